What follows belongs to an exercise in optimizing a design on an open flow for small area; a production flow would make more cautious choices.
In this exercise RTL edits were held to simulation tests only and were not proved equivalent to the original.
Order is by start time. A run may have started before the one above it ended, and the first run may already hold edits.
Some runs may be left out. An edit can pass the tests and still lose a function that they never use.
Power figures rest on the tool's default switching activity, not on a simulated workload.

## design/flow/run.sh

```bash
#!/bin/bash
# synth_recipe.tcl (not shown) runs the flow's synth.tcl, then flattens the netlist and writes it again
# the make line also repeats each setting of config.mk as NAME=value (left out here)
make -C /OpenROAD-flow-scripts/flow DESIGN_CONFIG=/design/flow/config.mk WORK_HOME=/design/flow/orfs CLKGATE_MAP_FILE= SYNTH_SCRIPT=/design/flow/synth_recipe.tcl finish
```

## design/flow/config.mk

```make
export PLATFORM = sky130hd
export DESIGN_NAME = sorted_priority_queue_unit
export DESIGN_NICKNAME = sorted_priority_queue_unit
export VERILOG_FILES = /design/flow/design.v
export SDC_FILE = /design/flow/constraint.sdc
export NUM_CORES = 4
export LEC_CHECK = 0
export CAP_MARGIN = 20
export CORE_MARGIN = 2
export CORE_UTILIZATION = 40
export SLEW_MARGIN = 20
```

## design/flow/constraint.sdc

```tcl
create_clock -name core_clock -period 10.0 [get_ports {i_clk}]
set_input_delay 2.0000 -clock core_clock [delete_from_list [all_inputs] [get_ports {i_clk}]]
set_output_delay 2.0000 -clock core_clock [all_outputs]
set_load 0.01 [all_outputs]
```

## design/flow/design.v

```verilog
package spq_pkg;
    localparam int CAPACITY   = 16;
    localparam int CNT_W      = $clog2(CAPACITY + 1);
    localparam int DATA_W     = 32;
    localparam int OUT_CNT_W  = 5;
    localparam logic       REQ_INSERT = 1'b0;
    localparam logic       REQ_REMOVE = 1'b1;
    localparam logic [1:0] STAT_DONE  = 2'd0;
    localparam logic [1:0] STAT_FULL  = 2'd1;
    localparam logic [1:0] STAT_EMPTY = 2'd2;
    typedef enum logic {
        ST_IDLE,
        ST_EXEC
    } t_state;
    typedef struct packed {
        logic capture;
        logic commit;
    } t_dp_cmd;
    typedef struct packed {
        logic out_free;
    } t_dp_sts;
endpackage
import spq_pkg::*;
module spq_ctrl (
    input  logic             i_clk,
    input  logic             i_rst_n,
    input  logic             i_in_valid,
    output logic             o_in_stall,
    input  spq_pkg::t_dp_sts i_sts,
    output spq_pkg::t_dp_cmd o_cmd
);
    spq_pkg::t_state r_state;
    spq_pkg::t_state n_state;
    always_ff @(posedge i_clk) begin
        if (!i_rst_n) begin
            r_state <= ST_IDLE;
        end else begin
            r_state <= n_state;
        end
    end
    always_comb begin
        n_state = r_state;
        case (r_state)
            ST_IDLE: begin
                if (i_in_valid) begin
                    n_state = ST_EXEC;
                end
            end
            ST_EXEC: begin
                if (i_sts.out_free) begin
                    n_state = ST_IDLE;
                end
            end
            default: begin
                n_state = ST_IDLE;
            end
        endcase
    end
    always_comb begin
        o_in_stall    = 1'b1;
        o_cmd.capture = 1'b0;
        o_cmd.commit  = 1'b0;
        case (r_state)
            ST_IDLE: begin
                o_in_stall    = 1'b0;
                o_cmd.capture = i_in_valid;
            end
            ST_EXEC: begin
                o_cmd.commit  = i_sts.out_free;
            end
            default: begin
                o_in_stall = 1'b1;
            end
        endcase
    end
endmodule
import spq_pkg::*;
module spq_datapath (
    input  logic                        i_clk,
    input  logic                        i_rst_n,
    input  spq_pkg::t_dp_cmd            i_cmd,
    output spq_pkg::t_dp_sts            o_sts,
    input  logic                        i_req_type,
    input  logic signed [31:0]          i_value,
    input  logic                        i_out_stall,
    output logic                        o_out_valid,
    output logic [1:0]                  o_status,
    output logic signed [31:0]          o_removed_value,
    output logic signed [31:0]          o_head_value,
    output logic                        o_head_valid,
    output logic [4:0]                  o_entry_count,
    output logic                        o_is_full,
    output logic                        o_is_empty
);
    logic                     r_req_type;
    logic signed [DATA_W-1:0] r_value;
    logic signed [DATA_W-1:0] r_entry [CAPACITY];
    logic signed [DATA_W-1:0] n_entry [CAPACITY];
    logic [CNT_W-1:0]         r_count;
    logic [CNT_W-1:0]         n_count;
    logic                     r_out_valid;
    logic [1:0]               n_status;
    logic signed [DATA_W-1:0] n_removed;
    logic [CAPACITY-1:0]      ge;
    logic                     cur_full;
    logic                     cur_empty;
    logic [CNT_W+OUT_CNT_W-1:0] cnt_ext;
    assign cur_full  = (r_count == CNT_W'(CAPACITY));
    assign cur_empty = (r_count == '0);
    always_comb begin
        for (int k = 0; k < CAPACITY; k++) begin
            ge[k] = (CNT_W'(k) < r_count) && (r_entry[k] >= r_value);
        end
    end
    always_comb begin
        n_status  = STAT_DONE;
        n_removed = '0;
        n_count   = r_count;
        for (int k = 0; k < CAPACITY; k++) begin
            n_entry[k] = r_entry[k];
        end
        if (r_req_type == REQ_INSERT) begin
            if (cur_full) begin
                n_status = STAT_FULL;
            end else begin
                n_count = r_count + 1'b1;
                for (int k = 0; k < CAPACITY; k++) begin
                    if (ge[k]) begin
                        n_entry[k] = r_entry[k];
                    end else if (k == 0) begin
                        n_entry[k] = r_value;
                    end else if (ge[(k == 0) ? 0 : k - 1]) begin
                        n_entry[k] = r_value;
                    end else begin
                        n_entry[k] = r_entry[(k == 0) ? 0 : k - 1];
                    end
                end
            end
        end else begin
            if (cur_empty) begin
                n_status = STAT_EMPTY;
            end else begin
                n_count   = r_count - 1'b1;
                n_removed = r_entry[0];
                for (int k = 0; k < CAPACITY - 1; k++) begin
                    n_entry[k] = r_entry[k + 1];
                end
            end
        end
    end
    assign cnt_ext = {{OUT_CNT_W{1'b0}}, n_count};
    always_ff @(posedge i_clk) begin
        if (i_cmd.capture) begin
            r_req_type <= i_req_type;
            r_value    <= i_value;
        end
        if (i_cmd.commit) begin
            for (int k = 0; k < CAPACITY; k++) begin
                r_entry[k] <= n_entry[k];
            end
            o_status        <= n_status;
            o_removed_value <= n_removed;
            o_head_value    <= (n_count != '0) ? n_entry[0] : '0;
            o_head_valid    <= (n_count != '0);
            o_entry_count   <= cnt_ext[OUT_CNT_W-1:0];
            o_is_full       <= (n_count == CNT_W'(CAPACITY));
            o_is_empty      <= (n_count == '0);
        end
    end
    always_ff @(posedge i_clk) begin
        if (!i_rst_n) begin
            r_count     <= '0;
            r_out_valid <= 1'b0;
        end else begin
            if (i_cmd.commit) begin
                r_count     <= n_count;
                r_out_valid <= 1'b1;
            end else if (!i_out_stall) begin
                r_out_valid <= 1'b0;
            end
        end
    end
    assign o_sts.out_free = !r_out_valid || !i_out_stall;
    assign o_out_valid    = r_out_valid;
endmodule
import spq_pkg::*;
module sorted_priority_queue_unit (
    input  logic               i_clk,
    input  logic               i_rst_n,
    input  logic               i_in_valid,
    output logic               o_in_stall,
    input  logic               i_req_type,
    input  logic signed [31:0] i_value,
    output logic               o_out_valid,
    input  logic               i_out_stall,
    output logic [1:0]         o_status,
    output logic signed [31:0] o_removed_value,
    output logic signed [31:0] o_head_value,
    output logic               o_head_valid,
    output logic [4:0]         o_entry_count,
    output logic               o_is_full,
    output logic               o_is_empty
);
    spq_pkg::t_dp_cmd cmd;
    spq_pkg::t_dp_sts sts;
    spq_ctrl u_ctrl (
        .i_clk      (i_clk),
        .i_rst_n    (i_rst_n),
        .i_in_valid (i_in_valid),
        .o_in_stall (o_in_stall),
        .i_sts      (sts),
        .o_cmd      (cmd)
    );
    spq_datapath u_datapath (
        .i_clk           (i_clk),
        .i_rst_n         (i_rst_n),
        .i_cmd           (cmd),
        .o_sts           (sts),
        .i_req_type      (i_req_type),
        .i_value         (i_value),
        .i_out_stall     (i_out_stall),
        .o_out_valid     (o_out_valid),
        .o_status        (o_status),
        .o_removed_value (o_removed_value),
        .o_head_value    (o_head_value),
        .o_head_valid    (o_head_valid),
        .o_entry_count   (o_entry_count),
        .o_is_full       (o_is_full),
        .o_is_empty      (o_is_empty)
    );
endmodule
```

==> flow_metrics.tcl, run 1 <==
set metrics [dict create \
    outcome "finished clean" \
    drtIter0Drc 3384 \
    wl_met2_um 67000 \
    antenna_found_initial 0 \
    tritoncts "done" \
    clockPowerShare 0.353 \
    cts-hold-fix-buffers 0 \
    nets 4879 \
    clock_latency_ns 0.65 \
    maxSlewHeadroom 0.196 \
    p_leak_nw 19.3 \
    finalCritPeriodShare 0.567 \
    fillCellCount 10400 \
    post_dp_cell_area_um2 47000 \
    combPwrFrac 0.210 \
    hold_viol 0 \
    post_cts.repair.setup_buffers 0 \
    path_buf_inv 2 \
    post_cts_resized 0 \
    power_frac_seq 0.436 \
    critPathRequiredTime_ns 10.27 \
    peakVddDrop_uv 137 \
    hpwl_um 101000 \
    clock_path_buffers 3 \
    synth_edf_count 619 \
    yosys.area.top_type_share 0.420 \
    wire_per_inst_um 24.3 \
    grt_max_degree 216 \
    vias_per_cell 5.96 \
    numCtsBuffers 73 \
    synth.distinct_cells 82 \
    worstPathMaxFanout 32 \
    tns_ns 0 \
    cp_common_cell "a21o_1" \
    post-synth-top-count-cell "edfxtp_1" \
    cts_root_buf "clkbuf_16" \
    wl_met3_um 8710 \
    hold_class "reg2reg" \
    fin_cells 5873 \
    dr.pass1.iters 5 \
    grt_setup_unrepaired "no" \
    hp-start "u_datapath.r_out_valid" \
    synth_largest_area_cell "edfxtp_1" \
    ys_seq_area_frac 0.423 \
    cap_violations 0 \
    antenna_left 0 \
    yosysWarnings 4 \
    stdcell_area_um2 49400 \
    fmax_mhz 176 \
    grt_pass1_vias 33600 \
    critPathTopFamily "compound AO/OA/AOI/OAI gates" \
    core_area_um2 110000 \
    synth_seq_cells 626 \
    ys_async_sr_fraction 0 \
    syn_area_um2 44300 \
    cpPeakStageDelay_ns 1.01 \
    clock_skew_ns 0.0192 \
    startpoint_type "register" \
    dieArea_um2 113000 \
    grt_pass1_wl_um 215000 \
    wl_um 143000 \
    hold_path_end "u_datapath.r_out_valid" \
    r2r_slack_ns 4.33 \
    die_x_um 337 \
    power.total_mw 7.72 \
    n_antenna_cell 0 \
    switching_share 0.310 \
    drc 0 \
    drive_above_1_share 0.0716 \
    regToRegEndpoint "u_datapath.r_entry[14][18]" \
    cp-end-kind "register" \
    hold_depth 2 \
    worstReg2RegStart "u_datapath.r_value[4]" \
    dp.cells 5737 \
    port_buffers 112 \
    rr_worst_depth 10 \
    multi_input_area_um2 24200 \
    netlist_top_cells_count "edfxtp_1 (619), ha_1 (515), nand2_1 (426)" \
    p_per_area_nw_per_um2 156 \
    synthFlopType "edfxtp_1" \
    h-tree-depth 3 \
    syn_area_per_cell_um2 10.2 \
    ys_top_cells_by_area "edfxtp_1 (42%), ha_1 (15%), mux2i_1 (8.7%)" \
    rows 122 \
    vias 35000 \
    dieHeight_um 337 \
    hold_slack_ns 0.570 \
    period_minus_slack_ns 5.67 \
    finalMaxSlewViolations 0 \
    path_cells "inv_1 -> ha_1 -> a21o_1 -> a21o_1 -> a211oi_1 -> nor3_1 -> o41ai_1 -> a41oi_4 -> a21oi_4 -> buf_4" \
    crit_arrival_ns 5.94 \
    ff_latch_area_um2 18700 \
    clk_pin_slew_ns 0.06 \
    m1WireLength_um 61600 \
    cp_slowest_cell "o41ai_1" \
    syn_nets 4912 \
    power.switching_mw 2.39 \
    setup-violations-final 0 \
    syn_inst 4360 \
    place.gp.congestion 0.904 \
    path_class "reg2reg" \
    grt-ovfl-total 0 \
    maxUsedRoutingLayer "met4" \
    tightest_slew_ns 1.19 \
    grt_usage 0.248 \
    start_util 0.402 \
    num_io_pins 113 \
    internal_power_mw 5.33 \
    clock-sinks 626 \
    area_growth_pct 11.5 \
]
worst register-to-register path: cells and delay by family, from the launching register on:
family	cells	cell delay (ns)
AOI/OAI and AO/OA	6	2.53
buffers and inverters	2	1.30
DFF	1	0.90
adders and majority gates	1	0.45
and+or+nand+nor	1	0.07
area by class of cell:
class                   count  share of cell area
clock buffers              83              0.0382
inverters                  70             0.00547
flip-flops and latches    626               0.379
multi-input cells        3350               0.491
clock inverters            50             0.00950
repair buffers            206              0.0389
well taps                1488              0.0377
worst max path at each step:
stage                           start                         end  cells after the start
3_3_place_gp    u_datapath.r_value[6]    u_datapath.r_entry[5][6]                      9
6_report        u_datapath.r_value[4]  u_datapath.r_entry[14][18]                     10
5_1_grt        u_datapath.r_value[31]  u_datapath.r_entry[10][19]                     10
2_1_floorplan             i_out_stall   u_datapath.r_entry[15][0]                      3
4_1_cts         u_datapath.r_value[6]  u_datapath.r_entry[14][10]                     10
3_5_place_dp    u_datapath.r_value[6]   u_datapath.r_entry[14][3]                     10
placed cells by master, fill, tap and decap left out, types with 77 or more instances in the layout:
master             n
edfxtp_1         619
ha_1             515
nand2_1          422
mux2i_1          384
nor2_1           352
a21oi_1          292
o21ai_0          279
nor3_1           147
clkdlybuf4s50_1  112
nand4_1          103
a21o_1            95
nor2b_1           93
nand3_1           88
buf_4             88
a211oi_1          77
through the flow:
stage,util,setup slack (ns)
after floorplan,-,1.69
after global placement,0.426,4.44
after detailed placement,0.426,4.46
after CTS,0.447,4.46
after global routing,0.448,4.26
final,0.448,4.33
cells by family (layout without fill, tap and decap cells):
group                      Yosys count  in the layout  share of synthesized area
and+or+nand+nor                   1312           1312                      0.136
DFF                                626            626                      0.423
xor gates and xnor gates             2              2                   0.000395
adders and majority gates          515            515                      0.145
muxes                              416            416                     0.0949
buffers and inverters              384            409                     0.0377
AOI/OAI and AO/OA                 1105           1105                      0.163
layer usage:
layer / GRT usage / up-vias
met2: 0.407 / 1268
met1: 0.331 / 17000
met3: 0.0308 / 270
met4: 0.0999 / 0
met5: 0 / -
li1: - / 16500
flip-flops by register name (all words and copies together), names as in the netlist:
register and count:
u_ctrl.r_state 1, u_datapath.o_entry_count 5, u_datapath.o_head_valid 1, u_datapath.o_head_value 32, u_datapath.o_is_empty 1, u_datapath.o_is_full 1
u_datapath.o_removed_value 32, u_datapath.o_status 2, u_datapath.r_count 5, u_datapath.r_entry 512, u_datapath.r_out_valid 1, u_datapath.r_req_type 1
u_datapath.r_value 32
power by group through the flow:
stage,clock network (mW),registers [mW],logic (mW)
after global placement,0,3.42,1.56
after CTS,2.78,3.36,1.61
after global routing,2.86,3.38,1.80
after detailed placement,0,3.42,1.60
after floorplan,0,3.33,1.12
final,2.73,3.37,1.62
==> inputs of run 2 (changes only) <==
==> design/flow/design.v (replaced) <==
package spq_pkg;
    localparam int CAPACITY   = 16;
    localparam int CNT_W      = $clog2(CAPACITY + 1);
    localparam int DATA_W     = 32;
    localparam int RING_N     = CAPACITY - 1;
    localparam logic       REQ_INSERT = 1'b0;
    localparam logic       REQ_REMOVE = 1'b1;
    localparam logic [1:0] STAT_DONE  = 2'd0;
    localparam logic [1:0] STAT_FULL  = 2'd1;
    localparam logic [1:0] STAT_EMPTY = 2'd2;
    localparam logic [DATA_W-1:0] VAL_MIN = {1'b1, {(DATA_W-1){1'b0}}};
endpackage
import spq_pkg::*;
module spq_ctrl (
    input  logic i_clk,
    input  logic i_rst_n,
    input  logic i_in_valid,
    input  logic i_req_type,
    input  logic i_out_stall,
    output logic o_in_stall,
    input  logic i_full,
    input  logic i_empty,
    input  logic i_slot_free,
    output logic o_acc,
    output logic o_ins_go,
    output logic o_rem_go,
    output logic o_scan,
    output logic o_clear,
    output logic o_out_valid
);
    logic       r_scan;
    logic       r_clear;
    logic [3:0] r_step;
    logic       r_out_valid;
    logic       last;
    logic       ready;
    assign last  = &r_step;
    assign ready = (i_req_type == REQ_REMOVE) || i_full || i_slot_free;
    assign o_in_stall = r_scan || r_clear || (r_out_valid && i_out_stall) || !ready;
    assign o_acc      = i_in_valid && !o_in_stall;
    assign o_ins_go   = o_acc && (i_req_type == REQ_INSERT) && !i_full;
    assign o_rem_go   = o_acc && (i_req_type == REQ_REMOVE) && !i_empty;
    assign o_scan     = r_scan;
    assign o_clear    = r_clear;
    assign o_out_valid = r_out_valid;
    always_ff @(posedge i_clk) begin
        if (!i_rst_n) begin
            r_scan      <= 1'b0;
            r_clear     <= 1'b1;
            r_step      <= '0;
            r_out_valid <= 1'b0;
        end else begin
            if (r_scan || r_clear) begin
                r_step <= r_step + 1'b1;
            end
            if (last) begin
                r_scan  <= 1'b0;
                r_clear <= 1'b0;
            end else if (o_rem_go) begin
                r_scan  <= 1'b1;
            end
            if (o_acc) begin
                r_out_valid <= !o_rem_go;
            end else if (r_scan && last) begin
                r_out_valid <= 1'b1;
            end else if (!i_out_stall) begin
                r_out_valid <= 1'b0;
            end
        end
    end
endmodule
import spq_pkg::*;
module spq_datapath (
    input  logic                        i_clk,
    input  logic                        i_rst_n,
    input  logic                        i_req_type,
    input  logic signed [DATA_W-1:0]    i_value,
    input  logic                        i_acc,
    input  logic                        i_ins_go,
    input  logic                        i_rem_go,
    input  logic                        i_scan,
    input  logic                        i_clear,
    output logic                        o_full,
    output logic                        o_empty,
    output logic                        o_slot_free,
    output logic [1:0]                  o_status,
    output logic signed [DATA_W-1:0]    o_removed_value,
    output logic signed [DATA_W-1:0]    o_head_value,
    output logic                        o_head_valid,
    output logic [4:0]                  o_entry_count,
    output logic                        o_is_full,
    output logic                        o_is_empty
);
    logic [DATA_W*RING_N-1:0]  r_ring;
    logic signed [DATA_W-1:0]  r_head;
    logic [CNT_W-1:0]          r_count;
    logic signed [DATA_W-1:0]  slot;
    logic signed [DATA_W-1:0]  cand;
    logic [DATA_W-1:0]         ring_in;
    logic                      gt;
    logic                      take_min;
    logic                      swap;
    assign slot        = r_ring[DATA_W-1:0];
    assign o_slot_free = (slot == VAL_MIN);
    assign o_full      = r_count[CNT_W-1];
    assign o_empty     = (r_count == '0);
    assign cand     = i_ins_go ? i_value : slot;
    assign gt       = (cand > r_head);
    assign take_min = i_clear || i_rem_go || (i_ins_go && o_empty);
    assign swap     = i_rem_go || (i_ins_go && o_empty) || ((i_scan || i_ins_go) && gt);
    assign ring_in  = take_min ? VAL_MIN : (swap ? r_head : cand);
    always_ff @(posedge i_clk) begin
        r_ring <= {ring_in, r_ring[DATA_W*RING_N-1:DATA_W]};
        if (swap) begin
            r_head <= cand;
        end
        if (i_acc) begin
            o_removed_value <= i_rem_go ? r_head : '0;
            o_status        <= (i_req_type == REQ_INSERT) ? (o_full ? STAT_FULL : STAT_DONE)
                                                          : (o_empty ? STAT_EMPTY : STAT_DONE);
        end
    end
    always_ff @(posedge i_clk) begin
        if (!i_rst_n) begin
            r_count <= '0;
        end else if (i_ins_go) begin
            r_count <= r_count + 1'b1;
        end else if (i_rem_go) begin
            r_count <= r_count - 1'b1;
        end
    end
    assign o_head_valid  = !o_empty;
    assign o_head_value  = o_empty ? '0 : r_head;
    assign o_entry_count = r_count;
    assign o_is_full     = o_full;
    assign o_is_empty    = o_empty;
endmodule
import spq_pkg::*;
module sorted_priority_queue_unit (
    input  logic               i_clk,
    input  logic               i_rst_n,
    input  logic               i_in_valid,
    output logic               o_in_stall,
    input  logic               i_req_type,
    input  logic signed [31:0] i_value,
    output logic               o_out_valid,
    input  logic               i_out_stall,
    output logic [1:0]         o_status,
    output logic signed [31:0] o_removed_value,
    output logic signed [31:0] o_head_value,
    output logic               o_head_valid,
    output logic [4:0]         o_entry_count,
    output logic               o_is_full,
    output logic               o_is_empty
);
    logic full, empty, slot_free;
    logic acc, ins_go, rem_go, scan, clear;
    spq_ctrl u_ctrl (
        .i_clk       (i_clk),
        .i_rst_n     (i_rst_n),
        .i_in_valid  (i_in_valid),
        .i_req_type  (i_req_type),
        .i_out_stall (i_out_stall),
        .o_in_stall  (o_in_stall),
        .i_full      (full),
        .i_empty     (empty),
        .i_slot_free (slot_free),
        .o_acc       (acc),
        .o_ins_go    (ins_go),
        .o_rem_go    (rem_go),
        .o_scan      (scan),
        .o_clear     (clear),
        .o_out_valid (o_out_valid)
    );
    spq_datapath u_datapath (
        .i_clk           (i_clk),
        .i_rst_n         (i_rst_n),
        .i_req_type      (i_req_type),
        .i_value         (i_value),
        .i_acc           (acc),
        .i_ins_go        (ins_go),
        .i_rem_go        (rem_go),
        .i_scan          (scan),
        .i_clear         (clear),
        .o_full          (full),
        .o_empty         (empty),
        .o_slot_free     (slot_free),
        .o_status        (o_status),
        .o_removed_value (o_removed_value),
        .o_head_value    (o_head_value),
        .o_head_valid    (o_head_valid),
        .o_entry_count   (o_entry_count),
        .o_is_full       (o_is_full),
        .o_is_empty      (o_is_empty)
    );
endmodule
==> flow_metrics.tcl, run 2 <==
set metrics [dict create \
    final_common_cell "dfxtp_1" \
    post_cts_resized 0 \
    tritoncts "done" \
    cpPeakStageDelay_ns 0.74 \
    hold_class "reg2reg" \
    post_cts.repair.setup_buffers 0 \
    startpoint_type "primary input" \
    fillCellCount 3059 \
    dr.pass1.iters 4 \
    cp_slowest_cell "and2_2" \
    port_buffers 112 \
    maxSlewHeadroom 0.416 \
    synth_edf_count 66 \
    yosys.area.top_type_share 0.681 \
    grt_pass1_vias 7056 \
    ys_async_sr_fraction 0 \
    path_class "in2reg" \
    start_util 0.407 \
    top_register "u_datapath.r_ring" \
    die_x_um 194 \
    tns_ns 0 \
    clk_pin_slew_ns 0.07 \
    path_cells "clkdlybuf4s50_1 -> nand2_1 -> nand3_2 -> nor3_1 -> and2_2 -> a21o_1 -> ha_1 -> a21oi_1 -> nand2_1 -> a21oi_1 -> or4b_2 -> a21oi_1 -> mux2i_4 -> a211o_1 -> buf_4" \
    period_minus_slack_ns 7.06 \
    ys_top_cells_by_area "dfxtp_1 (68%), edfxtp_1 (14%), ha_1 (3.1%)" \
    finalMaxSlewViolations 0 \
    h-tree-depth 2 \
    synth_seq_cells 558 \
    rows 69 \
    cap_violations 0 \
    core_area_um2 35600 \
    clock_path_buffers 3 \
    synth_largest_area_cell "dfxtp_1" \
    outcome "finished clean" \
    clock_latency_ns 0.55 \
    grt_usage 0.142 \
    drtIter0Drc 264 \
    syn_area_per_cell_um2 14.9 \
    place.gp.congestion 0.763 \
    dieHeight_um 194 \
    drive_above_1_share 0.0816 \
    setup-violations-final 0 \
    finalCritPeriodShare 0.706 \
    synth.distinct_cells 49 \
    crit_arrival_ns 7.28 \
    antenna_left 0 \
    n_antenna_cell 0 \
    ys_seq_area_frac 0.818 \
    critPathRequiredTime_ns 10.21 \
    yosysWarnings 2 \
    vias_per_cell 4.46 \
    numCtsBuffers 51 \
    syn_area_um2 14500 \
    cts_root_buf "clkbuf_16" \
    cp-end-kind "register" \
    clock-sinks 558 \
    cp_common_cell "a21oi_1" \
    grt_setup_unrepaired "no" \
    grt-ovfl-total 0 \
    vias 7202 \
    hpwl_um 17400 \
    area_growth_pct 22.6 \
    worstPathMaxFanout 37 \
    cts-hold-fix-buffers 0 \
    antenna_found_initial 0 \
    fmax_mhz 142 \
    netlist_top_cells_count "dfxtp_1 (492), nand2_1 (78), edfxtp_1 (66)" \
    synthFlopType "dfxtp_1" \
    stdcell_area_um2 17700 \
    hold_viol 0 \
    final_cell_mix "dfxtp_1 (492), clkdlybuf4s50_1 (112), nand2_1 (78)" \
    nets 1188 \
    tightest_slew_ns 0.875 \
    grt_pass1_wl_um 40800 \
    post_dp_cell_area_um2 16100 \
    reg_top3 "u_datapath.r_ring (480), u_datapath.o_removed_value (32), u_datapath.r_head (32)" \
    drc 0 \
    clock_skew_ns 0.0155 \
    num_io_pins 113 \
    syn_nets 1046 \
    dieArea_um2 37700 \
    post-synth-top-count-cell "dfxtp_1" \
    syn_inst 972 \
    wl_um 26600 \
    wire_per_inst_um 16.5 \
    grt_max_degree 69 \
    largest_reg_flops 480 \
]
run 2: final timing paths:
path	startpoint	end	slack, ns	cells after the start
hold / removal	u_datapath.r_ring[176]	u_datapath.r_ring[144]	0.32	0
hold reg to reg	u_datapath.r_ring[176]	u_datapath.r_ring[144]	0.32	0
setup / recovery	i_out_stall	u_datapath.r_head[19]	2.94	15
setup reg to reg	u_ctrl.r_scan	u_datapath.r_head[19]	4.16	14
run 2: cell families (layout without fill, tap and decap cells):
family | count (synthesis) | count (layout) | share of synthesized area
AO/OA/AOI/OAI | 76 | 76 | 0.0363
buffers and inverters | 68 | 248 | 0.0207
XOR/XNOR | 6 | 6 | 0.00363
flip-flops | 558 | 558 | 0.818
multiplexers | 35 | 35 | 0.0252
AND/OR/NAND/NOR | 192 | 192 | 0.0641
adder cells (fa/ha/maj) | 37 | 37 | 0.0325
run 2: critical path, delay by kind of cell:
kind / cells / cell delay, ns
simple gates: 6 / 2.59
fa+ha+maj: 1 / 0.26
mux: 1 / 0.28
buf+inv: 2 / 0.81
compound gates: 5 / 1.27
run 2: final cells by class:
type	instances	area, um2	share of cell area
inverter	39	146	0.00825
clock buffer	79	1580	0.0888
timing repair buffer	118	1170	0.0657
tap	461	577	0.0325
clock inverter	12	78.8	0.00444
multi-input combinational	346	2370	0.134
sequential	558	11800	0.667
run 2: metrics by stage:
step,cells,util,setup slack (ns),hold WS [ns]
final,1613,0.499,2.94,0.319
after global routing,1613,0.499,2.53,0.325
after CTS,1613,0.499,2.90,0.320
after detailed placement,1522,0.452,2.32,0.312
after global placement,1522,0.452,2.46,0.310
after floorplan,972,-,3.89,0.310
run 2: routing by layer:
layer,up-vias,routed length [um],global-route usage
met3,42,1530,0.0355
met4,0,578,0.0446
li1,3536,-,-
met5,-,0,0
met2,183,11400,0.214
met1,3441,13100,0.202
Power of run 2 is not shown: the default activity estimate is doubtful for this run.
==> inputs of run 3 (changes only) <==
--- a/design/flow/design.v
+++ b/design/flow/design.v
@@ -107,3 +107,12 @@
     assign cand     = i_ins_go ? i_value : slot;
-    assign gt       = (cand > r_head);
+    always_comb begin
+        gt = 1'b0;
+        for (int b = 0; b < DATA_W; b++) begin
+            if (b == DATA_W - 1) begin
+                gt = (r_head[b] & ~cand[b]) | (~(cand[b] ^ r_head[b]) & gt);
+            end else begin
+                gt = (cand[b] & ~r_head[b]) | (~(cand[b] ^ r_head[b]) & gt);
+            end
+        end
+    end
     assign take_min = i_clear || i_rem_go || (i_ins_go && o_empty);
@@ -116,4 +125,4 @@
         end
+        o_removed_value <= (r_head & {DATA_W{i_rem_go}}) | (o_removed_value & {DATA_W{!i_acc}});
         if (i_acc) begin
-            o_removed_value <= i_rem_go ? r_head : '0;
             o_status        <= (i_req_type == REQ_INSERT) ? (o_full ? STAT_FULL : STAT_DONE)
==> design/flow/flow/run.sh (new file) <==
#!/bin/bash
# Standard ORFS layout with two changes: port buffers use the smallest
# buffer cell, and clock tree synthesis uses larger sink clusters without
# dummy loads. Each tool's output is in the ORFS logs under orfs/logs; make's
# own output is in flow_make.log.
set -euo pipefail
export BUFFER_PORTS_ARGS="-buffer_cell sky130_fd_sc_hd__buf_1"
export CTS_ARGS="-sink_clustering_enable -repair_clock_nets -dont_use_dummy_load -buf_list sky130_fd_sc_hd__clkbuf_8 -sink_clustering_size 20 -sink_clustering_max_diameter 60"
bash standard.sh finish > flow_make.log 2>&1
mkdir -p logs_copy
cp -r orfs/logs/. logs_copy/ 2>/dev/null || true
==> design/flow/standard.sh (new file) <==
#!/bin/bash
# synth_recipe.tcl (not shown) runs the flow's synth.tcl, then flattens the netlist and writes it again
# the make line also repeats each setting of config.mk as NAME=value (left out here)
make -C /OpenROAD-flow-scripts/flow DESIGN_CONFIG=/design/flow/config.mk WORK_HOME=/design/flow/orfs CLKGATE_MAP_FILE= SYNTH_SCRIPT=/design/flow/synth_recipe.tcl "${@:-finish}"
removed: design/flow/run.sh
==> flow_metrics.tcl, run 3 <==
set metrics [dict create \
    outcome "finished clean" \
    path_buf_inv 3 \
    antenna_found_initial 0 \
    grt-ovfl-total 0 \
    syn_area_per_cell_um2 14.8 \
    fillCellCount 3181 \
    clk_pin_slew_ns 0.11 \
    synth_seq_cells 558 \
    place.gp.congestion 0.774 \
    syn_inst 955 \
    h-tree-depth 2 \
    setup-violations-final 0 \
    path_cells "buf_1 -> a211oi_1 -> nand3_1 -> nor3_4 -> buf_4 -> a21o_1 -> ha_1 -> a21o_1 -> a2111oi_0 -> o211ai_1 -> a211oi_2 -> a311oi_4 -> a211o_1 -> buf_4" \
    grt_pass1_vias 6691 \
    ys_seq_area_frac 0.813 \
    drive_above_1_share 0.0460 \
    top_register "u_datapath.r_ring" \
    tightest_slew_ns 0.642 \
    clock_skew_ns 0.0594 \
    antenna_left 0 \
    final_common_cell "dfxtp_1" \
    nets 1161 \
    post_cts_resized 0 \
    grt_setup_unrepaired "no" \
    grt_usage 0.136 \
    yosys.area.top_type_share 0.741 \
    core_area_um2 34700 \
    post_cts.repair.setup_buffers 0 \
    cp-end-kind "register" \
    crit_arrival_ns 6.15 \
    vias 6937 \
    critPathRequiredTime_ns 10.24 \
    period_minus_slack_ns 5.91 \
    clock-sinks 558 \
    cap_violations 0 \
    dieHeight_um 192 \
    hpwl_um 17400 \
    synth_largest_area_cell "dfxtp_1" \
    reg_top3 "u_datapath.r_ring (480), u_datapath.o_removed_value (32), u_datapath.r_head (32)" \
    critPathTopFamily "compound AO/OA/AOI/OAI gates" \
    grt_pass1_wl_um 37600 \
    grt_max_degree 65 \
    clock_latency_ns 0.57 \
    yosysWarnings 2 \
    rows 68 \
    vias_per_cell 4.50 \
    dr.pass1.iters 4 \
    port_buffers 112 \
    hold_viol 0 \
    drc 0 \
    finalCritPeriodShare 0.591 \
    ys_async_sr_fraction 0 \
    path_class "in2reg" \
    ys_top_cells_by_area "dfxtp_1 (74%), edfxtp_1 (7.2%), ha_1 (3.1%)" \
    syn_nets 1028 \
    clock_path_buffers 3 \
    final_cell_mix "dfxtp_1 (524), buf_1 (112), nand2_1 (73)" \
    startpoint_type "primary input" \
    n_antenna_cell 0 \
    netlist_top_cells_count "dfxtp_1 (524), nand2_1 (73), nor2_1 (40)" \
    cp_slowest_cell "a2111oi_0" \
    num_io_pins 113 \
    wire_per_inst_um 16.4 \
    drtIter0Drc 287 \
    worstPathMaxFanout 32 \
    fmax_mhz 169 \
    cts-hold-fix-buffers 0 \
    dieArea_um2 36900 \
    area_growth_pct 10.2 \
    post-synth-top-count-cell "dfxtp_1" \
    tns_ns 0 \
    synth.distinct_cells 47 \
    tritoncts "done" \
    cpPeakStageDelay_ns 0.62 \
    maxSlewHeadroom 0.561 \
    wl_um 25300 \
    hold_class "reg2reg" \
    largest_reg_flops 480 \
    die_x_um 192 \
    syn_area_um2 14200 \
    finalMaxSlewViolations 0 \
    cts_root_buf "clkbuf_8" \
    synthFlopType "dfxtp_1" \
    start_util 0.408 \
    synth_edf_count 34 \
    numCtsBuffers 36 \
]
## run 3: cell count changes in the layout (fill, tap and decap cells not counted), sizes merged, moves of 6 or more
cell,before,now
buf,6,119
clkdlybuf4s50,112,0
clkbuf,79,36
a22o,0,32
dfxtp,492,524
edfxtp,66,34
nor4,39,8
a21oi,18,7
clkinv,9,2
inv,42,36
## run 3: worst paths after layout
kind | start | endpoint | slack (ns) | cells after the start
worst max-delay path | i_out_stall | u_datapath.r_head[16] | 4.09 | 14
worst min register to register | u_datapath.r_ring[219] | u_datapath.r_ring[187] | 0.26 | 0
worst min-delay path | u_datapath.r_ring[219] | u_datapath.r_ring[187] | 0.26 | 0
worst max register to register | u_datapath.r_ring[10] | u_datapath.r_head[16] | 4.75 | 13
## run 3: cell type report
class	count	area, um2	area share
clock buffers	36	495	0.0318
well taps	455	569	0.0365
repair buffers	119	473	0.0303
flip-flops and latches	558	11500	0.738
inverters	38	143	0.00915
multi-input cells	335	2400	0.154
## run 3: layer usage
layer,part of all wire,track usage,up-vias,wire (um)
met3,0.048,0.0247,44,1210
met4,0.022,0.0390,0,559
li1,-,-,3409,-
met1,0.49,0.192,3340,12300
met5,0,0,-,0
met2,0.44,0.215,144,11200
## run 3: kinds of logic after synthesis
family | count (synthesis) | synth area share
adder cells (fa/ha/maj) | 36 | 0.0324
buffers and inverters | 62 | 0.0187
AND/OR/NAND/NOR | 150 | 0.0466
XOR/XNOR | 4 | 0.00248
flip-flops | 558 | 0.813
AO/OA/AOI/OAI | 112 | 0.0633
multiplexers | 33 | 0.0234
## run 3: stage by stage
step | cell area [um2] | hold WS [ns] | worst slack (ns) | instances | util
2_1_floorplan | 14200 | 0.310 | 4.26 | 955 | -
3_3_place_gp | 15100 | 0.310 | 3.58 | 1505 | 0.435
3_5_place_dp | 15100 | 0.312 | 3.50 | 1505 | 0.435
4_1_cts | 15600 | 0.253 | 4.07 | 1541 | 0.449
5_1_grt | 15600 | 0.246 | 3.75 | 1541 | 0.449
6_report | 15600 | 0.257 | 4.09 | 1541 | 0.449
Power of run 3 is not shown: the default activity estimate is doubtful for this run.
==> inputs of run 4 (changes only) <==
--- a/design/flow/design.v
+++ b/design/flow/design.v
@@ -10,3 +10,3 @@
     localparam logic [1:0] STAT_EMPTY = 2'd2;
-    localparam logic [DATA_W-1:0] VAL_MIN = {1'b1, {(DATA_W-1){1'b0}}};
+    localparam logic [DATA_W-1:0] VAL_MIN = '0;
 endpackage
@@ -94,6 +94,8 @@
     logic [DATA_W*RING_N-1:0]  r_ring;
-    logic signed [DATA_W-1:0]  r_head;
+    logic [DATA_W-1:0]         r_head;
     logic [CNT_W-1:0]          r_count;
-    logic signed [DATA_W-1:0]  slot;
-    logic signed [DATA_W-1:0]  cand;
+    logic [DATA_W-1:0]         slot;
+    logic [DATA_W-1:0]         in_ob;
+    logic [DATA_W-1:0]         head_val;
+    logic [DATA_W-1:0]         cand;
     logic [DATA_W-1:0]         ring_in;
@@ -106,15 +108,8 @@
     assign o_empty     = (r_count == '0);
-    assign cand     = i_ins_go ? i_value : slot;
-    always_comb begin
-        gt = 1'b0;
-        for (int b = 0; b < DATA_W; b++) begin
-            if (b == DATA_W - 1) begin
-                gt = (r_head[b] & ~cand[b]) | (~(cand[b] ^ r_head[b]) & gt);
-            end else begin
-                gt = (cand[b] & ~r_head[b]) | (~(cand[b] ^ r_head[b]) & gt);
-            end
-        end
-    end
+    assign in_ob    = {~i_value[DATA_W-1], i_value[DATA_W-2:0]};
+    assign head_val = {~r_head[DATA_W-1], r_head[DATA_W-2:0]};
+    assign cand     = slot | (in_ob & {DATA_W{i_ins_go}});
+    assign gt       = (cand > r_head);
     assign take_min = i_clear || i_rem_go || (i_ins_go && o_empty);
-    assign swap     = i_rem_go || (i_ins_go && o_empty) || ((i_scan || i_ins_go) && gt);
+    assign swap     = i_clear || i_rem_go || (i_ins_go && o_empty) || ((i_scan || i_ins_go) && gt);
     assign ring_in  = take_min ? VAL_MIN : (swap ? r_head : cand);
@@ -125,3 +120,3 @@
         end
-        o_removed_value <= (r_head & {DATA_W{i_rem_go}}) | (o_removed_value & {DATA_W{!i_acc}});
+        o_removed_value <= (head_val & {DATA_W{i_rem_go}}) | (o_removed_value & {DATA_W{!i_acc}});
         if (i_acc) begin
@@ -141,3 +136,3 @@
     assign o_head_valid  = !o_empty;
-    assign o_head_value  = o_empty ? '0 : r_head;
+    assign o_head_value  = {head_val[DATA_W-1] & !o_empty, head_val[DATA_W-2:0]};
     assign o_entry_count = r_count;
==> design/flow/flow/run.sh (replaced) <==
#!/bin/bash
# Layout flow: the standard synthesis, then the combinational cells
# between the registers are re-mapped for area with ABC (registers, their
# names and cell types are kept as the standard synthesis made them), then
# the standard ORFS layout with two changes: port buffers use the smallest
# buffer cell, and clock tree synthesis uses sink clusters without dummy loads.
# Logs: 1_standard_synth.log, 2_remap_yosys.log, 3_standard_finish.log here,
# and each ORFS step's log under orfs/logs.
set -euo pipefail
export BUFFER_PORTS_ARGS="-buffer_cell sky130_fd_sc_hd__buf_1"
export CTS_ARGS="-sink_clustering_enable -repair_clock_nets -dont_use_dummy_load -buf_list sky130_fd_sc_hd__clkbuf_8 -sink_clustering_size 20 -sink_clustering_max_diameter 60"
LIB=$FLOW_HOME/platforms/$FLOW_PLATFORM/lib/sky130_fd_sc_hd__tt_025C_1v80.lib
RES=orfs/results/$FLOW_PLATFORM/sorted_priority_queue_unit/base

bash standard.sh synth > 1_standard_synth.log 2>&1
cp $RES/1_2_yosys.v 1_2_yosys_standard.v

DU=""
for c in sky130_fd_sc_hd__probe_p_8 sky130_fd_sc_hd__probec_p_8 sky130_fd_sc_hd__lpflow_bleeder_1 sky130_fd_sc_hd__lpflow_clkbufkapwr_1 sky130_fd_sc_hd__lpflow_clkbufkapwr_16 sky130_fd_sc_hd__lpflow_clkbufkapwr_2 sky130_fd_sc_hd__lpflow_clkbufkapwr_4 sky130_fd_sc_hd__lpflow_clkbufkapwr_8 sky130_fd_sc_hd__lpflow_clkinvkapwr_1 sky130_fd_sc_hd__lpflow_clkinvkapwr_16 sky130_fd_sc_hd__lpflow_clkinvkapwr_2 sky130_fd_sc_hd__lpflow_clkinvkapwr_4 sky130_fd_sc_hd__lpflow_clkinvkapwr_8 sky130_fd_sc_hd__lpflow_decapkapwr_12 sky130_fd_sc_hd__lpflow_decapkapwr_3 sky130_fd_sc_hd__lpflow_decapkapwr_4 sky130_fd_sc_hd__lpflow_decapkapwr_6 sky130_fd_sc_hd__lpflow_decapkapwr_8 sky130_fd_sc_hd__lpflow_inputiso0n_1 sky130_fd_sc_hd__lpflow_inputiso0p_1 sky130_fd_sc_hd__lpflow_inputiso1n_1 sky130_fd_sc_hd__lpflow_inputiso1p_1 sky130_fd_sc_hd__lpflow_inputisolatch_1 sky130_fd_sc_hd__lpflow_isobufsrc_1 sky130_fd_sc_hd__lpflow_isobufsrc_16 sky130_fd_sc_hd__lpflow_isobufsrc_2 sky130_fd_sc_hd__lpflow_isobufsrc_4 sky130_fd_sc_hd__lpflow_isobufsrc_8 sky130_fd_sc_hd__lpflow_isobufsrckapwr_16 sky130_fd_sc_hd__lpflow_lsbuf_lh_hl_isowell_tap_1 sky130_fd_sc_hd__lpflow_lsbuf_lh_hl_isowell_tap_2 sky130_fd_sc_hd__lpflow_lsbuf_lh_hl_isowell_tap_4 sky130_fd_sc_hd__lpflow_lsbuf_lh_isowell_4 sky130_fd_sc_hd__lpflow_lsbuf_lh_isowell_tap_1 sky130_fd_sc_hd__lpflow_lsbuf_lh_isowell_tap_2 sky130_fd_sc_hd__lpflow_lsbuf_lh_isowell_tap_4 sky130_fd_sc_hd__fill_1 sky130_fd_sc_hd__fill_2 sky130_fd_sc_hd__fill_4 sky130_fd_sc_hd__fill_8 sky130_fd_sc_hd__conb_1 sky130_fd_sc_hd__conb_1 sky130_fd_sc_hd__buf_4 sky130_fd_sc_hd__buf_1 ; do DU="$DU -dont_use $c"; done
sed "s#@LIB@#$LIB#g; s#@DU@#$DU#; s#@IN@#1_2_yosys_standard.v#; s#@OUT@#1_2_yosys_remap.v#" flow/remap.ys.in > remap.ys
yosys -s remap.ys > 2_remap_yosys.log 2>&1
cp 1_2_yosys_remap.v $RES/1_2_yosys.v
rm -f $RES/1_synth.odb $RES/1_synth.sdc

bash standard.sh finish > 3_standard_finish.log 2>&1
==> design/flow/flow/area.abc (new file) <==
strash
&get -n
&deepsyn -J 150 -T 60
&dch -f
&nf -p -R 1000
&put
==> design/flow/flow/remap.ys.in (new file) <==
# re-map the combinational cells of the standard synthesis for area;
# sequential cells and tie cells stay as they are
read_liberty -ignore_miss_func @LIB@
blackbox sky130_fd_sc_hd__*df* sky130_fd_sc_hd__*dl* sky130_fd_sc_hd__conb_1
read_verilog @IN@
hierarchy -check -top sorted_priority_queue_unit
flatten
opt -purge
stat -liberty @LIB@
abc -liberty @LIB@ @DU@ -script flow/area.abc
setundef -zero
splitnets
opt_clean -purge
hilomap -singleton -hicell sky130_fd_sc_hd__conb_1 HI -locell sky130_fd_sc_hd__conb_1 LO
insbuf -buf sky130_fd_sc_hd__buf_4 A X
opt_clean -purge
stat -liberty @LIB@
check
write_verilog -noattr -noexpr -nohex -nodec @OUT@
==> flow_metrics.tcl, run 4 <==
set metrics [dict create \
    cts-hold-fix-buffers 0 \
    maxSlewHeadroom 0.362 \
    drive_above_1_share 0.0416 \
    area_growth_pct 7.26 \
    critPathRequiredTime_ns 10.17 \
    numCtsBuffers 34 \
    startpoint_type "primary input" \
    grt_max_degree 65 \
    grt_usage 0.120 \
    final_cell_mix "dfxtp_1 (524), buf_1 (112), a21oi_1 (46)" \
    drc 0 \
    period_minus_slack_ns 7.84 \
    wire_per_inst_um 14.8 \
    clk_pin_slew_ns 0.11 \
    cp-startpoint "i_out_stall" \
    post_cts.repair.setup_buffers 0 \
    path_class "in2reg" \
    dr.pass1.iters 5 \
    syn_nets 941 \
    largest_reg_flops 480 \
    post_cts_resized 0 \
    grt-ovfl-total 0 \
    syn_area_per_cell_um2 15.0 \
    r2r_slack_ns 2.48 \
    antenna_found_initial 0 \
    hold_class "reg2reg" \
    vias_per_cell 4.30 \
    use_met2 0.184 \
    finalMaxSlewViolations 0 \
    cpPeakStageDelay_ns 0.63 \
    rows 67 \
    dieArea_um2 35300 \
    setup-violations-final 0 \
    syn_area_um2 13500 \
    hold_viol 0 \
    top_usage_layer "met2" \
    grt_setup_unrepaired "no" \
    worstReg2RegStart "u_datapath.r_ring[6]" \
    n_antenna_cell 0 \
    h-tree-depth 2 \
    place.gp.congestion 0.755 \
    tns_ns 0 \
    vias 6171 \
    yosysWarnings 2 \
    cts_root_buf "clkbuf_8" \
    wl_um 21200 \
    clock_skew_ns 0.0721 \
    reg_top3 "u_datapath.r_ring (480), u_datapath.o_removed_value (32), u_datapath.r_head (32)" \
    endpoint "u_datapath.r_head[4]" \
    outcome "finished clean" \
    finalCritPeriodShare 0.784 \
    final_common_cell "dfxtp_1" \
    top_register "u_datapath.r_ring" \
    antenna_left 0 \
    syn_inst 904 \
    tightest_slew_ns 0.955 \
    use_met1 0.163 \
    port_buffers 112 \
    start_util 0.405 \
    nets 1025 \
    hpwl_um 14000 \
    regToRegEndpoint "u_datapath.r_head[4]" \
    num_io_pins 113 \
    rr_worst_depth 32 \
    use_met3 0.0324 \
    grt_pass1_vias 5859 \
    cp_slowest_cell "nand2b_2" \
    crit_arrival_ns 8.01 \
    drtIter0Drc 307 \
    fillCellCount 3046 \
    core_area_um2 33400 \
    cap_violations 0 \
    cp-end-kind "register" \
    worstPathMaxFanout 64 \
    clock_path_buffers 3 \
    die_x_um 188 \
    tritoncts "done" \
    grt_pass1_wl_um 32500 \
    fmax_mhz 128 \
    clock-sinks 558 \
    clock_latency_ns 0.57 \
    dieHeight_um 188 \
]
run 4: critical path: cells and delay by family:
family                 cells  cell delay, ns
buffers and inverters      3            1.00
and+or+nand+nor            6            1.33
AOI/OAI and AO/OA         22            3.58
run 4: stage by stage:
stage                     hold slack [ns]  std cells  instance area, um2  setup WS [ns]  utilization
final                               0.295       1434               14500           2.16        0.434
after detailed placement            0.312       1400               14100           1.56        0.420
after floorplan                     0.310        904               13500          0.279            -
after global placement              0.310       1400               14100           1.62        0.420
after CTS                           0.293       1434               14500           2.09        0.434
after global routing                0.293       1434               14500           1.47        0.434
run 4: worst min path at each step:
stage	slack, ns	cells past startpoint	start	endpoint
finish	0.29	0	u_datapath.r_ring[291]	u_datapath.r_ring[259]
global route	0.29	0	u_datapath.r_ring[54]	u_datapath.r_ring[22]
floorplan	0.31	0	u_datapath.r_ring[32]	u_datapath.r_ring[0]
detailed placement	0.31	0	u_datapath.r_ring[222]	u_datapath.r_ring[190]
CTS	0.29	0	u_datapath.r_ring[150]	u_datapath.r_ring[118]
global placement	0.31	0	u_datapath.r_ring[266]	u_datapath.r_ring[234]
run 4: cell type report:
cell class / count / area (um2) / share of cell area
flip-flops and latches: 558 / 11500 / 0.793
repair buffers: 116 / 450 / 0.0310
multi-input cells: 241 / 1390 / 0.0959
well taps: 448 / 561 / 0.0386
inverters: 37 / 139 / 0.00956
clock buffers: 34 / 468 / 0.0322
run 4: routing by layer:
metal / vias to the layer above / part of all wire
li1: 3084 / -
met1: 2913 / 0.48
met2: 128 / 0.43
met3: 46 / 0.061
met4: 0 / 0.028
met5: - / 0
Power of run 4 is not shown: the default activity estimate is doubtful for this run.
==> inputs of run 5 (changes only) <==
--- a/design/flow/flow/run.sh
+++ b/design/flow/flow/run.sh
@@ -10,3 +10,3 @@
 export BUFFER_PORTS_ARGS="-buffer_cell sky130_fd_sc_hd__buf_1"
-export CTS_ARGS="-sink_clustering_enable -repair_clock_nets -dont_use_dummy_load -buf_list sky130_fd_sc_hd__clkbuf_8 -sink_clustering_size 20 -sink_clustering_max_diameter 60"
+export CTS_ARGS="-sink_clustering_enable -repair_clock_nets -dont_use_dummy_load -buf_list sky130_fd_sc_hd__clkbuf_16 -sink_clustering_size 35 -sink_clustering_max_diameter 50"
 LIB=$FLOW_HOME/platforms/$FLOW_PLATFORM/lib/sky130_fd_sc_hd__tt_025C_1v80.lib
==> flow_metrics.tcl, run 5 <==
set metrics [dict create \
    outcome "finished clean" \
    hold_slack_ns 0.285 \
    num_io_pins 113 \
    startpoint_type "primary input" \
    drc 0 \
    worstReg2RegStart "u_datapath.r_ring[22]" \
    hold_path_end "u_datapath.r_ring[377]" \
    final_cell_mix "dfxtp_1 (524), buf_1 (112), a21oi_1 (46)" \
    final_common_cell "dfxtp_1" \
    cts-hold-fix-buffers 0 \
    dieHeight_um 188 \
    reg_top3 "u_datapath.r_ring (480), u_datapath.o_removed_value (32), u_datapath.r_head (32)" \
    dr.pass1.iters 4 \
    grt_setup_unrepaired "no" \
    stdcell_area_um2 14900 \
    setup-violations-final 0 \
    rows 67 \
    start_util 0.405 \
    hold_class "reg2reg" \
    critPathRequiredTime_ns 10.13 \
    place.gp.congestion 0.755 \
    area_growth_pct 10.3 \
    numCtsBuffers 35 \
    core_area_um2 33400 \
    clock_skew_ns 0.0570 \
    dieArea_um2 35300 \
    drtIter0Drc 292 \
    syn_area_um2 13500 \
    clock-sinks 558 \
    tightest_slew_ns 0.966 \
    tritoncts "done" \
    h-tree-depth 2 \
    syn_nets 941 \
    post_dp_cell_area_um2 14100 \
    cts_root_buf "clkbuf_16" \
    drive_above_1_share 0.0426 \
    grt_usage 0.119 \
    grt_pass1_wl_um 32400 \
    wl_um 21200 \
    port_buffers 112 \
    fmax_mhz 128 \
    largest_reg_flops 480 \
    grt_pass1_vias 5865 \
    vias_per_cell 4.32 \
    cp-end-kind "register" \
    top_register "u_datapath.r_ring" \
    hpwl_um 14000 \
    vias 6206 \
    yosysWarnings 2 \
    die_x_um 188 \
    maxSlewHeadroom 0.355 \
    regToRegEndpoint "u_datapath.r_head[4]" \
    post_cts_resized 0 \
    finalCritPeriodShare 0.781 \
    worstPathMaxFanout 64 \
    hp-start "u_datapath.r_ring[409]" \
    syn_area_per_cell_um2 15.0 \
    hold_viol 0 \
    path_class "in2reg" \
    hold_depth 0 \
    antenna_left 0 \
    cap_violations 0 \
    crit_arrival_ns 7.94 \
    n_antenna_cell 0 \
    rr_worst_depth 32 \
    antenna_found_initial 0 \
    tns_ns 0 \
    grt-ovfl-total 0 \
    period_minus_slack_ns 7.81 \
    cpPeakStageDelay_ns 0.63 \
    post_cts.repair.setup_buffers 0 \
    clk_pin_slew_ns 0.09 \
    cp_slowest_cell "nand2b_2" \
    clock_path_buffers 3 \
    grt_max_degree 65 \
    nets 1026 \
    syn_inst 904 \
    clock_latency_ns 0.53 \
    finalMaxSlewViolations 0 \
    r2r_slack_ns 2.49 \
    wire_per_inst_um 14.7 \
]
[run 5: metal layers]
layer | part of all wire | global-route usage | vias up
met1 | 0.48 | 0.160 | 2932
met2 | 0.44 | 0.185 | 123
met4 | 0.029 | 0.0418 | 0
li1 | - | - | 3101
met5 | 0 | 0 | -
met3 | 0.058 | 0.0335 | 50
[run 5: metrics by stage]
stage	std cells	util	setup slack, ns
after floorplan	904	-	0.279
after global placement	1400	0.420	1.62
after detailed placement	1400	0.420	1.56
after CTS	1435	0.446	2.05
after global routing	1435	0.446	1.43
final	1435	0.446	2.19
[run 5: area by class of cell]
cell class                 count  area, um2
fill                        2991      18500
sequential                   558      11500
multi-input combinational    241       1390
clock buffer                  35        876
tap                          448        561
timing repair buffer         116        450
inverter                      37        139
[run 5: worst max-delay path by stage]
stage	from	endpoint	slack, ns	cells after the start
after floorplan	i_out_stall	u_datapath.r_head[0]	0.28	28
after global routing	i_out_stall	u_datapath.r_ring[470]	1.43	32
after detailed placement	i_out_stall	u_datapath.r_head[4]	1.56	31
after CTS	i_out_stall	u_datapath.r_head[13]	2.05	31
after global placement	i_out_stall	u_datapath.r_head[12]	1.62	31
final	i_out_stall	u_datapath.r_head[4]	2.19	31
[run 5: worst max-delay path: cells and delay by family]
| kind | cells | cell delay (ns) |
|---|---|---|
| AO/OA/AOI/OAI | 22 | 3.56 |
| AND/OR/NAND/NOR | 6 | 1.33 |
| buffers and inverters | 3 | 0.99 |
Power of run 5 is not shown: the default activity estimate is doubtful for this run.
==> inputs of run 6 (changes only) <==
--- a/design/flow/design.v
+++ b/design/flow/design.v
@@ -58,3 +58,3 @@
                 r_clear <= 1'b0;
-            end else if (o_rem_go) begin
+            end else if (o_ins_go || o_rem_go) begin
                 r_scan  <= 1'b1;
@@ -62,3 +62,3 @@
             if (o_acc) begin
-                r_out_valid <= !o_rem_go;
+                r_out_valid <= !(o_ins_go || o_rem_go);
             end else if (r_scan && last) begin
@@ -93,3 +93,3 @@
 );
-    logic [DATA_W*RING_N-1:0]  r_ring;
+    logic [DATA_W*RING_N-1:0]  r_ring_n;
     logic [DATA_W-1:0]         r_head;
@@ -99,3 +99,2 @@
     logic [DATA_W-1:0]         head_val;
-    logic [DATA_W-1:0]         cand;
     logic [DATA_W-1:0]         ring_in;
@@ -104,3 +103,5 @@
     logic                      swap;
-    assign slot        = r_ring[DATA_W-1:0];
+    logic                      sel_head;
+    logic                      sel_slot;
+    assign slot        = ~r_ring_n[DATA_W-1:0];
     assign o_slot_free = (slot == VAL_MIN);
@@ -110,11 +111,13 @@
     assign head_val = {~r_head[DATA_W-1], r_head[DATA_W-2:0]};
-    assign cand     = slot | (in_ob & {DATA_W{i_ins_go}});
-    assign gt       = (cand > r_head);
-    assign take_min = i_clear || i_rem_go || (i_ins_go && o_empty);
-    assign swap     = i_clear || i_rem_go || (i_ins_go && o_empty) || ((i_scan || i_ins_go) && gt);
-    assign ring_in  = take_min ? VAL_MIN : (swap ? r_head : cand);
+    assign gt       = (slot > r_head);
+    assign take_min = i_clear || i_rem_go;
+    assign swap     = i_clear || i_rem_go || (i_scan && gt);
+    assign sel_head = i_scan && gt;
+    assign sel_slot = !sel_head && !take_min;
+    assign ring_in  = (r_head & {DATA_W{sel_head}}) | (slot & {DATA_W{sel_slot}})
+                    | (in_ob & {DATA_W{i_ins_go}});
     always_ff @(posedge i_clk) begin
-        r_ring <= {ring_in, r_ring[DATA_W*RING_N-1:DATA_W]};
+        r_ring_n <= {~ring_in, r_ring_n[DATA_W*RING_N-1:DATA_W]};
         if (swap) begin
-            r_head <= cand;
+            r_head <= slot;
         end
--- a/design/flow/flow/run.sh
+++ b/design/flow/flow/run.sh
@@ -10,3 +10,3 @@
 export BUFFER_PORTS_ARGS="-buffer_cell sky130_fd_sc_hd__buf_1"
-export CTS_ARGS="-sink_clustering_enable -repair_clock_nets -dont_use_dummy_load -buf_list sky130_fd_sc_hd__clkbuf_16 -sink_clustering_size 35 -sink_clustering_max_diameter 50"
+export CTS_ARGS="-sink_clustering_enable -repair_clock_nets -dont_use_dummy_load -buf_list sky130_fd_sc_hd__clkbuf_8 -sink_clustering_size 20 -sink_clustering_max_diameter 60"
 LIB=$FLOW_HOME/platforms/$FLOW_PLATFORM/lib/sky130_fd_sc_hd__tt_025C_1v80.lib
==> flow_metrics.tcl, run 6 <==
set metrics [dict create \
    outcome "finished clean" \
    multi_input_area_um2 1350 \
    fillCellCount 3059 \
    cp-end-kind "register" \
    numCtsBuffers 35 \
    grt_pass1_wl_um 34600 \
    utilization 0.435 \
    vias 6254 \
    hold_class "reg2reg" \
    syn_area_um2 13500 \
    rows 67 \
    syn_nets 910 \
    use_met2 0.196 \
    die_x_um 188 \
    wl_um 22800 \
    grt_setup_unrepaired "no" \
    grt-ovfl-total 0 \
    finalMaxSlewViolations 0 \
    tns_ns 0 \
    stdcell_area_um2 14500 \
    cp_slowest_cell "or3_2" \
    port_buffers 112 \
    nets 996 \
    drive_above_1_share 0.0460 \
    h-tree-depth 2 \
    clock-sinks 558 \
    syn_area_per_cell_um2 15.5 \
    n_antenna_cell 0 \
    cpPeakStageDelay_ns 0.65 \
    num_io_pins 113 \
    syn_inst 873 \
    wire_per_inst_um 16.2 \
    critPathRequiredTime_ns 10.40 \
    largest_reg_flops 480 \
    dr.pass1.iters 4 \
    ff_latch_area_um2 11500 \
    tritoncts "done" \
    dieHeight_um 188 \
    drc 0 \
    vias_per_cell 4.45 \
    path_class "reg2reg" \
    cap_violations 0 \
    cts_root_buf "clkbuf_8" \
    finalCritPeriodShare 0.529 \
    antenna_found_initial 0 \
    clock_latency_ns 0.55 \
    hold_viol 0 \
    use_met1 0.183 \
    cp_common_cell "a21oi_1" \
    post_cts.repair.setup_buffers 0 \
    post_cts_resized 0 \
    dieArea_um2 35200 \
    reg_top3 "u_datapath.r_ring_n (480), u_datapath.o_removed_value (32), u_datapath.r_head (32)" \
    tightest_slew_ns 1.11 \
    clock_path_buffers 3 \
    start_util 0.404 \
    core_area_um2 33400 \
    yosysWarnings 2 \
    path_buf_inv 1 \
    top_usage_layer "met2" \
    fmax_mhz 189 \
    period_minus_slack_ns 5.29 \
    area_growth_pct 7.53 \
    post_dp_cell_area_um2 14000 \
    crit_arrival_ns 5.69 \
    clk_pin_slew_ns 0.11 \
    final_cell_mix "dfxtp_1 (524), buf_1 (112), nor2_1 (42)" \
    grt_max_degree 47 \
    worstPathMaxFanout 46 \
    clock_skew_ns 0.0374 \
    use_met3 0.0258 \
    final_common_cell "dfxtp_1" \
    maxSlewHeadroom 0.261 \
    grt_pass1_vias 5936 \
    hpwl_um 15100 \
    top_register "u_datapath.r_ring_n" \
    setup-violations-final 0 \
    grt_usage 0.128 \
    startpoint_type "register" \
    place.gp.congestion 0.752 \
    antenna_left 0 \
    cts-hold-fix-buffers 0 \
    drtIter0Drc 322 \
    critPathTopFamily "compound AO/OA/AOI/OAI gates" \
]
## run 6: cell type report
type | count | share of cell area
Clock buffer | 35 | 0.0332
Multi-Input combinational cell | 208 | 0.0932
Tap cell | 448 | 0.0386
Inverter | 39 | 0.0101
Timing Repair Buffer | 117 | 0.0316
Sequential cell | 558 | 0.793
## run 6: final timing paths
path | startpoint | endpoint | slack [ns] | cells after the start
hold / removal | u_datapath.r_ring_n[103] | u_datapath.r_ring_n[71] | 0.30 | 0
setup / recovery | u_datapath.r_head[1] | u_datapath.r_ring_n[478] | 4.71 | 31
setup reg to reg | u_datapath.r_head[1] | u_datapath.r_ring_n[478] | 4.71 | 31
hold reg to reg | u_datapath.r_ring_n[103] | u_datapath.r_ring_n[71] | 0.30 | 0
## run 6: routing by layer
metal	wire length [um]	vias to the layer above
li1	-	3022
met1	11200	3045
met2	9970	144
met3	1060	43
met4	590	0
met5	0	-
## run 6: worst register-to-register path: cells and delay by family (launching register included)
family	cells	cell delay [ns]
buffers and inverters	1	0.39
DFF	1	0.43
and+or+nand+nor	4	1.17
AOI/OAI and AO/OA	26	3.13
## run 6: metrics by stage
stage | hold slack [ns] | std cells | setup WS, ns
finish | 0.297 | 1405 | 4.71
detailed placement | 0.312 | 1370 | 4.76
global placement | 0.310 | 1370 | 4.87
floorplan | 0.310 | 873 | 3.30
CTS | 0.300 | 1405 | 4.69
global route | 0.293 | 1405 | 4.10
Power of run 6 is not shown: the default activity estimate is doubtful for this run.
==> inputs of run 7 (changes only) <==
--- a/design/flow/flow/run.sh
+++ b/design/flow/flow/run.sh
@@ -10,3 +10,3 @@
 export BUFFER_PORTS_ARGS="-buffer_cell sky130_fd_sc_hd__buf_1"
-export CTS_ARGS="-sink_clustering_enable -repair_clock_nets -dont_use_dummy_load -buf_list sky130_fd_sc_hd__clkbuf_8 -sink_clustering_size 20 -sink_clustering_max_diameter 60"
+export CTS_ARGS="-sink_clustering_enable -repair_clock_nets -dont_use_dummy_load -buf_list sky130_fd_sc_hd__clkbuf_8 -sink_clustering_size 22 -sink_clustering_max_diameter 60"
 LIB=$FLOW_HOME/platforms/$FLOW_PLATFORM/lib/sky130_fd_sc_hd__tt_025C_1v80.lib
--- a/design/flow/config.mk
+++ b/design/flow/config.mk
@@ -10,2 +10,3 @@
 export CORE_UTILIZATION = 40
+export PLACE_DENSITY = 0.8
 export SLEW_MARGIN = 20
==> flow_metrics.tcl, run 7 <==
set metrics [dict create \
    area_growth_pct 7.58 \
    period_minus_slack_ns 5.41 \
    wl_um 23200 \
    path_buf_inv 1 \
    top_register "u_datapath.r_ring_n" \
    syn_inst 873 \
    clk_pin_slew_ns 0.13 \
    startpoint_type "register" \
    nets 997 \
    syn_area_per_cell_um2 15.5 \
    h-tree-depth 2 \
    setup-violations-final 0 \
    grt_pass1_wl_um 35100 \
    wire_per_inst_um 16.5 \
    vias 6354 \
    drtIter0Drc 357 \
    finalMaxSlewViolations 0 \
    grt_setup_unrepaired "no" \
    hold_viol 0 \
    grt-ovfl-total 0 \
    final_common_cell "dfxtp_1" \
    clock_skew_ns 0.0866 \
    dr.pass1.iters 5 \
    fillCellCount 2980 \
    drive_above_1_share 0.0470 \
    use_met2 0.204 \
    cts-hold-fix-buffers 0 \
    cp-end-kind "register" \
    path_class "reg2reg" \
    largest_reg_flops 480 \
    cts_root_buf "clkbuf_8" \
    outcome "finished clean" \
    tns_ns 0 \
    antenna_left 0 \
    syn_area_um2 13500 \
    crit_arrival_ns 5.77 \
    numCtsBuffers 35 \
    cp_slowest_cell "edfxtp_1" \
    hpwl_um 15300 \
    hold_class "reg2reg" \
    final_cell_mix "dfxtp_1 (524), buf_1 (112), nor2_1 (42)" \
    dieHeight_um 188 \
    cpPeakStageDelay_ns 0.44 \
    n_antenna_cell 0 \
    grt_pass1_vias 6165 \
    finalCritPeriodShare 0.541 \
    use_met1 0.181 \
    yosysWarnings 2 \
    dieArea_um2 35200 \
    use_met3 0.0271 \
    cp_common_cell "a21oi_1" \
    grt_usage 0.130 \
    tightest_slew_ns 0.831 \
    worstPathMaxFanout 64 \
    antenna_found_initial 0 \
    critPathRequiredTime_ns 10.36 \
    clock-sinks 558 \
    tritoncts "done" \
    port_buffers 112 \
    fmax_mhz 185 \
    vias_per_cell 4.52 \
    maxSlewHeadroom 0.446 \
    start_util 0.404 \
    rows 67 \
    clock_path_buffers 3 \
    post_cts_resized 0 \
    core_area_um2 33400 \
    post_cts.repair.setup_buffers 0 \
    num_io_pins 113 \
    reg_top3 "u_datapath.r_ring_n (480), u_datapath.o_removed_value (32), u_datapath.r_head (32)" \
    grt_max_degree 65 \
    drc 0 \
    critPathTopFamily "compound AO/OA/AOI/OAI gates" \
    clock_latency_ns 0.57 \
    top_usage_layer "met2" \
    place.gp.congestion 0.813 \
    syn_nets 910 \
    cap_violations 0 \
    die_x_um 188 \
]
run 7: worst paths after layout:
path	startpoint	endpoint	slack, ns	cells after the start
max	u_datapath.r_head[1]	u_datapath.r_ring_n[453]	4.59	31
min	u_datapath.r_ring_n[127]	u_datapath.r_ring_n[95]	0.26	0
max reg2reg	u_datapath.r_head[1]	u_datapath.r_ring_n[453]	4.59	31
min reg2reg	u_datapath.r_ring_n[127]	u_datapath.r_ring_n[95]	0.26	0
run 7: routing by layer:
layer,up-vias,share of wire,wire [um]
met4,0,0.025,585
met2,227,0.44,10300
met3,51,0.064,1480
met5,-,0,0
li1,3029,-,-
met1,3047,0.47,10800
run 7: final cells by class:
class / count / area [um2] / share of cell area
multi-input combinational: 208 / 1350 / 0.0932
clock buffer: 35 / 482 / 0.0332
tap: 448 / 561 / 0.0386
sequential: 558 / 11500 / 0.793
timing repair buffer: 118 / 465 / 0.0321
inverter: 39 / 146 / 0.0101
run 7: stage by stage:
step	hold slack, ns	utilization	cell area, um2	setup slack (ns)	std cells
2_1_floorplan	0.310	-	13500	3.30	873
3_3_place_gp	0.310	0.421	14000	5.02	1371
3_5_place_dp	0.312	0.421	14000	4.88	1371
4_1_cts	0.254	0.435	14500	4.76	1406
5_1_grt	0.262	0.435	14500	3.96	1406
6_report	0.256	0.435	14500	4.59	1406
Power of run 7 is not shown: the default activity estimate is doubtful for this run.
==> inputs of run 8 (changes only) <==
--- a/design/flow/flow/run.sh
+++ b/design/flow/flow/run.sh
@@ -10,3 +10,3 @@
 export BUFFER_PORTS_ARGS="-buffer_cell sky130_fd_sc_hd__buf_1"
-export CTS_ARGS="-sink_clustering_enable -repair_clock_nets -dont_use_dummy_load -buf_list sky130_fd_sc_hd__clkbuf_8 -sink_clustering_size 22 -sink_clustering_max_diameter 60"
+export CTS_ARGS="-sink_clustering_enable -repair_clock_nets -dont_use_dummy_load -buf_list sky130_fd_sc_hd__clkbuf_8 -sink_clustering_size 20 -sink_clustering_max_diameter 80"
 LIB=$FLOW_HOME/platforms/$FLOW_PLATFORM/lib/sky130_fd_sc_hd__tt_025C_1v80.lib
--- a/design/flow/config.mk
+++ b/design/flow/config.mk
@@ -10,3 +10,2 @@
 export CORE_UTILIZATION = 40
-export PLACE_DENSITY = 0.8
 export SLEW_MARGIN = 20
==> flow_metrics.tcl, run 8 <==
set metrics [dict create \
    grt_max_degree 47 \
    antenna_found_initial 0 \
    setup-violations-final 0 \
    final_common_cell "dfxtp_1" \
    syn_nets 910 \
    grt_pass1_wl_um 34800 \
    post_cts_resized 0 \
    rows 67 \
    syn_area_per_cell_um2 15.5 \
    tritoncts "done" \
    wire_per_inst_um 16.2 \
    tightest_slew_ns 1.09 \
    nets 992 \
    dieHeight_um 188 \
    critPathTopFamily "compound AO/OA/AOI/OAI gates" \
    cp_slowest_cell "or3_2" \
    fmax_mhz 188 \
    hold_class "reg2reg" \
    path_class "reg2reg" \
    h-tree-depth 1 \
    die_x_um 188 \
    fillCellCount 3073 \
    clock-sinks 558 \
    cpPeakStageDelay_ns 0.65 \
    yosysWarnings 2 \
    vias 6236 \
    num_io_pins 113 \
    area_growth_pct 7.12 \
    period_minus_slack_ns 5.31 \
    startpoint_type "register" \
    maxSlewHeadroom 0.271 \
    cp-end-kind "register" \
    final_cell_mix "dfxtp_1 (524), buf_1 (112), nor2_1 (42)" \
    worstPathMaxFanout 46 \
    wl_um 22800 \
    hp-start "u_datapath.r_ring_n[135]" \
    tns_ns 0 \
    dr.pass1.iters 4 \
    syn_inst 873 \
    hold_viol 0 \
    clock_latency_ns 0.61 \
    clk_pin_slew_ns 0.11 \
    clock_path_buffers 3 \
    critPathRequiredTime_ns 10.46 \
    regToRegEndpoint "u_datapath.r_ring_n[466]" \
    hold_depth 0 \
    reg_top3 "u_datapath.r_ring_n (480), u_datapath.o_removed_value (32), u_datapath.r_head (32)" \
    numCtsBuffers 31 \
    port_buffers 112 \
    start_util 0.404 \
    clock_skew_ns 0.0242 \
    finalMaxSlewViolations 0 \
    finalCritPeriodShare 0.531 \
    cts_root_buf "clkbuf_8" \
    grt_pass1_vias 5882 \
    grt-ovfl-total 0 \
    drtIter0Drc 334 \
    syn_area_um2 13500 \
    hpwl_um 15100 \
    r2r_slack_ns 4.69 \
    largest_reg_flops 480 \
    crit_arrival_ns 5.77 \
    drive_above_1_share 0.0420 \
    n_antenna_cell 0 \
    path_buf_inv 1 \
    drc 0 \
    cp_common_cell "a21oi_1" \
    vias_per_cell 4.45 \
    outcome "finished clean" \
    antenna_left 0 \
    cap_violations 0 \
    grt_setup_unrepaired "no" \
    rr_worst_depth 31 \
    hold_slack_ns 0.325 \
    top_register "u_datapath.r_ring_n" \
    post_cts.repair.setup_buffers 0 \
    grt_usage 0.128 \
    place.gp.congestion 0.752 \
    dieArea_um2 35200 \
    hold_path_end "u_datapath.r_ring_n[103]" \
    cts-hold-fix-buffers 0 \
    worstReg2RegStart "u_datapath.r_ring_n[1]" \
    core_area_um2 33400 \
]
==> run 8: cell types whose count changed in the layout (fill, tap and decap cells not counted), sizes merged <==
cell / before / now
clkbuf: 35 / 31
buf: 118 / 117
==> run 8: layout make-up <==
cell class / instances / area, um2 / area share
flip-flops and latches: 558 / 11500 / 0.796
multi-input cells: 208 / 1350 / 0.0936
well taps: 448 / 561 / 0.0388
repair buffers: 117 / 458 / 0.0317
clock buffers: 31 / 427 / 0.0295
inverters: 39 / 146 / 0.0101
==> run 8: layer usage <==
layer | track usage | up-vias | share of wire
met5 | 0 | - | 0
met1 | 0.186 | 3043 | 0.49
met3 | 0.0240 | 42 | 0.043
li1 | - | 3015 | -
met4 | 0.0373 | 0 | 0.025
met2 | 0.196 | 136 | 0.44
==> run 8: worst max-delay path by stage <==
| stage | cells after the start | slack [ns] | from | to |
|---|---|---|---|---|
| 6_report | 31 | 4.69 | u_datapath.r_ring_n[1] | u_datapath.r_ring_n[466] |
| 5_1_grt | 31 | 4.10 | u_datapath.r_head[1] | u_datapath.r_ring_n[466] |
| 4_1_cts | 31 | 4.66 | u_datapath.r_head[1] | u_datapath.r_ring_n[466] |
| 3_5_place_dp | 31 | 4.76 | u_datapath.r_head[1] | u_datapath.r_ring_n[465] |
| 2_1_floorplan | 28 | 3.30 | u_datapath.r_head[1] | u_datapath.r_head[0] |
| 3_3_place_gp | 31 | 4.87 | u_datapath.r_head[1] | u_datapath.r_ring_n[452] |
==> run 8: stage by stage <==
| stage | instance area [um2] | utilization | cells | setup slack, ns |
|---|---|---|---|---|
| floorplan | 13500 | - | 873 | 3.30 |
| CTS | 14500 | 0.433 | 1401 | 4.66 |
| finish | 14500 | 0.433 | 1401 | 4.69 |
| detailed placement | 14000 | 0.420 | 1370 | 4.76 |
| global placement | 14000 | 0.420 | 1370 | 4.87 |
| global route | 14500 | 0.433 | 1401 | 4.10 |
Power of run 8 is not shown: the default activity estimate is doubtful for this run.
==> inputs of run 9 (changes only) <==
--- a/design/flow/flow/run.sh
+++ b/design/flow/flow/run.sh
@@ -10,3 +10,3 @@
 export BUFFER_PORTS_ARGS="-buffer_cell sky130_fd_sc_hd__buf_1"
-export CTS_ARGS="-sink_clustering_enable -repair_clock_nets -dont_use_dummy_load -buf_list sky130_fd_sc_hd__clkbuf_8 -sink_clustering_size 20 -sink_clustering_max_diameter 80"
+export CTS_ARGS="-sink_clustering_enable -repair_clock_nets -dont_use_dummy_load -buf_list sky130_fd_sc_hd__clkbuf_8 -sink_clustering_size 22 -sink_clustering_max_diameter 45"
 LIB=$FLOW_HOME/platforms/$FLOW_PLATFORM/lib/sky130_fd_sc_hd__tt_025C_1v80.lib
--- a/design/flow/config.mk
+++ b/design/flow/config.mk
@@ -9,3 +9,4 @@
 export CORE_MARGIN = 2
-export CORE_UTILIZATION = 40
+export CORE_UTILIZATION = 70
+export PLACE_DENSITY = 0.85
 export SLEW_MARGIN = 20
==> flow_metrics.tcl, run 9 <==
set metrics [dict create \
    clock_path_buffers 3 \
    port_buffers 112 \
    place.gp.congestion 0.858 \
    h-tree-depth 2 \
    hold_viol 0 \
    cpPeakStageDelay_ns 0.58 \
    startpoint_type "register" \
    stdcell_area_um2 14300 \
    numCtsBuffers 36 \
    n_antenna_cell 0 \
    hold_class "reg2reg" \
    grt-ovfl-total 0 \
    path_buf_inv 1 \
    tritoncts "done" \
    grt_usage 0.217 \
    yosysWarnings 2 \
    hold_slack_ns 0.279 \
    wire_per_inst_um 17.8 \
    worstPathMaxFanout 64 \
    drc 0 \
    tightest_slew_ns 0.892 \
    cp_common_cell "a21oi_1" \
    num_io_pins 113 \
    syn_area_um2 13500 \
    drive_above_1_share 0.0470 \
    grt_max_degree 65 \
    grt_setup_unrepaired "no" \
    dieHeight_um 143 \
    wl_um 21600 \
    post_cts.repair.setup_buffers 0 \
    vias_per_cell 5.20 \
    cp-end-kind "register" \
    critPathRequiredTime_ns 10.46 \
    die_x_um 143 \
    start_util 0.717 \
    largest_reg_flops 480 \
    rr_worst_depth 31 \
    critPathTopFamily "compound AO/OA/AOI/OAI gates" \
    fmax_mhz 197 \
    finalMaxSlewViolations 0 \
    antenna_found_initial 0 \
    antenna_left 0 \
    top_register "u_datapath.r_ring_n" \
    finalCritPeriodShare 0.506 \
    outcome "finished clean" \
    cts-hold-fix-buffers 0 \
    reg_top3 "u_datapath.r_ring_n (480), u_datapath.o_removed_value (32), u_datapath.r_head (32)" \
    dr.pass1.iters 5 \
    syn_nets 910 \
    period_minus_slack_ns 5.06 \
    rows 50 \
    clk_pin_slew_ns 0.11 \
    clock_skew_ns 0.0623 \
    hold_depth 0 \
    drtIter0Drc 453 \
    worstSetupPathDepth 31 \
    grt_pass1_vias 6189 \
    crit_arrival_ns 5.53 \
    fillCellCount 1113 \
    nets 997 \
    area_growth_pct 5.85 \
    final_common_cell "dfxtp_1" \
    utilization 0.759 \
    syn_inst 873 \
    maxSlewHeadroom 0.400 \
    core_area_um2 18800 \
    r2r_slack_ns 4.94 \
    cp_slowest_cell "buf_4" \
    syn_area_per_cell_um2 15.5 \
    clock_latency_ns 0.57 \
    clock-sinks 558 \
    post_dp_cell_area_um2 13800 \
    post_cts_resized 0 \
    dieArea_um2 20400 \
    setup-violations-final 0 \
    grt_pass1_wl_um 33300 \
    hpwl_um 14000 \
    vias 6330 \
    cap_violations 0 \
    cts_root_buf "clkbuf_8" \
    final_cell_mix "dfxtp_1 (524), buf_1 (112), nor2_1 (42)" \
    path_class "reg2reg" \
    tns_ns 0 \
]
[run 9: final cells by class]
cell class / count / area, um2 / area share
clock buffer: 36 / 495 / 0.0347
tap: 260 / 325 / 0.0228
inverter: 39 / 146 / 0.0102
sequential: 558 / 11500 / 0.806
multi-input combinational: 208 / 1350 / 0.0943
timing repair buffer: 117 / 458 / 0.0321
[run 9: through the flow]
stage                     worst slack (ns)  std cells
after floorplan                       3.30        873
after global placement                5.24       1182
after detailed placement              5.04       1182
after CTS                             4.96       1218
after global routing                  4.34       1218
final                                 4.94       1218
[run 9: worst reg2reg max path, delay by kind of cell (launching register included)]
kind	cells	cell delay, ns
AOI/OAI and AO/OA	26	3.46
buffers and inverters	1	0.58
DFF	1	0.45
and+or+nand+nor	4	0.47
[run 9: worst paths after layout]
kind	startpoint	to
worst max-delay path	u_datapath.r_head[1]	u_datapath.r_ring_n[465]
worst min-delay path	u_datapath.r_ring_n[252]	u_datapath.r_ring_n[220]
worst max register to register	u_datapath.r_head[1]	u_datapath.r_ring_n[465]
worst min register to register	u_datapath.r_ring_n[252]	u_datapath.r_ring_n[220]
[run 9: metal layers]
layer  global-route usage  wire, um  up-vias
met5                    0         0        -
met4               0.0875       671        0
met3               0.0372      1060       57
met2                0.356     10200      191
met1                0.292      9700     3057
li1                     -         -     3025
Power of run 9 is not shown: the default activity estimate is doubtful for this run.
==> inputs of run 10 (changes only) <==
--- a/design/flow/flow/run.sh
+++ b/design/flow/flow/run.sh
@@ -10,3 +10,3 @@
 export BUFFER_PORTS_ARGS="-buffer_cell sky130_fd_sc_hd__buf_1"
-export CTS_ARGS="-sink_clustering_enable -repair_clock_nets -dont_use_dummy_load -buf_list sky130_fd_sc_hd__clkbuf_8 -sink_clustering_size 22 -sink_clustering_max_diameter 45"
+export CTS_ARGS="-sink_clustering_enable -repair_clock_nets -dont_use_dummy_load -buf_list sky130_fd_sc_hd__clkbuf_8 -sink_clustering_size 20 -sink_clustering_max_diameter 80"
 LIB=$FLOW_HOME/platforms/$FLOW_PLATFORM/lib/sky130_fd_sc_hd__tt_025C_1v80.lib
==> flow_metrics.tcl, run 10 <==
set metrics [dict create \
    outcome "finished clean" \
    crit_arrival_ns 5.58 \
    drive_above_1_share 0.0420 \
    vias 6327 \
    dieHeight_um 143 \
    dr.pass1.iters 6 \
    tns_ns 0 \
    cp-end-kind "register" \
    post_cts.repair.setup_buffers 0 \
    path_buf_inv 1 \
    syn_inst 873 \
    grt_pass1_vias 6205 \
    drc 0 \
    clock_latency_ns 0.60 \
    tightest_slew_ns 0.916 \
    reg_top3 "u_datapath.r_ring_n (480), u_datapath.o_removed_value (32), u_datapath.r_head (32)" \
    rr_worst_depth 31 \
    clock_skew_ns 0.0172 \
    cap_violations 0 \
    port_buffers 112 \
    area_growth_pct 5.34 \
    syn_area_per_cell_um2 15.5 \
    cp_common_cell "a21oi_1" \
    grt_pass1_wl_um 33900 \
    hold_viol 0 \
    grt_setup_unrepaired "no" \
    worstReg2RegStart "u_datapath.r_head[1]" \
    critPathTopFamily "compound AO/OA/AOI/OAI gates" \
    critPathRequiredTime_ns 10.48 \
    antenna_left 0 \
    syn_area_um2 13500 \
    grt-ovfl-total 0 \
    wl_um 21800 \
    place.gp.congestion 0.858 \
    top_register "u_datapath.r_ring_n" \
    antenna_found_initial 0 \
    clock-sinks 558 \
    hpwl_um 14000 \
    period_minus_slack_ns 5.10 \
    cpPeakStageDelay_ns 0.58 \
    rows 50 \
    final_common_cell "dfxtp_1" \
    clk_pin_slew_ns 0.11 \
    tritoncts "done" \
    hold_class "reg2reg" \
    nets 992 \
    cp-startpoint "u_datapath.r_head[1]" \
    wire_per_inst_um 18.0 \
    worstSetupPathDepth 31 \
    cts_root_buf "clkbuf_8" \
    largest_reg_flops 480 \
    finalCritPeriodShare 0.510 \
    cts-hold-fix-buffers 0 \
    hold_depth 0 \
    startpoint_type "register" \
    dieArea_um2 20400 \
    fmax_mhz 196 \
    numCtsBuffers 31 \
    die_x_um 143 \
    yosysWarnings 2 \
    setup-violations-final 0 \
    grt_usage 0.219 \
    hp-start "u_datapath.r_ring_n[364]" \
    vias_per_cell 5.22 \
    h-tree-depth 1 \
    core_area_um2 18800 \
    worstPathMaxFanout 64 \
    final_cell_mix "dfxtp_1 (524), buf_1 (112), nor2_1 (42)" \
    post_cts_resized 0 \
    syn_nets 910 \
    path_class "reg2reg" \
    clock_path_buffers 3 \
    finalMaxSlewViolations 0 \
    start_util 0.717 \
    cp_slowest_cell "buf_4" \
    grt_max_degree 65 \
    maxSlewHeadroom 0.384 \
    num_io_pins 113 \
    drtIter0Drc 472 \
    n_antenna_cell 0 \
    fillCellCount 1138 \
]
## run 10: worst paths after layout
kind | to | slack (ns)
setup / recovery | u_datapath.r_ring_n[465] | 4.90
hold / removal | u_datapath.r_ring_n[332] | 0.33
setup reg to reg | u_datapath.r_ring_n[465] | 4.90
hold reg to reg | u_datapath.r_ring_n[332] | 0.33
## run 10: worst register-to-register path: cells and delay by family, from the launching register on
kind / cells / cell delay, ns
flops: 1 / 0.45
simple gates: 4 / 0.48
buf+inv: 1 / 0.58
compound gates: 26 / 3.44
## run 10: per-layer routing
metal / vias up / share of wire / track usage
met3: 58 / 0.047 / 0.0366
met5: - / 0 / 0
met2: 170 / 0.48 / 0.364
li1: 3013 / - / -
met4: 0 / 0.032 / 0.0750
met1: 3086 / 0.44 / 0.295
## run 10: cell type report
cell class,instances,area [um2],area share
inverters,39,146,0.0103
well taps,260,325,0.0229
multi-input cells,208,1350,0.0948
clock buffers,31,427,0.0300
flip-flops and latches,558,11500,0.810
repair buffers,117,458,0.0322
## run 10: metrics by stage
stage | utilization | area (um2) | cells | setup slack [ns] | hold slack, ns
after CTS | 0.755 | 14200 | 1213 | 4.93 | 0.327
after detailed placement | 0.732 | 13800 | 1182 | 5.04 | 0.312
after global placement | 0.732 | 13800 | 1182 | 5.24 | 0.310
after floorplan | - | 13500 | 873 | 3.30 | 0.310
final | 0.755 | 14200 | 1213 | 4.90 | 0.328
after global routing | 0.755 | 14200 | 1213 | 4.35 | 0.334
Power of run 10 is not shown: the default activity estimate is doubtful for this run.
==> inputs of run 11 (changes only) <==
--- a/design/flow/design.v
+++ b/design/flow/design.v
@@ -96,2 +96,3 @@
     logic [CNT_W-1:0]          r_count;
+    logic                      r_refused;
     logic [DATA_W-1:0]         slot;
@@ -125,4 +126,3 @@
         if (i_acc) begin
-            o_status        <= (i_req_type == REQ_INSERT) ? (o_full ? STAT_FULL : STAT_DONE)
-                                                          : (o_empty ? STAT_EMPTY : STAT_DONE);
+            r_refused <= !(i_ins_go || i_rem_go);
         end
@@ -138,2 +138,3 @@
     end
+    assign o_status      = !r_refused ? STAT_DONE : (o_empty ? STAT_EMPTY : STAT_FULL);
     assign o_head_valid  = !o_empty;
--- a/design/flow/flow/run.sh
+++ b/design/flow/flow/run.sh
@@ -6,3 +6,4 @@
 # buffer cell, and clock tree synthesis uses sink clusters without dummy loads.
-# Logs: 1_standard_synth.log, 2_remap_yosys.log, 3_standard_finish.log here,
+# Logs: 1_standard_synth.log, 2_remap_yosys_<seed>.log, 2_remap_choice.log,
+# 3_standard_finish.log here,
 # and each ORFS step's log under orfs/logs.
@@ -19,5 +20,19 @@
 for c in sky130_fd_sc_hd__probe_p_8 sky130_fd_sc_hd__probec_p_8 sky130_fd_sc_hd__lpflow_bleeder_1 sky130_fd_sc_hd__lpflow_clkbufkapwr_1 sky130_fd_sc_hd__lpflow_clkbufkapwr_16 sky130_fd_sc_hd__lpflow_clkbufkapwr_2 sky130_fd_sc_hd__lpflow_clkbufkapwr_4 sky130_fd_sc_hd__lpflow_clkbufkapwr_8 sky130_fd_sc_hd__lpflow_clkinvkapwr_1 sky130_fd_sc_hd__lpflow_clkinvkapwr_16 sky130_fd_sc_hd__lpflow_clkinvkapwr_2 sky130_fd_sc_hd__lpflow_clkinvkapwr_4 sky130_fd_sc_hd__lpflow_clkinvkapwr_8 sky130_fd_sc_hd__lpflow_decapkapwr_12 sky130_fd_sc_hd__lpflow_decapkapwr_3 sky130_fd_sc_hd__lpflow_decapkapwr_4 sky130_fd_sc_hd__lpflow_decapkapwr_6 sky130_fd_sc_hd__lpflow_decapkapwr_8 sky130_fd_sc_hd__lpflow_inputiso0n_1 sky130_fd_sc_hd__lpflow_inputiso0p_1 sky130_fd_sc_hd__lpflow_inputiso1n_1 sky130_fd_sc_hd__lpflow_inputiso1p_1 sky130_fd_sc_hd__lpflow_inputisolatch_1 sky130_fd_sc_hd__lpflow_isobufsrc_1 sky130_fd_sc_hd__lpflow_isobufsrc_16 sky130_fd_sc_hd__lpflow_isobufsrc_2 sky130_fd_sc_hd__lpflow_isobufsrc_4 sky130_fd_sc_hd__lpflow_isobufsrc_8 sky130_fd_sc_hd__lpflow_isobufsrckapwr_16 sky130_fd_sc_hd__lpflow_lsbuf_lh_hl_isowell_tap_1 sky130_fd_sc_hd__lpflow_lsbuf_lh_hl_isowell_tap_2 sky130_fd_sc_hd__lpflow_lsbuf_lh_hl_isowell_tap_4 sky130_fd_sc_hd__lpflow_lsbuf_lh_isowell_4 sky130_fd_sc_hd__lpflow_lsbuf_lh_isowell_tap_1 sky130_fd_sc_hd__lpflow_lsbuf_lh_isowell_tap_2 sky130_fd_sc_hd__lpflow_lsbuf_lh_isowell_tap_4 sky130_fd_sc_hd__fill_1 sky130_fd_sc_hd__fill_2 sky130_fd_sc_hd__fill_4 sky130_fd_sc_hd__fill_8 sky130_fd_sc_hd__conb_1 sky130_fd_sc_hd__conb_1 sky130_fd_sc_hd__buf_4 sky130_fd_sc_hd__buf_1 ; do DU="$DU -dont_use $c"; done
-sed "s#@LIB@#$LIB#g; s#@DU@#$DU#; s#@IN@#1_2_yosys_standard.v#; s#@OUT@#1_2_yosys_remap.v#" flow/remap.ys.in > remap.ys
-yosys -s remap.ys > 2_remap_yosys.log 2>&1
-cp 1_2_yosys_remap.v $RES/1_2_yosys.v
+# several ABC seeds in parallel; the smallest netlist is kept
+for S in 1 2 3 4; do
+  sed "s#@S@#$S#" flow/area.abc > area_$S.abc
+  sed "s#@LIB@#$LIB#g; s#@DU@#$DU#; s#@ABC@#area_$S.abc#; s#@IN@#1_2_yosys_standard.v#; s#@OUT@#1_2_yosys_remap_$S.v#" flow/remap.ys.in > remap_$S.ys
+  yosys -s remap_$S.ys > 2_remap_yosys_$S.log 2>&1 &
+done
+wait
+BEST=""; BESTA=""
+for S in 1 2 3 4; do
+  A=$(grep "Chip area" 2_remap_yosys_$S.log | tail -1 | awk '{print $NF}')
+  echo "seed $S area $A" >> 2_remap_choice.log
+  if [[ -n "$A" && -s 1_2_yosys_remap_$S.v ]]; then
+    if [[ -z "$BESTA" ]] || awk -v a="$A" -v b="$BESTA" 'BEGIN{exit !(a<b)}'; then BEST=$S; BESTA=$A; fi
+  fi
+done
+echo "chosen seed $BEST" >> 2_remap_choice.log
+cp 1_2_yosys_remap_$BEST.v $RES/1_2_yosys.v
 rm -f $RES/1_synth.odb $RES/1_synth.sdc
==> design/flow/flow/area.abc (replaced) <==
strash
&get -n
&deepsyn -S @S@ -J 150 -T 60
&dch -f
&nf -p -R 1000
&put
--- a/design/flow/flow/remap.ys.in
+++ b/design/flow/flow/remap.ys.in
@@ -9,3 +9,3 @@
 stat -liberty @LIB@
-abc -liberty @LIB@ @DU@ -script flow/area.abc
+abc -liberty @LIB@ @DU@ -script @ABC@
 setundef -zero
==> flow_metrics.tcl, run 11 <==
set metrics [dict create \
    outcome "finished clean" \
    drc 0 \
    cp_common_cell "o21ai_0" \
    syn_nets 903 \
    syn_area_um2 13500 \
    multi_input_area_um2 1340 \
    hpwl_um 14100 \
    final_cell_mix "dfxtp_1 (524), buf_1 (112), nor2_1 (42)" \
    post_cts_resized 0 \
    clock-sinks 557 \
    post_cts.repair.setup_buffers 0 \
    path_cells "a211oi_1 -> o21ai_0 -> o21ai_0 -> a21oi_1 -> a221oi_1 -> o21ai_0 -> o221ai_1 -> a21oi_1 -> a221oi_1 -> o21ai_0 -> a222oi_1 -> nor2_1 -> a221oi_1 -> o21ai_0 -> a222oi_1 -> o21ai_0 -> o221ai_1 -> a21oi_1 -> a221oi_1 -> o211a_2 -> or3_2 -> buf_4 -> nor2_1 -> a221oi_1" \
    path_buf_inv 1 \
    core_area_um2 18800 \
    cp_slowest_cell "o211a_2" \
    fillCellCount 1123 \
    grt_setup_unrepaired "no" \
    grt_pass1_wl_um 33300 \
    top_register "u_datapath.r_ring_n" \
    cts_root_buf "clkbuf_8" \
    place.gp.congestion 0.750 \
    fmax_mhz 170 \
    worstPathMaxFanout 58 \
    ff_latch_area_um2 11500 \
    critPathTopFamily "compound AO/OA/AOI/OAI gates" \
    area_growth_pct 4.95 \
    port_buffers 112 \
    cts-hold-fix-buffers 0 \
    path_class "reg2reg" \
    drtIter0Drc 448 \
    tightest_slew_ns 1.00 \
    start_util 0.717 \
    syn_area_per_cell_um2 15.5 \
    clk_pin_slew_ns 0.11 \
    h-tree-depth 1 \
    vias 6243 \
    n_antenna_cell 0 \
    largest_reg_flops 480 \
    dieHeight_um 143 \
    drive_above_1_share 0.0403 \
    tns_ns 0 \
    cp-end-kind "register" \
    finalCritPeriodShare 0.588 \
    finalMaxSlewViolations 0 \
    grt-ovfl-total 0 \
    wl_um 21600 \
    maxSlewHeadroom 0.329 \
    antenna_left 0 \
    setup-violations-final 0 \
    tritoncts "done" \
    cap_violations 0 \
    syn_inst 866 \
    yosysWarnings 2 \
    clock_latency_ns 0.59 \
    hold_viol 0 \
    cpPeakStageDelay_ns 0.75 \
    final_common_cell "dfxtp_1" \
    dr.pass1.iters 5 \
    antenna_found_initial 1 \
    numCtsBuffers 31 \
    vias_per_cell 5.30 \
    period_minus_slack_ns 5.88 \
    grt_max_degree 59 \
    startpoint_type "register" \
    clock_skew_ns 0.0187 \
    rows 50 \
    grt_pass1_vias 6268 \
    grt_usage 0.215 \
    nets 983 \
    dieArea_um2 20400 \
    crit_arrival_ns 6.36 \
    wire_per_inst_um 18.3 \
    hold_class "reg2reg" \
    die_x_um 143 \
    critPathRequiredTime_ns 10.48 \
    num_io_pins 113 \
    clock_path_buffers 3 \
    reg_top3 "u_datapath.r_ring_n (480), u_datapath.o_removed_value (32), u_datapath.r_head (32)" \
]
run 11: metal layers:
layer  wire length (um)  GRT usage  vias to the layer above
li1                   -          -                     2989
met1               9810      0.297                     3028
met2              10200      0.357                      179
met3               1020     0.0376                       47
met4                541     0.0568                        0
met5                  0          0                        -
run 11: worst paths after layout:
kind	from	slack (ns)	cells past startpoint	endpoint
setup / recovery	u_datapath.r_head[1]	4.12	24	u_datapath.r_ring_n[451]
hold / removal	u_datapath.r_ring_n[314]	0.32	0	u_datapath.r_ring_n[282]
setup reg to reg	u_datapath.r_head[1]	4.12	24	u_datapath.r_ring_n[451]
hold reg to reg	u_datapath.r_ring_n[314]	0.32	0	u_datapath.r_ring_n[282]
run 11: area by class of cell:
cell class                      count  share of cell area
Tap cell                          234              0.0207
Clock buffer                       31              0.0302
Timing Repair Buffer              115              0.0314
Multi-Input combinational cell    204              0.0950
Sequential cell                   557               0.813
Inverter                           37             0.00983
run 11: metrics by stage:
stage,instances,hold WS [ns],instance area [um2],util,worst slack [ns]
3_5_place_dp,1147,0.312,13700,0.730,3.90
2_1_floorplan,866,0.310,13500,-,4.09
4_1_cts,1178,0.330,14100,0.753,3.81
3_3_place_gp,1147,0.310,13700,0.730,4.40
6_report,1178,0.321,14100,0.753,4.12
5_1_grt,1178,0.336,14100,0.753,3.73
run 11: worst reg2reg max path: stages (launching register included):
cell and delay (ns):
edfxtp_1 0.47, a211oi_1 0.27, o21ai_0 0.13, o21ai_0 0.11, a21oi_1 0.12, a221oi_1 0.20, o21ai_0 0.13, o221ai_1 0.09
a21oi_1 0.09, a221oi_1 0.30, o21ai_0 0.21, a222oi_1 0.34, nor2_1 0.09, a221oi_1 0.20, o21ai_0 0.14, a222oi_1 0.29
o21ai_0 0.14, o221ai_1 0.08, a21oi_1 0.10, a221oi_1 0.21, o211a_2 0.75, or3_2 0.34, buf_4 0.58, nor2_1 0.11
a221oi_1 0.29
Power of run 11 is not shown: the default activity estimate is doubtful for this run.
==> inputs of run 12 (changes only) <==
--- a/design/flow/design.v
+++ b/design/flow/design.v
@@ -113,4 +113,4 @@
     assign gt       = (slot > r_head);
-    assign take_min = i_clear || i_rem_go;
-    assign swap     = i_clear || i_rem_go || (i_scan && gt);
+    assign take_min = i_clear;
+    assign swap     = i_clear || (i_scan && gt);
     assign sel_head = i_scan && gt;
@@ -121,5 +121,3 @@
         r_ring_n <= {~ring_in, r_ring_n[DATA_W*RING_N-1:DATA_W]};
-        if (swap) begin
-            r_head <= slot;
-        end
+        r_head <= (slot & {DATA_W{swap}}) | (r_head & {DATA_W{!(swap || i_rem_go)}});
         o_removed_value <= (head_val & {DATA_W{i_rem_go}}) | (o_removed_value & {DATA_W{!i_acc}});
==> flow_metrics.tcl, run 12 <==
set metrics [dict create \
    post_cts.repair.setup_buffers 0 \
    cts_root_buf "clkbuf_8" \
    clock_skew_ns 0.0219 \
    cp-end-kind "register" \
    rows 50 \
    setup-violations-final 0 \
    preCtsSetupSlack_ns 4.04 \
    cp_slowest_cell "a21boi_4" \
    place.gp.congestion 0.825 \
    wire_per_inst_um 18.4 \
    setup_ws_ns 4.38 \
    utilization 0.749 \
    core_area_um2 18700 \
    hold_class "reg2reg" \
    dr.pass1.iters 8 \
    hold_slack_ns 0.322 \
    grt_setup_unrepaired "no" \
    tns_ns 0 \
    critPathRequiredTime_ns 10.44 \
    dieArea_um2 20100 \
    path_class "reg2reg" \
    grt_pass1_vias 6517 \
    start_util 0.712 \
    grt_pass1_wl_um 34200 \
    fmax_mhz 178 \
    hp-start "u_datapath.r_ring_n[193]" \
    port_buffers 112 \
    clk_pin_slew_ns 0.11 \
    outcome "finished clean" \
    grt_usage 0.223 \
    finalCritPeriodShare 0.562 \
    syn_inst 902 \
    n_antenna_cell 0 \
    syn_nets 939 \
    top_register "u_datapath.r_ring_n" \
    vias_per_cell 5.39 \
    finalMaxSlewViolations 0 \
    cpPeakStageDelay_ns 0.77 \
    clock-sinks 557 \
    vias 6540 \
    drive_above_1_share 0.0408 \
    crit_arrival_ns 6.06 \
    h-tree-depth 1 \
    syn_area_um2 13300 \
    antenna_left 0 \
    maxSlewHeadroom 0.299 \
    grt_max_degree 35 \
    numCtsBuffers 31 \
    wl_um 22400 \
    dieHeight_um 142 \
    clock_path_buffers 3 \
    final_cell_mix "dfxtp_1 (556), buf_1 (112), o21ai_0 (42)" \
    reg_top3 "u_datapath.r_ring_n (480), u_datapath.o_removed_value (32), u_datapath.r_head (32)" \
    clock_latency_ns 0.60 \
    largest_reg_flops 480 \
    yosysWarnings 2 \
    num_io_pins 113 \
    critPathTopFamily "compound AO/OA/AOI/OAI gates" \
    nets 1019 \
    final_common_cell "dfxtp_1" \
    hpwl_um 14900 \
    drtIter0Drc 489 \
    cp-startpoint "u_datapath.r_head[1]" \
    area_growth_pct 5.22 \
    grt-ovfl-total 0 \
    startpoint_type "register" \
    die_x_um 142 \
    syn_area_per_cell_um2 14.8 \
    post_cts_resized 0 \
    drc 0 \
    cp_common_cell "a221oi_1" \
    cts-hold-fix-buffers 0 \
    worstPathMaxFanout 33 \
    antenna_found_initial 0 \
    path_buf_inv 1 \
    tightest_slew_ns 1.05 \
    hold_viol 0 \
    period_minus_slack_ns 5.62 \
    worstReg2RegStart "u_datapath.r_head[1]" \
    tritoncts "done" \
    cap_violations 0 \
]
[run 12: final timing paths]
| kind | slack, ns | to | cells after the start |
|---|---|---|---|
| max | 4.38 | u_datapath.r_head[17] | 26 |
| min | 0.32 | u_datapath.r_ring_n[161] | 0 |
| max reg2reg | 4.38 | u_datapath.r_head[17] | 26 |
| min reg2reg | 0.32 | u_datapath.r_ring_n[161] | 0 |
[run 12: metal layers]
metal	part of all wire	vias up	global-route usage	wire length, um
li1	-	3132	-	-
met1	0.45	3137	0.299	10000
met2	0.46	197	0.363	10200
met3	0.058	74	0.0466	1290
met4	0.037	0	0.0816	819
met5	0	-	0	0
[run 12: per-stage QoR]
step	instance area [um2]	std cells
after floorplan	13300	902
after global placement	13600	1182
after detailed placement	13600	1183
after CTS	14000	1214
after global routing	14000	1214
final	14000	1214
[run 12: final cells by class]
cell class	instances	area [um2]
fill	1151	4700
sequential	557	11200
inverter	6	22.5
timing repair buffer	115	450
tap	234	293
multi-input combinational	271	1650
clock buffer	31	427
Power of run 12 is not shown: the default activity estimate is doubtful for this run.
==> inputs of run 13 (changes only) <==
--- a/design/flow/design.v
+++ b/design/flow/design.v
@@ -102,3 +102,2 @@
     logic                      gt;
-    logic                      take_min;
     logic                      swap;
@@ -113,6 +112,5 @@
     assign gt       = (slot > r_head);
-    assign take_min = i_clear;
-    assign swap     = i_clear || (i_scan && gt);
-    assign sel_head = i_scan && gt;
-    assign sel_slot = !sel_head && !take_min;
+    assign swap     = i_scan && gt;
+    assign sel_head = i_clear || swap;
+    assign sel_slot = !sel_head;
     assign ring_in  = (r_head & {DATA_W{sel_head}}) | (slot & {DATA_W{sel_slot}})
@@ -121,3 +119,3 @@
         r_ring_n <= {~ring_in, r_ring_n[DATA_W*RING_N-1:DATA_W]};
-        r_head <= (slot & {DATA_W{swap}}) | (r_head & {DATA_W{!(swap || i_rem_go)}});
+        r_head <= (slot & {DATA_W{swap}}) | (r_head & {DATA_W{!(swap || i_rem_go || i_clear)}});
         o_removed_value <= (head_val & {DATA_W{i_rem_go}}) | (o_removed_value & {DATA_W{!i_acc}});
==> flow_metrics.tcl, run 13 <==
set metrics [dict create \
    outcome "finished clean" \
    final_cell_mix "dfxtp_1 (556), buf_1 (112), o21ai_0 (49)" \
    cts-hold-fix-buffers 0 \
    maxSlewHeadroom 0.308 \
    use_met2 0.336 \
    fillCellCount 1157 \
    cp-end-kind "register" \
    nets 1022 \
    hpwl_um 13900 \
    multi_input_area_um2 1630 \
    num_io_pins 113 \
    top_register "u_datapath.r_ring_n" \
    ff_latch_area_um2 11200 \
    syn_nets 942 \
    post_cts_resized 0 \
    finalMaxSlewViolations 0 \
    clock_path_buffers 3 \
    cts_root_buf "clkbuf_8" \
    cap_violations 0 \
    hold_class "reg2reg" \
    port_buffers 112 \
    dieHeight_um 142 \
    grt-ovfl-total 0 \
    area_growth_pct 5.07 \
    antenna_found_initial 0 \
    crit_arrival_ns 6.30 \
    syn_inst 905 \
    h-tree-depth 1 \
    clock_latency_ns 0.59 \
    drc 0 \
    fmax_mhz 172 \
    use_met3 0.0425 \
    clk_pin_slew_ns 0.11 \
    wl_um 21400 \
    clock_skew_ns 0.0171 \
    syn_area_um2 13300 \
    path_class "reg2reg" \
    vias_per_cell 5.35 \
    grt_pass1_vias 6214 \
    grt_setup_unrepaired "no" \
    vias 6517 \
    setup-violations-final 0 \
    largest_reg_flops 480 \
    antenna_left 0 \
    dr.pass1.iters 7 \
    tightest_slew_ns 1.04 \
    startpoint_type "register" \
    cp_common_cell "o21ai_0" \
    cpPeakStageDelay_ns 0.56 \
    clock-sinks 557 \
    wire_per_inst_um 17.6 \
    core_area_um2 18700 \
    final_common_cell "dfxtp_1" \
    tritoncts "done" \
    n_antenna_cell 0 \
    dieArea_um2 20100 \
    worstPathMaxFanout 64 \
    die_x_um 142 \
    grt_usage 0.213 \
    reg_top3 "u_datapath.r_ring_n (480), u_datapath.o_removed_value (32), u_datapath.r_head (32)" \
    rows 50 \
    start_util 0.711 \
    critPathRequiredTime_ns 10.48 \
    r2r_slack_ns 4.18 \
    post_cts.repair.setup_buffers 0 \
    yosysWarnings 2 \
    use_met1 0.305 \
    tns_ns 0 \
    grt_pass1_wl_um 33000 \
    syn_area_per_cell_um2 14.7 \
    place.gp.congestion 0.879 \
    drive_above_1_share 0.0387 \
    drtIter0Drc 456 \
    period_minus_slack_ns 5.82 \
    finalCritPeriodShare 0.582 \
    grt_max_degree 65 \
    top_usage_layer "met2" \
    hold_viol 0 \
    numCtsBuffers 31 \
    cp_slowest_cell "buf_4" \
]
## run 13: layout make-up
type                       instances  share of cell area
multi-input combinational        274               0.117
sequential                       557               0.799
tap                              234              0.0210
timing repair buffer             115              0.0317
clock buffer                      31              0.0305
inverter                           6             0.00161
## run 13: per-stage QoR
| step | hold slack (ns) | std cells | utilization | setup slack [ns] | instance area (um2) |
|---|---|---|---|---|---|
| 3_5_place_dp | 0.312 | 1186 | 0.724 | 4.18 | 13500 |
| 2_1_floorplan | 0.310 | 905 | - | 3.96 | 13300 |
| 5_1_grt | 0.327 | 1217 | 0.747 | 3.60 | 14000 |
| 3_3_place_gp | 0.310 | 1186 | 0.724 | 4.55 | 13500 |
| 6_report | 0.317 | 1217 | 0.747 | 4.18 | 14000 |
| 4_1_cts | 0.321 | 1217 | 0.747 | 4.07 | 14000 |
## run 13: metal layers
| layer | share of wire | vias up | wire length [um] |
|---|---|---|---|
| met3 | 0.060 | 40 | 1290 |
| met4 | 0.017 | 0 | 366 |
| li1 | - | 3141 | - |
| met1 | 0.46 | 3133 | 9860 |
| met5 | 0 | - | 0 |
| met2 | 0.46 | 203 | 9910 |
## run 13: final timing paths
path,startpoint,endpoint,depth (start not counted)
max,u_datapath.r_head[1],u_datapath.r_ring_n[455],31
min,u_datapath.r_ring_n[349],u_datapath.r_ring_n[317],0
max reg2reg,u_datapath.r_head[1],u_datapath.r_ring_n[455],31
min reg2reg,u_datapath.r_ring_n[349],u_datapath.r_ring_n[317],0
## run 13: critical path: cells and delay by family, from the launching register on
kind	cells	cell delay, ns
simple gates	3	0.44
flops	1	0.38
compound gates	27	4.31
buf+inv	1	0.56
Power of run 13 is not shown: the default activity estimate is doubtful for this run.

## separate check: timing with driven ports
No port has a modelled driver above. Below, the same layouts with a new extraction and two added sets of constraints. Step 1, drivers: a clkbuf_16 drives i_clk and a buf_2 each remaining input, both assumed. Step 2, shift: input delay + t, output delay - t, t = (earliest + latest rising clock arrival at the registers) / 2. This alone moves slack from input paths to output paths. Slacks: no drivers / after step 1 / after step 2; pairs: no drivers / after step 1.
run | t (ns) | setup slack, ns | worst setup path at the end | worst register clock-pin slew, ns
run 1 | 0.710 | 4.329 / 4.329 / 4.329 | register to register | 0.07 / 0.07
run 2 | 0.597 | 2.937 / 2.966 / 2.368 | input to register | 0.07 / 0.07
run 3 | 0.578 | 4.092 / 4.110 / 3.532 | input to register | 0.12 / 0.12
run 4 | 0.581 | 2.161 / 2.185 / 1.604 | input to register | 0.12 / 0.12
run 5 | 0.550 | 2.193 / 2.221 / 1.670 | input to register | 0.09 / 0.09
run 6 | 0.575 | 4.711 / 4.711 / 4.711 | register to register | 0.12 / 0.12
run 7 | 0.573 | 4.593 / 4.593 / 4.593 | register to register | 0.13 / 0.13
run 8 | 0.645 | 4.688 / 4.688 / 4.688 | register to register | 0.12 / 0.12
run 9 | 0.580 | 4.936 / 4.936 / 4.936 | register to register | 0.12 / 0.12
run 10 | 0.627 | 4.904 / 4.904 / 4.904 | register to register | 0.12 / 0.12
run 11 | 0.620 | 4.121 / 4.121 / 4.121 | register to register | 0.12 / 0.12
run 12 | 0.633 | 4.383 / 4.383 / 4.383 | register to register | 0.12 / 0.12
run 13 | 0.626 | 4.185 / 4.185 / 4.185 | register to register | 0.12 / 0.12
After both steps setup and hold are still met in every run listed. The setup slack of run 2, which loses most, moves by +0.029 ns with the drivers and by -0.569 ns with both steps.
